What follows belongs to an exercise in optimizing a design on an open flow for small area; a production flow would make more cautious choices. Function was checked by simulation only, so behaviour that the tests miss may differ from the original. Runs are listed by start time; runs that overlapped did not see each other's results, and the first one shown may already differ from the original design. Some runs may be left out. An edit can pass the tests and still lose a function that they never use. The clock port is modelled as an ideal driver; clocking choices that lean on that would not hold on a real chip. Power figures rest on the tool's default switching activity, not on a simulated workload.

--- flow/run.sh ---
#!/bin/bash
# synth_recipe.tcl (not shown) runs the flow's synth.tcl, then flattens the netlist and writes it again
# the make line also repeats each setting of config.mk as NAME=value (left out here)
make -C /OpenROAD-flow-scripts/flow DESIGN_CONFIG=/design/flow/config.mk WORK_HOME=/design/flow/orfs CLKGATE_MAP_FILE= SYNTH_SCRIPT=/design/flow/synth_recipe.tcl finish
--- flow/config.mk ---
export PLATFORM = sky130hd
export DESIGN_NAME = reg_file_param
export DESIGN_NICKNAME = reg_file_param
export VERILOG_FILES = /design/flow/design.v
export SDC_FILE = /design/flow/constraint.sdc
export NUM_CORES = 4
export LEC_CHECK = 0
export CAP_MARGIN = 20
export CORE_MARGIN = 2
export CORE_UTILIZATION = 50
export SETUP_SLACK_MARGIN = 0.2
export SLEW_MARGIN = 20
--- flow/constraint.sdc ---
create_clock -name core_clock -period 5.0 [get_ports {clk}]
set_input_delay 1.0000 -clock core_clock [delete_from_list [all_inputs] [get_ports {clk}]]
set_output_delay 1.0000 -clock core_clock [all_outputs]
set_load 0.01 [all_outputs]
--- flow/design.v ---
module reg_file_param #(
  parameter int unsigned XLEN  = 32,
  parameter int unsigned NREG  = 32,
  parameter int unsigned NREAD = 2,
  localparam int unsigned AW   = (NREG > 1) ? $clog2(NREG) : 1
) (
  input  logic                  clk,
  input  logic                  reset,
  input  logic                  wEn,
  input  logic [AW-1:0]         rd,
  input  logic [XLEN-1:0]       data,
  input  logic [NREAD*AW-1:0]   rs,
  output logic [NREAD*XLEN-1:0] out,
  input  logic                  issueEn,
  input  logic [AW-1:0]         issueRd,
  output logic [NREAD-1:0]      busy
);
  localparam logic [AW:0] NREG_W = NREG[AW:0];
  logic [XLEN-1:0] regs [NREG];
  logic [NREG-1:0] busy_q;
  logic            wr_ok;
  logic            iss_ok;
  assign wr_ok  = wEn     && (rd != '0)      && ({1'b0, rd} < NREG_W);
  assign iss_ok = issueEn && (issueRd != '0) && ({1'b0, issueRd} < NREG_W);
  always_ff @(posedge clk) begin
    if (reset) begin
      for (int unsigned i = 0; i < NREG; i++) begin
        regs[i] <= '0;
      end
      busy_q <= '0;
    end else begin
      if (wr_ok) begin
        regs[rd]   <= data;
        busy_q[rd] <= 1'b0;
      end
      if (iss_ok) begin
        busy_q[issueRd] <= 1'b1;
      end
    end
  end
  always_comb begin
    logic [AW-1:0] idx;
    out  = '0;
    busy = '0;
    idx  = '0;
    for (int unsigned i = 0; i < NREAD; i++) begin
      idx = rs[i*AW +: AW];
      if ((idx != '0) && ({1'b0, idx} < NREG_W)) begin
        out[i*XLEN +: XLEN] = regs[idx];
        busy[i]             = busy_q[idx];
      end
    end
  end
endmodule
==> run notes, run 1 <==
Summing the areas of all and, or, nand and nor instances in the mapped netlist gives 13.66% of the synthesized area. The signal on the critical path passes through buf_2 > buf_4 > nor2_1 > buf_4 > a22oi_1 > a311oi_2 > clkdlybuf4s50_1. Clock-pin slew was measured on the worst setup and hold paths at 0.05 ns. The setup check on the worst reg-to-reg path leaves a slack of 4.23 ns. After synthesis, the netlist uses 51 different library cells. The worst stage delay on the critical path was 0.69 ns.

TritonCTS built the clock tree. The tool flagged a number of max-cap violations equal to 0. Along the worst hold path, the cell count comes to 2.

The tools report the sequential group share of total power as 48.3%. Final count of pins violating max slew: 0. For this design the top-level I/O count stands at 122. The total DRC errors in the routed layout is 0, and the reported leakage power is 22.67 nW. Static timing analysis puts the maximum clock frequency at 206.2 MHz. The mux contribution to synthesized area is 21.87%, and the count of cells along the worst register-to-register path is 2.

Of the total synthesized cell area, the portion taken by full adders, half adders and majority gates is 0.2414%. For this block, the routed nets add up to 198.8 mm of wire. Per report_power, the clock group accounts for 37.6% of the total. The initialized floorplan defines 123 standard-cell rows. The cell taking the most area after synthesis was edfxtp_1. Entering global routing, the biggest net connects 85 pins. The startpoint identified for the worst register-to-register timing path is busy_q[13]. The worst setup path is captured at an output port.

Across every metal layer, demand over resource in global routing totals 34.17%. Final clock period utilization by the worst path: 96.97%. By count the netlist is led by and2_1, edfxtp_1, mux4_2, clkbuf_1, mux2i_1. The first-pass detailed-route iteration total is 6. The flop and latch count out of synthesis is 1056. The capture instance of the worst register-to-register path was busy_q[13]. Setup repair after global routing left no endpoint under its margin. The longest clock path from root to sink contains 3 buffers.

The mean cell area of the mapped netlist works out to 14.66 sq um. The tightest hold path in the finished design has a slack of 0.5056 ns. Start point of the critical path: rs[8]. On the critical path the largest part of the delay comes from buffers and inverters. The tools report the sum of overflow across all layers after global routing as 0. Number of flops mapped to enable cells by yosys: 1024. Final period demand of the worst path: 4.849 ns. By startpoint and endpoint, the worst setup path is classified as in -> out.

The net switching power figure was 0.005535 W; the fraction of the mapped netlist area in compound gates was 5.524%. The top fanout value on the critical path was 11. The root buffer cell chosen for the clock tree is clkbuf_16. Share of power burned in combinational logic: 14.1%. Dividing the detail-routed wire length by the instance count gives 35.16 microns. Data on the critical path is required at its endpoint by 4.00 ns. For the final routed database, the setup TNS stands at 0 ns. The tools report the clock latency reported for the late side of the worst-skew pair as 0.71 ns. Cells with a size suffix above 1 make up 27.71% of the layout. The count of nets left with antenna violations once routing finished came out at 0.

The first global-routing pass estimated 281.6 mm of wire. Sorting the synthesized cells by area gives the leading types as edfxtp_1, mux4_2, and2_1. The total power divided by cell area is 329.4 mW/mm^2, and the number of antenna violations at the first check in global routing is 11. The fraction of synthesized cell area taken by the top area cell type was 53.94%. The detailed placement HPWL is 135.4 mm, and the final estimated routing congestion in global placement is 0.9662. In this run, CTS created clock tree buffers numbering 116.

The logs give 50.54% for the effective utilization at floorplan and 3889 for the number of instances in the synthesized netlist. The worst-case IR drop observed on VDD is 0.0002449 V. The initial DRC count was 4862. The run gives 0.1167 sq mm as the die outline area.

The run finished with no timing, DRC or antenna violations. The largest clock skew in the final design is 0 ns, and the horizontal die dimension is 341.7 microns. CTS saw 1056 sinks. For this design, the CTS-stage hold fixing added 0 buffers. From synthesis to final layout, the design area changed by 14.85%. By area, the combinational part of the netlist is dominated by multiplexers. The critical path launch point type was an input port. In the synthesized netlist the dominant register cell turns out to be edfxtp_1. By instance count, the cell type seen most on the critical path is buf_4. Summing the sequential cell areas from Yosys gives 55.06% of the chip area. The slew at the pin closest to its max-slew limit was 1.073 ns; the count of vias placed by the detailed router was 37764.

The startpoint identified for the worst hold timing path is busy_q[10]. The average via count per standard cell is 6.677, and the cell area after synthesis is 0.05701 sq mm. At the end of the flow, the number of nets in the layout was 4127. In this run, post-CTS repair resized a total of 3 instances. CTS built an H-tree with a depth of 3. Input and output buffers added on the ports amount to 121. The cell at the slowest stage of the critical path was a311oi_2.

The number of setup violations in the final report is 0, and the switching share of power is 25.67%. The core outline area was 0.1128 sq mm. The count of endpoints failing hold in the final timing report is 0, and the design internal power is 0.01603 W. Endpoint with the worst hold slack: busy_q[10]. For the number of warnings printed during yosys synthesis, the log shows 1. The class of the most critical hold timing path is reg -> reg.

The via count of the first global-routing pass was 38269; the worst path arrival time was 3.85 ns. Together, buffers and inverters on the worst path number 4. The worst relative slew slack was 28.26%.

The fraction of synthesis flops using an asynchronous set or reset pin was 0%; the number of buffers inserted by post-CTS setup repair was 0. Counting every net in the synthesized netlist gives 3956. In this run the vertical extent of the chip is 341.7 microns.

The synthesized-area fraction occupied by xor and xnor cells came out at 0.04609%. and2_1 is the most common cell in the netlist.
==> through the flow <==
stage | setup slack, ns | power (W) | area [sq um] | instances | utilization (%)
floorplan | 1.626 | 0.01210 | 57010 | 3889 | -
global placement | 0.1449 | 0.01351 | 61940 | 5442 | 54.91
detailed placement | 0.1307 | 0.01357 | 61920 | 5442 | 54.89
CTS | 0.2310 | 0.02160 | 65440 | 5654 | 58.01
global route | 0.2042 | 0.02208 | 65470 | 5654 | 58.04
finish | 0.1514 | 0.02157 | 65480 | 5656 | 58.04
==> power by group through the flow <==
stage / clock network [W] / registers (W) / logic, W
6_report: 0.00810 / 0.0104 / 0.00303
2_1_floorplan: 0 / 0.0105 / 0.00162
5_1_grt: 0.00851 / 0.0105 / 0.00311
4_1_cts: 0.00819 / 0.0104 / 0.00299
3_3_place_gp: 0 / 0.0105 / 0.00296
3_5_place_dp: 0 / 0.0106 / 0.00297
==> cell usage in the layout (no fill, tap or decap), types with 66 or more instances in the layout <==
cell type        netlist  routed
and2_1              1027    1027
edfxtp_1            1024    1024
mux4_2               462     462
buf_4                 65     260
mux2i_1              132     132
o21ai_0              127     127
clkbuf_16              0     118
clkdlybuf4s50_1        0      99
buf_12                 0      90
nor2b_1               72      68
a22oi_1               66      66
a211oi_1              66      66
mux2_2                66      66
==> registers in the layout (all words and copies together), names as in the netlist <==
name and count:
regs 1024, busy_q 32
==> cells by family after synthesis <==
family	count (synthesis)
AOI/OAI and AO/OA	452
DFF	1056
buffers and inverters	427
muxes	660
xor gates and xnor gates	3
adders and majority gates	11
and+or+nand+nor	1280
==> metal layers <==
layer	share of wire (%)	routed length (microns)	track usage, %
met1	37	73060	44.78
met2	47	92990	54.07
met3	10	19970	6.794
met4	6.4	12690	18.28
met5	0.063	125	0
==> area by class of cell <==
| cell class | instances | area [sq um] |
|---|---|---|
| Inverter | 8 | 32.53 |
| Sequential cell | 1056 | 31390 |
| Clock inverter | 69 | 455.4 |
| Clock buffer | 143 | 3047 |
| Timing Repair Buffer | 472 | 4918 |
| Antenna cell | 2 | 5.005 |
| Fill cell | 8738 | 47330 |
| Tap cell | 1500 | 1877 |
| Multi-Input combinational cell | 2406 | 23750 |
==> worst max-delay path by stage <==
| stage | end | cells past startpoint | slack, ns |
|---|---|---|---|
| 4_1_cts | out[14] | 9 | 0.23 |
| 5_1_grt | out[4] | 8 | 0.20 |
| 3_5_place_dp | out[17] | 8 | 0.13 |
| 2_1_floorplan | out[62] | 8 | 1.63 |
| 3_3_place_gp | out[42] | 7 | 0.14 |
| 6_report | out[42] | 7 | 0.15 |
==> tightest hold or removal path, delay by kind of cell (launching register included) <==
kind | cells | cell delay (ns)
compound gates | 2 | 0.13
flops | 1 | 0.32
==> inputs of run 2 (changes only) <==
==> flow/design.v (replaced) <==
module rf_aoi222 (
  input  logic a1, a2, b1, b2, c1, c2,
  output logic y
);
  assign y = ~((a1 & a2) | (b1 & b2) | (c1 & c2));
endmodule
module rf_nand2 (
  input  logic a, b,
  output logic y
);
  assign y = ~(a & b);
endmodule
module rf_nand4 (
  input  logic a, b, c, d,
  output logic y
);
  assign y = ~(a & b & c & d);
endmodule
module rf_nand3 (
  input  logic a, b, c,
  output logic y
);
  assign y = ~(a & b & c);
endmodule
module rf_or3 (
  input  logic a, b, c,
  output logic y
);
  assign y = a | b | c;
endmodule
module rf_rbit (
  input  logic [31:1] sel,
  input  logic [31:1] d,
  output logic        y
);
  logic [10:0] n;
  logic [2:0]  g;
  for (genvar k = 0; k < 10; k++) begin : g_aoi
    rf_aoi222 u (.a1(sel[3*k+1]), .a2(d[3*k+1]), .b1(sel[3*k+2]), .b2(d[3*k+2]),
                 .c1(sel[3*k+3]), .c2(d[3*k+3]), .y(n[k]));
  end
  rf_nand2 u_n31 (.a(sel[31]), .b(d[31]), .y(n[10]));
  rf_nand4 u_g0 (.a(n[0]), .b(n[1]), .c(n[2]), .d(n[3]), .y(g[0]));
  rf_nand4 u_g1 (.a(n[4]), .b(n[5]), .c(n[6]), .d(n[7]), .y(g[1]));
  rf_nand3 u_g2 (.a(n[8]), .b(n[9]), .c(n[10]), .y(g[2]));
  rf_or3   u_o  (.a(g[0]), .b(g[1]), .c(g[2]), .y(y));
endmodule
module reg_file_param #(
  parameter int unsigned XLEN  = 32,
  parameter int unsigned NREG  = 32,
  parameter int unsigned NREAD = 2,
  localparam int unsigned AW   = (NREG > 1) ? $clog2(NREG) : 1
) (
  input  logic                  clk,
  input  logic                  reset,
  input  logic                  wEn,
  input  logic [AW-1:0]         rd,
  input  logic [XLEN-1:0]       data,
  input  logic [NREAD*AW-1:0]   rs,
  output logic [NREAD*XLEN-1:0] out,
  input  logic                  issueEn,
  input  logic [AW-1:0]         issueRd,
  output logic [NREAD-1:0]      busy
);
  logic [XLEN-1:0] regs [1:31];
  logic [31:1]     busy_q;
  logic [XLEN-1:0] wdata;
  logic [31:1]     wsel;
  logic [31:1]     isel;
  assign wdata = data & {XLEN{~reset}};
  always_comb begin
    for (int unsigned i = 1; i < 32; i++) begin
      wsel[i] = reset | (wEn & (rd == AW'(i)));
      isel[i] = ~reset & issueEn & (issueRd == AW'(i));
    end
  end
  always_ff @(posedge clk) begin
    for (int unsigned i = 1; i < 32; i++) begin
      if (wsel[i]) regs[i] <= wdata;
    end
  end
  always_ff @(posedge clk) begin
    busy_q <= isel | (busy_q & ~wsel);
  end
  for (genvar p = 0; p < NREAD; p++) begin : g_port
    logic [31:1] sel;
    always_comb begin
      for (int unsigned i = 1; i < 32; i++) sel[i] = (rs[p*AW +: AW] == AW'(i));
    end
    for (genvar b = 0; b < XLEN; b++) begin : g_bit
      logic [31:1] col;
      for (genvar i = 1; i < 32; i++) begin : g_col
        assign col[i] = regs[i][b];
      end
      rf_rbit u_rb (.sel(sel), .d(col), .y(out[p*XLEN + b]));
    end
    rf_rbit u_rbusy (.sel(sel), .d(busy_q), .y(busy[p]));
  end
endmodule
--- a/flow/config.mk
+++ b/flow/config.mk
@@ -10,3 +10,4 @@
 export CORE_UTILIZATION = 50
 export SETUP_SLACK_MARGIN = 0.2
 export SLEW_MARGIN = 20
+export SYNTH_HIERARCHICAL = 1
==> run notes, run 2 <==
The pre-CTS setup slack came out at -0.4317 ns (-0.5625 ns). The core outline area came out at 0.08016 sq mm (-29%). The detailed placement HPWL is 99.62 mm (-26%), and the post-layout net count is 2906 (-30%). The average via count per standard cell works out to 8.040 (+20%). Count of endpoints failing hold in the final timing report: 0 (unchanged). The average routed wire per standard cell was 41.28 microns (+17%). From synthesis to final layout, the design area changed by 26.38%. The number of setup violations in the final report was 0 (unchanged); the largest clock skew in the final design was 0 ns (unchanged).

The total power divided by cell area is 395.3 mW/mm^2 (+20%). The fraction of synthesized cell area taken by the top area cell type works out to 73.82% (+20 points). The commonest non-fill, non-tap cell in the layout was edfxtp_1. First-pass detailed-route iteration total: 14 (+8). The die outline height was 288.1 microns (-16%). The effective utilization at floorplan is 50.34% (-0.19 points). By count the netlist is led by edfxtp_1, a222oi_1, nand4_1, nand2_1, or3_1. The max-cap violation count was 0 (unchanged). The run gives 0 (unchanged) as the post-route antenna net violation count.

The run gives 0.04035 sq mm (-29%) as the cell area after synthesis. Initial DRC count: 8136 (+67%). The critical path in this run is classified as in -> out. Fraction of synthesis flops using an asynchronous set or reset pin: 0% (unchanged). The worst relative slew slack was 12.97% (-15 points); the top fanout value on the critical path was 17 (+6). The TritonCTS sink count was 1023 (-3.1%).

The sequential-to-total area share from yosys stat was 75.35% (+20 points). The clock edge transition at the registers on the reported setup and hold paths was 0.06 ns (about the same). The tools report the startpoint of the most critical register-to-register path as busy_q[30].

The tools report the global-route wire length before repair as 226.7 mm (-20%). The critical path goes through dlygate4sd2_1 > nand2b_1 > buf_4 > buf_6 > nor3_2 > buf_12 > buf_4 > a222oi_1 > nand4_1 > or3_1 > dlygate4sd2_1. The horizontal die dimension was 288.1 microns (-16%). The final clock period utilization by the worst path works out to 96.24% (-0.73 points). The largest net degree at the start of global routing came out at 49 (-42%). For this design, the slowest cell found on the critical path is or3_1. The flop and latch count out of synthesis works out to 1023 (-3.1%).

The slew at the pin closest to its max-slew limit came out at 1.305 ns (+0.2328 ns). The start point of the critical path was rs[2]. The via count of the first global-routing pass was 30713 (-20%).

Total power: 0.02016 W (-6.5%). The number of antenna violations at the first check in global routing was 4 (-7); the mean cell area of the mapped netlist was 17.67 sq um (+21%). The number of warnings printed during yosys synthesis is 8 (+7), and the worst stage delay on the critical path is 0.48 ns (-0.21 ns). Cell family contributing the most delay on the critical path: buffers and inverters. The count of vias placed by the detailed router came out at 32137 (-15%). The row count was 104 (-15%). For the maximum clock path buffer count, the log shows 3 (unchanged). The count of buffering cells on the critical path with inverters included was 6 (+2); the H-tree depth was 3 (unchanged). The run gives 0 (unchanged) as the total DRC errors in the routed layout. After synthesis, the cell types taking the most area are edfxtp_1, a222oi_1, nand4_1.

For the maximum VDD drop, the log shows 0.0003580 V (+46%). The achievable frequency is 207.8 MHz (+0.76%). The tools report the hold path startpoint as busy_q[9]. The min-delay analysis places its worst path in the category reg -> reg. The worst setup path is launched from an input port.

The largest registers in the layout are regs: 992 flops, busy_q: 31 flops. The TritonCTS buffer count was 105 (-9.5%). The net count of the mapped netlist is 2340 (-41%), and the count of input and output buffers is 121 (unchanged). The run gives 39.18% (+5.0 points) as the overall fraction of global-route tracks in use. Number of fill cells in the layout: 5778 (-34%). Setup repair after global routing left no endpoint under its margin.

The tools report the sort of element at the end of the critical path as an output port. In the layout the commonest cells are edfxtp_1, a222oi_1, buf_4, nand4_1, clkbuf_16. Reported leakage power: 17.12 nW (-24%). The run finished with no timing, DRC or antenna violations. The final estimated routing congestion in global placement came out at 0.9955 (+3.0%). The logs give 0.67 ns (-0.04 ns) for the clock latency reported for the late side of the worst-skew pair and 0 (unchanged) for the number of hold-repair buffers added at the cts stage. The slack of the critical path is 0.1880 ns (+0.03654 ns). For the required time at the worst-slack endpoint, the log shows 4.00 ns (about the same). The sum of overflow across all layers after global routing is 0 (unchanged), and the number of instances in the synthesized netlist is 2284 (-41%). Prevailing post-synth register cell: edfxtp_1. The root buffer cell chosen for the clock tree is clkbuf_16. The worst path arrival time was 3.81 ns (-0.04 ns); the number of I/O pins was 122 (unchanged).

The flip-flop count of the largest register, all copies and words added was 992 (-3.1%). The run gives 35 (-31%) as the number of unique standard cell types used by synthesis. The number of flops mapped to enable cells by yosys came out at 992 (-3.1%).

The final period demand of the worst path works out to 4.812 ns (-0.03654 ns). The tools report the die outline area as 0.08300 sq mm (-29%). Of all cell types, the one taking the most synthesized area is edfxtp_1.

The wire length after detailed routing came out at 165.0 mm (-17%). Counting flops per register, the top entry is regs. TritonCTS built the clock tree. The share of layout cells above drive strength 1 came out at 23.59% (-4.1 points).

The most frequently used cell type in the post-synthesis netlist was edfxtp_1. The final count of pins violating max slew came out at 0 (unchanged).
[run 2: cell count changes after synthesis, sizes merged, moves of 147 or more]
cell    previous run  this run
buf              150         2
a222oi             0       660
o21ai            148         1
clkbuf           269        19
and2            1027         1
mux4             462         0
[run 2: area by class of cell]
| cell class | instances | area [sq um] | area share, % |
|---|---|---|---|
| Antenna cell | 4 | 10.01 | 0.01963 |
| Inverter | 31 | 116.4 | 0.2282 |
| Timing Repair Buffer | 469 | 4994 | 9.791 |
| Clock buffer | 129 | 2718 | 5.329 |
| Clock inverter | 61 | 623.1 | 1.222 |
| Tap cell | 1060 | 1326 | 2.600 |
| Sequential cell | 1023 | 30410 | 59.62 |
| Multi-Input combinational cell | 1220 | 10810 | 21.19 |
[run 2: path summary, 6_finish.rpt]
check                to  slack (ns)  cells after the start
max             out[20]        0.19                     11
min           busy_q[9]        0.47                      2
max reg2reg  busy_q[30]        4.31                      2
min reg2reg   busy_q[9]        0.47                      2
[run 2: cells by family after synthesis]
kind of cell    share of synthesized area, %
flops                                  75.35
simple gates                           6.585
compound gates                         17.57
buf+inv                               0.4868
[run 2: worst register-to-register path, stage by stage, from the launching register on]
cell	delay, ns
dfxtp_1	0.38
inv_1	0.06
o22ai_1	0.16
[run 2: timing repair]
action / 4_1_cts / 5_1_grt
setup endpoints to repair: 66 / 34
gates cloned: 11 / 0
setup buffers: 58 / 0
gates resized for setup: 117 / 19
pin swaps: 116 / 35
[run 2: layer usage]
metal / global-route usage [%] / vias to the layer above / share of wire (%)
met4: 22.42 / 0 / 6.6
met1: 53.13 / 16009 / 34
li1: - / 12304 / -
met3: 11.01 / 539 / 17
met2: 57.01 / 3285 / 43
met5: 0 / - / 0
[run 2: metrics by stage]
stage	instances	cell area, sq um	TNS [ns]	utilization, %	hold slack, ns
after floorplan	2284	40360	0	-	0.4350
after global routing	3993	50990	0	63.61	0.4854
after global placement	3718	46080	-18.47	57.48	0.4454
after CTS	3992	50860	0	63.45	0.4665
after detailed placement	3733	46490	-12.94	58.00	0.4551
final	3997	51000	0	63.63	0.4717
[run 2: modules after synthesis (local to each module, per instance), excerpt]
| module | copies in the design | flip-flops and latches | area, sq um |
|---|---|---|---|
| rf_or3 | 66 | 0 | 6.256 |
| rf_nand2 | 66 | 0 | 3.754 |
| rf_nand3 | 66 | 0 | 5.005 |
| rf_nand4 | 132 | 0 | 6.256 |
| reg_file_param | 1 | 1023 | 31930 |
| rf_aoi222 | 660 | 0 | 10.01 |
[run 2: power by group]
part / internal [W] / switching [W] / total [W] / leakage [nW]
logic: 0.000656 / 0.00120 / 0.00186 / 5.66
clock network: 0.00443 / 0.00330 / 0.00772 / 1.62
registers: 0.0102 / 0.000361 / 0.0106 / 9.84
==> inputs of run 3 (changes only) <==
==> flow/flow/run.sh (new file) <==
#!/bin/bash
# The standard layout (standard.sh: standard synthesis, then ORFS to finish), with two
# changes passed to ORFS's make:
#  - the port buffers that ORFS inserts on every input and output are buf_2 cells instead of
#    the delay-cell buffers buffer_ports picks by default;
#  - RECOVER_POWER=100: after global routing, cells on paths with positive slack may be sized
#    down (ORFS's recover_power step), which gives back area the earlier repairs added.
# The full make output goes to flow_make.log here; ORFS keeps each step's log under orfs/logs/.
set -euo pipefail
cd "$(dirname "$0")/.."
bash standard.sh "BUFFER_PORTS_ARGS=-buffer_cell sky130_fd_sc_hd__buf_2" RECOVER_POWER=100 finish > flow_make.log 2>&1
==> flow/standard.sh (new file) <==
#!/bin/bash
# synth_recipe.tcl (not shown) runs the flow's synth.tcl, then flattens the netlist and writes it again
# the make line also repeats each setting of config.mk as NAME=value (left out here)
make -C /OpenROAD-flow-scripts/flow DESIGN_CONFIG=/design/flow/config.mk WORK_HOME=/design/flow/orfs CLKGATE_MAP_FILE= SYNTH_SCRIPT=/design/flow/synth_recipe.tcl "${@:-finish}"
--- a/flow/config.mk
+++ b/flow/config.mk
@@ -8,6 +8,9 @@
 export CAP_MARGIN = 20
 export CORE_MARGIN = 2
 export CORE_UTILIZATION = 50
-export SETUP_SLACK_MARGIN = 0.2
+export CTS_BUF_LIST = sky130_fd_sc_hd__clkbuf_8
+export CTS_CLUSTER_DIAMETER = 100
+export CTS_CLUSTER_SIZE = 16
+export SETUP_SLACK_MARGIN = 0
 export SLEW_MARGIN = 20
 export SYNTH_HIERARCHICAL = 1
removed: flow/run.sh
==> run notes, run 3 <==
The worst path arrival time came out at 3.85 ns (+0.04 ns). Largest clock skew in the final design: 0 ns (unchanged). In the layout the commonest cells are edfxtp_1, a222oi_1, nand4_1, clkbuf_1.

The flop and latch count out of synthesis is 1023 (unchanged), and the net count of the mapped netlist is 2340 (unchanged). The root buffer cell was clkbuf_8. The run gives 2284 (unchanged) as the number of instances in the synthesized netlist. The tools report the number of unique standard cell types used by synthesis as 35 (unchanged). The TritonCTS sink count was 1023 (unchanged). In this run the critical register-to-register path is launched from busy_q[28]. The flow ran to the end, but the layout failed its checks. The total DRC errors in the routed layout is 0 (unchanged). The horizontal die dimension is 288.1 microns (unchanged).

The total power divided by cell area is 359.7 mW/mm^2 (-9.0%), and the post-layout net count is 2644 (-9.0%). The biggest area contributor in the post-synthesis netlist is edfxtp_1. The average via count per standard cell is 8.261 (+2.7%). The start point of the critical path is rs[4]. The tools report the detailed placement HPWL as 87.12 mm (-13%). The cell area after layout is 0.04488 sq mm (-12%), and the top fanout value on the critical path is 33 (+16). For the final count of pins violating max slew, the log shows 1508 (+1508).

The share of layout cells above drive strength 1 came out at 11.61% (-12 points). By area the synthesized netlist is led by edfxtp_1, a222oi_1, nand4_1. Relative to the synthesized area, the layout overhead comes to 11.21%. For the post-route antenna net violation count, the log shows 0 (unchanged).

Class of the most critical hold timing path: reg -> reg. The run gives 75.35% (unchanged) as the sequential-to-total area share from yosys stat. On the critical path, the stage with the largest delay is an instance of or3_1.

The number of warnings printed during yosys synthesis was 8 (unchanged). The run gives 0.01614 W (-20%) as the total power. The final clock period utilization by the worst path is 96.95% (+0.71 points), and the via count of the first global-routing pass is 28498 (-7.2%).

The tools report the die outline area as 0.08300 sq mm (unchanged). The cell area after synthesis is 0.04035 sq mm (unchanged). The final period demand of the worst path was 4.848 ns (+0.03552 ns).

Setup repair after global routing left no endpoint under its margin. The run did not pass the layout checks because of max-capacitance violations, max-slew violations. For the H-tree depth, the log shows 3 (unchanged). The commonest non-fill, non-tap cell in the layout is edfxtp_1. The worst relative slew slack is -75.29% (-88 points). The tools report the number of antenna violations at the first check in global routing as 3 (-1). The run gives 7919 (-2.7%) as the initial DRC count. The row count was 104 (unchanged). The count of endpoints failing hold in the final timing report was 0 (unchanged). The top register by number of flip-flops was regs. The wire length after detailed routing is 154.1 mm (-6.6%). The run gives 53 (+53) as the max-cap violation count. The worst stage delay on the critical path was 0.58 ns (+0.10 ns).

Prevailing post-synth register cell: edfxtp_1. The maximum clock path buffer count was 3 (unchanged). The logs give 206.3 MHz (-0.73%) for the achievable frequency and 0.04407 sq mm (-5.2%) for the placed cell area.

The run gives 0 (unchanged) as the sum of overflow across all layers after global routing. The number of I/O pins was 122 (unchanged). The kind of critical path is in -> out. For the global-route wire length before repair, the log shows 211.1 mm (-6.9%). The startpoint identified for the worst hold timing path is busy_q[6]. The run gives 6396 (+11%) as the number of fill cells in the layout. By count the netlist is led by edfxtp_1, a222oi_1, nand4_1, nand2_1, or3_1. The largest registers in the layout are regs: 992 flops, busy_q: 31 flops.

The overall fraction of global-route tracks in use was 36.45% (-2.7 points); the reported leakage power was 14.21 nW (-17%). The logs give 0 (unchanged) for the number of hold-repair buffers added at the cts stage and 0 ns (unchanged) for the summed negative setup slack over all endpoints. STA classifies the critical path endpoint as an output port. The clock edge transition at the registers on the reported setup and hold paths was 0.10 ns (+0.04 ns). The flip-flop count of the largest register, all copies and words added works out to 992 (unchanged). By instance count, the cell type seen most on the critical path is buf_2. The effective utilization at floorplan is 50.34% (unchanged), and the required time at the worst-slack endpoint is 4.00 ns (about the same). TritonCTS built the clock tree. The tools report the core outline area as 0.08016 sq mm (unchanged). Count of input and output buffers: 121 (unchanged). The clock latency reported for the late side of the worst-skew pair was 0.70 ns (+0.03 ns); the TritonCTS buffer count was 74 (-30%). For the number of cells upsized or downsized after cts, the log shows 0 (-100%). The critical path goes through buf_2 > nand2b_1 > nor3_1 > buf_2 > a222oi_1 > nand4_1 > or3_1 > clkbuf_1. Fraction of synthesis flops using an asynchronous set or reset pin: 0% (unchanged). Count of vias placed by the detailed router: 30327 (-5.6%). For the first-pass detailed-route iteration total, the log shows 13 (-1). The die outline height works out to 288.1 microns (unchanged).

Among all cell types in the netlist, the one instantiated most often is edfxtp_1. The number of flops mapped to enable cells by yosys was 992 (unchanged); the number of setup violations in the final report was 0 (unchanged). The critical path launch point type was an input port. The run gives 55 (+12%) as the largest net degree at the start of global routing. The fraction of synthesized cell area taken by the top area cell type was 73.82% (unchanged). The run gives 1.012 (+1.6%) as the final estimated routing congestion in global placement. The mean cell area of the mapped netlist is 17.67 sq um (unchanged), and the average routed wire per standard cell is 41.98 microns (+1.7%).

Slew at the pin closest to its max-slew limit: 2.615 ns (+1.310 ns). For the maximum VDD drop, the log shows 0.0002136 V (-40%). The number of buffers inserted by post-CTS setup repair was 0 (-100%).
-- run 3: path summary, 6_finish.rpt --
| check | slack, ns | depth (start not counted) | endpoint |
|---|---|---|---|
| worst min register to register | 0.48 | 2 | busy_q[6] |
| worst max-delay path | 0.15 | 8 | out[30] |
| worst max register to register | 4.31 | 2 | busy_q[28] |
| worst min-delay path | 0.48 | 2 | busy_q[6] |
-- run 3: layout make-up --
| class | instances | area (sq um) | area share, % |
|---|---|---|---|
| flip-flops and latches | 1023 | 30410 | 67.76 |
| well taps | 1060 | 1326 | 2.955 |
| clock inverters | 18 | 83.83 | 0.1868 |
| clock buffers | 79 | 1087 | 2.423 |
| inverters | 31 | 117.6 | 0.2621 |
| multi-input cells | 1209 | 10180 | 22.68 |
| repair buffers | 249 | 1670 | 3.722 |
| diodes | 2 | 5.005 | 0.01115 |
-- run 3: kinds of logic (layout without fill, tap and decap cells) --
group | Yosys count | in the layout | share of synthesized area [%]
simple gates | 487 | 487 | 6.585
compound gates | 722 | 722 | 17.57
other cells | 0 | 2 | 0
flops | 1023 | 1023 | 75.35
buf+inv | 52 | 377 | 0.4868
-- run 3: where the power goes --
part	internal, W	switching, W
logic	0.000352	0.00112
clock network	0.00144	0.00266
registers	0.0102	0.000354
-- run 3: per-module statistics from Yosys, one instance, submodules excluded, a selection --
module / copies in the design / cells inside
reg_file_param: 1 / 1294
rf_aoi222: 660 / 1
rf_nand2: 66 / 1
rf_nand3: 66 / 1
rf_nand4: 132 / 1
rf_or3: 66 / 1
-- run 3: per-layer routing --
metal  GRT usage [%]  vias to the layer above  share of wire [%]  wire length [microns]
met5               0                        -                  0                      0
met4           17.77                        0                6.0                   9237
met2           53.57                     3039                 43                  66750
met3           11.74                      529                 17                  25660
li1                -                    11659                  -                      -
met1           49.20                    15100                 34                  52450
-- run 3: worst max-delay path, delay by kind of cell --
family / cells / cell delay, ns
and+or+nand+nor: 4 / 1.46
buffers and inverters: 3 / 0.81
AOI/OAI and AO/OA: 1 / 0.52
-- run 3: per-stage QoR --
step,cells,hold WS (ns),utilization [%],setup slack [ns]
after detailed placement,3571,0.4629,54.98,0.4687
after global placement,3570,0.4561,54.92,0.4702
after CTS,3668,0.4782,56.44,0.4558
after floorplan,2284,0.4350,-,0.2874
final,3671,0.4792,55.99,0.1525
after global routing,3670,0.4962,55.99,0.1606
==> inputs of run 4 (changes only) <==
--- a/flow/design.v
+++ b/flow/design.v
@@ -27,6 +27,14 @@
   output logic y
 );
   assign y = a | b | c;
+endmodule
+module rf_dec (
+  input  logic [4:0]  idx,
+  output logic [31:1] sel
+);
+  always_comb begin
+    for (int unsigned i = 1; i < 32; i++) sel[i] = (idx == 5'(i));
+  end
 endmodule
 module rf_rbit (
   input  logic [31:1] sel,
@@ -83,17 +91,16 @@
     busy_q <= isel | (busy_q & ~wsel);
   end
   for (genvar p = 0; p < NREAD; p++) begin : g_port
-    logic [31:1] sel;
-    always_comb begin
-      for (int unsigned i = 1; i < 32; i++) sel[i] = (rs[p*AW +: AW] == AW'(i));
-    end
+    logic [31:1] sel_lo, sel_hi;
+    rf_dec u_dec_lo (.idx(rs[p*AW +: AW]), .sel(sel_lo));
+    rf_dec u_dec_hi (.idx(rs[p*AW +: AW]), .sel(sel_hi));
     for (genvar b = 0; b < XLEN; b++) begin : g_bit
       logic [31:1] col;
       for (genvar i = 1; i < 32; i++) begin : g_col
         assign col[i] = regs[i][b];
       end
-      rf_rbit u_rb (.sel(sel), .d(col), .y(out[p*XLEN + b]));
+      rf_rbit u_rb (.sel(b < XLEN/2 ? sel_lo : sel_hi), .d(col), .y(out[p*XLEN + b]));
     end
-    rf_rbit u_rbusy (.sel(sel), .d(busy_q), .y(busy[p]));
+    rf_rbit u_rbusy (.sel(sel_hi), .d(busy_q), .y(busy[p]));
   end
 endmodule
==> flow/flow/run.sh (replaced) <==
#!/bin/bash
# The standard layout (standard.sh: standard synthesis, then ORFS to finish), with one
# change: the port buffers that ORFS inserts on every input and output are buf_2 cells instead
# of the delay-cell buffers buffer_ports picks by default. The full make output goes to
# flow_make.log here; ORFS keeps each step's log under orfs/logs/.
set -euo pipefail
cd "$(dirname "$0")/.."
bash standard.sh "BUFFER_PORTS_ARGS=-buffer_cell sky130_fd_sc_hd__buf_2" finish > flow_make.log 2>&1
==> run notes, run 4 <==
The run finished with no timing, DRC or antenna violations. The post-route antenna net violation count was 0 (unchanged). The H-tree depth came out at 3 (unchanged). The tree is rooted in a clkbuf_8. The number of cells upsized or downsized after cts was 0 (unchanged); the number of buffers inserted by post-CTS setup repair was 0 (unchanged). The run gives 0.01599 W (-0.94%) as the total power. The sum of overflow across all layers after global routing was 0 (unchanged).

For the number of antenna violations at the first check in global routing, the log shows 7 (+4). The detailed placement HPWL was 90.09 mm (+3.4%); the total power divided by cell area was 353.5 mW/mm^2 (-1.7%). The worst path arrival time is 3.66 ns (-0.19 ns), and the post-synthesis share of cell area spent on full adders, half adders and majority gates is 0% (unchanged). The largest total area in the synthesized netlist belongs to edfxtp_1. The library cell used most frequently in the layout, excluding fill and tap cells, is edfxtp_1. The maximum clock path buffer count was 3 (unchanged). The clock edge transition at the registers on the reported setup and hold paths is 0.11 ns (about the same). Synthesized-area fraction occupied by xor and xnor cells: 0% (unchanged). The flop and latch count out of synthesis was 1023 (unchanged); the number of flops mapped to enable cells by yosys was 992 (unchanged). The cell area after synthesis was 0.04080 sq mm (+1.1%); the required time at the worst-slack endpoint was 4.00 ns (about the same). The wire length after detailed routing is 147.8 mm (-4.1%). For the max-cap violation count, the log shows 0 (-100%). The cell area after layout is 0.04523 sq mm (+0.78%).

Final estimated routing congestion in global placement: 1.091 (+7.8%). The mux contribution to synthesized area was 0% (unchanged); the mean cell area of the mapped netlist was 17.26 sq um (-2.3%). The final clock period utilization by the worst path was 93.25% (-3.7 points); the minimum setup slack among reg-to-reg paths was 4.33 ns (+0.02 ns). Setup repair after global routing left no endpoint under its margin. The fraction of synthesized cell area taken by the top area cell type came out at 73.01% (-0.81 points).

The run gives 17.79% (+93 points) as the worst relative slew slack. Startpoint of the most critical register-to-register path: busy_q[27]. Final period demand of the worst path: 4.663 ns (-0.1849 ns). The sequential-to-total area share from yosys stat came out at 74.53% (-0.83 points).

By area the synthesized netlist is led by edfxtp_1, a222oi_1, nand4_1. The number of instances in the synthesized netlist is 2364 (+3.5%), and the number of cells on the worst hold path is 2 (unchanged). The core outline area is 0.08068 sq mm (+0.65%), and the TritonCTS sink count is 1023 (unchanged).

The clock latency reported for the late side of the worst-skew pair was 0.72 ns (+0.02 ns); the slew at the pin closest to its max-slew limit was 1.233 ns (-1.382 ns). The share of layout cells above drive strength 1 was 15.98% (+4.4 points). The fraction of synthesis flops using an asynchronous set or reset pin was 0% (unchanged). Effective utilization at floorplan: 50.58% (+0.23 points). TritonCTS built the clock tree. The synthesized-area fraction occupied by and/or/nand/nor cells works out to 7.580% (+0.99 points). The most used flip-flop cell after synthesis is edfxtp_1. The net count of the mapped netlist came out at 2420 (+3.4%).

The average via count per standard cell is 7.965 (-3.6%). The count of endpoints failing hold in the final timing report came out at 0 (unchanged). The post-layout net count was 2747 (+3.9%). The cell that appears most often on the critical path is buf_2. The total DRC errors in the routed layout is 0 (unchanged). The slowest stage of the critical path belongs to the cell nor2_1. The tools report the number of hold-repair buffers added at the cts stage as 0 (unchanged). The flip-flop count of the largest register, all copies and words added is 992 (unchanged).

The area growth from synthesis to layout is 10.86%. The tools report the via count of the first global-routing pass as 28804 (+1.1%). The die outline height was 289.7 microns (+0.54%); the fraction of the mapped netlist area in compound gates was 17.36% (-0.21 points). Count of vias placed by the detailed router: 30106 (-0.73%). The largest registers in the layout are regs: 992 flops, busy_q: 31 flops.

The tools report the row count as 104 (unchanged). For the number of unique standard cell types used by synthesis, the log shows 34 (-2.9%). Die outline area: 0.08391 sq mm (+1.1%). The largest net degree at the start of global routing is 34 (-38%). The overall fraction of global-route tracks in use was 34.62% (-1.8 points); the placed cell area was 0.04402 sq mm (-0.12%). The run gives 0 (-100%) as the final count of pins violating max slew. The average routed wire per standard cell is 39.11 microns (-6.8%). In the layout the commonest cells are edfxtp_1, a222oi_1, buf_4, nand4_1, nor2_1. The global-route wire length before repair came out at 205.6 mm (-2.6%). The endpoint with the worst hold slack is busy_q[22]. The count of buffering cells on the critical path with inverters included is 3 (unchanged), and the maximum VDD drop is 0.0002376 V (+11%).

For the summed negative setup slack over all endpoints, the log shows 0 ns (unchanged). The number of I/O pins came out at 122 (unchanged). The count of cells along the worst register-to-register path was 1 (-1). In this design, the largest share of critical-path delay is due to simple AND/OR/NAND/NOR gates. The min-delay analysis places its worst path in the category reg -> reg.

The logs give 14 (+1) for the first-pass detailed-route iteration total and 9 (+1) for the number of warnings printed during yosys synthesis. Top register by number of flip-flops: regs. For the largest clock skew in the final design, the log shows 0 ns (unchanged). The achievable frequency was 214.5 MHz (+4.0%); the horizontal die dimension was 289.7 microns (+0.54%). The initial DRC count is 7615 (-3.8%), and the count of input and output buffers is 121 (unchanged). The critical path goes through buf_2 > or3b_4 > nor2_1 > buf_4 > a222oi_1 > nand4_1 > or3_1 > buf_2. The critical path launch point type is an input port. The tools report the capture instance of the worst register-to-register path as busy_q[27]. The tools report the reported leakage power as 14.86 nW (+4.6%). The most frequently used cell type in the post-synthesis netlist is edfxtp_1. The kind of critical path was in -> out.

For the number of setup violations in the final report, the log shows 0 (unchanged). The hold path startpoint is busy_q[22]. Top fanout value on the critical path: 16 (-52%). The worst stage delay on the critical path came out at 0.85 ns (+0.27 ns). The largest family of logic cells by synthesized area was compound AO/OA/AOI/OAI gates. The end-of-flow core utilization was 56.07% (+0.074 points); the TritonCTS buffer count was 73 (-1.4%).

The commonest cells after synthesis are edfxtp_1, a222oi_1, nand4_1, nor2_1, nand2_1. The run gives 6306 (-1.4%) as the number of fill cells in the layout. STA classifies the critical path endpoint as an output port.
## run 4: cell count changes in the layout (fill, tap and decap cells not counted), sizes merged, moves of 9 or more
cell / delta
a21oi: +10
nor3: -18
clkbuf: -110
or3b: +12
buf: +133
a22o: +10
a21o: -10
nor2: +81
o2bb2ai: +14
o32ai: -10
o22ai: -12
diode: +9
## run 4: worst max path at each step
stage	depth (start not counted)	slack, ns	end	from
floorplan	6	1.52	busy[0]	rs[4]
global placement	7	0.41	out[15]	rs[2]
detailed placement	8	0.52	out[38]	rs[6]
CTS	8	0.51	out[38]	rs[6]
global route	8	0.32	out[38]	rs[6]
finish	8	0.34	out[38]	rs[6]
## run 4: kinds of logic (layout without fill, tap and decap cells)
| group | Yosys count | after routing |
|---|---|---|
| and+or+nand+nor | 563 | 563 |
| DFF | 1023 | 1023 |
| AOI/OAI and AO/OA | 722 | 722 |
| buffers and inverters | 56 | 401 |
| other | 0 | 11 |
## run 4: where the power goes
group          total [W]  internal [W]  switching [W]
Clock            0.00395       0.00136        0.00259
Combinational    0.00147      0.000401        0.00107
Sequential        0.0106        0.0102       0.000378
## run 4: per-module statistics from Yosys, one instance, submodules excluded, a selection
module          copies in the design  cells inside
rf_aoi222                        660             1
rf_dec                             4            46
reg_file_param                     1          1190
rf_nand3                          66             1
rf_nand2                          66             1
rf_or3                            66             1
rf_nand4                         132             1
## run 4: per-stage QoR
stage               hold WS (ns)  worst slack (ns)  std cells
floorplan                 0.4350             1.522       2364
global placement          0.4443            0.4081       3673
detailed placement        0.4544            0.5167       3676
CTS                       0.4698            0.5144       3769
global route              0.4901            0.3220       3770
finish                    0.4710            0.3373       3780
## run 4: final cells by class
class	count	area [sq um]	area share [%]
multi-input combinational	1285	10440	23.07
antenna	11	27.53	0.06086
clock buffer	74	1018	2.252
sequential	1023	30410	67.23
tap	1060	1326	2.932
timing repair buffer	277	1814	4.011
clock inverter	19	83.83	0.1853
inverter	31	116.4	0.2573
## run 4: per-layer routing
layer  track usage [%]  up-vias  wire length [microns]
li1                  -    11924                      -
met1             45.24    14896                  48960
met2             55.31     2732                  67820
met3             5.965      552                  20690
met4             19.49        2                  10370
met5                 0        -                      8
## run 4: worst min-delay path, delay by kind of cell (launching register included)
| kind | cells | cell delay (ns) |
|---|---|---|
| flops | 1 | 0.34 |
| buf+inv | 1 | 0.05 |
| compound gates | 1 | 0.05 |
==> inputs of run 5 (changes only) <==
==> flow/run.sh (new file) <==
#!/bin/bash
# synth_recipe.tcl (not shown) runs the flow's synth.tcl, then flattens the netlist and writes it again
# the make line also repeats each setting of config.mk as NAME=value (left out here)
make -C /OpenROAD-flow-scripts/flow DESIGN_CONFIG=/design/flow/config.mk WORK_HOME=/design/flow/orfs CLKGATE_MAP_FILE= SYNTH_SCRIPT=/design/flow/synth_recipe.tcl finish
removed: flow/flow/run.sh
removed: flow/standard.sh
==> run notes, run 5 <==
The worst setup path is of the in -> out kind. The tools report the number of warnings printed during yosys synthesis as 9 (unchanged). For the largest net degree at the start of global routing, the log shows 48 (+41%).

The H-tree depth is 3 (unchanged), and the overall fraction of global-route tracks in use is 34.58% (-0.043 points). For the initial DRC count, the log shows 7442 (-2.3%). Number of setup violations in the final report: 1 (+1). The core outline area is 0.08068 sq mm (unchanged), and the total DRC errors in the routed layout is 0 (unchanged).

The logs give 3 (unchanged) for the maximum clock path buffer count and 2420 (unchanged) for the net count of the mapped netlist. The library cell used most frequently in the layout, excluding fill and tap cells, is edfxtp_1. The run gives 199.7 MHz (-6.9%) as the achievable frequency. In this run the layout check failures are negative setup slack. The flop and latch count out of synthesis was 1023 (unchanged).

The total power divided by cell area was 334.7 mW/mm^2 (-5.3%). The reported leakage power is 16.52 nW (+11%). The count of input and output buffers is 121 (unchanged), and the horizontal die dimension is 289.7 microns (unchanged).

Share of layout cells above drive strength 1: 19.63% (+3.6 points). The number of flops mapped to enable cells by yosys is 992 (unchanged). TritonCTS built the clock tree. The slowest stage of the critical path belongs to the cell clkdlybuf4s50_1. For the number of instances in the synthesized netlist, the log shows 2364 (unchanged). The tools report the capture instance of the worst register-to-register path as busy_q[13]. The fraction of synthesized cell area taken by the top area cell type was 73.01% (unchanged). The top cell types in the final layout, fill and taps aside, are edfxtp_1, a222oi_1, buf_4, nand4_1, nor2_1. The synthesis-to-finish area growth was 19.72%; the count of buffering cells on the critical path with inverters included was 6 (+3). The timing endpoint of the critical path was out[27].

The average via count per standard cell is 7.783 (-2.3%). The instance count on the critical path was 11 (+3); the worst relative slew slack was 18.40% (+0.61 points). Slew at the pin closest to its max-slew limit: 1.224 ns (-0.009203 ns). Start point of the critical path: rs[2]. The clock latency reported for the late side of the worst-skew pair came out at 0.72 ns (about the same).

The average routed wire per standard cell was 37.20 microns (-4.9%); the via count of the first global-routing pass was 29913 (+3.9%). The worst stage delay on the critical path is 0.49 ns (-0.36 ns). The maximum VDD drop is 0.0003140 V (+32%), and the final estimated routing congestion in global placement is 0.9784 (-10%). The number of cells on the worst hold path was 2 (unchanged).

The tools report the sequential-to-total area share from yosys stat as 74.53% (unchanged). The total power is 0.01635 W (+2.3%), and the number of I/O pins is 122 (unchanged). The final clock period utilization by the worst path was 100.1% (+6.9 points); the top fanout value on the critical path was 12 (-4). The run gives 0.08391 sq mm (unchanged) as the die outline area.

The max-cap violation count was 0 (unchanged); the final period demand of the worst path was 5.006 ns (+0.3436 ns). For the count of endpoints failing hold in the final timing report, the log shows 0 (unchanged). For this run, the leading register cell type out of synthesis is edfxtp_1. The largest clock skew in the final design was 0 ns (unchanged); the effective utilization at floorplan was 50.58% (unchanged). Class of the most critical hold timing path: reg -> reg. The biggest area contributor in the post-synthesis netlist is edfxtp_1. The worst path arrival time was 4.01 ns (+0.35 ns); the TritonCTS buffer count was 73 (unchanged). Global-route wire length before repair: 207.1 mm (+0.73%). After synthesis, the most frequently instantiated cells are edfxtp_1, a222oi_1, nand4_1, nor2_1, nand2_1. The first-pass detailed-route iteration total was 11 (-3). Flip-flop count of the largest register, all copies and words added: 992 (unchanged). The pre-CTS setup slack was -0.3365 ns (-0.8532 ns). STA classifies the critical path startpoint as an input port. The minimum setup slack among reg-to-reg paths is 4.30 ns (-0.03 ns). The mean cell area of the mapped netlist works out to 17.26 sq um (unchanged).

For the cell area after synthesis, the log shows 0.04080 sq mm (unchanged). The tools report the number of unique standard cell types used by synthesis as 34 (unchanged). For the detailed placement HPWL, the log shows 93.83 mm (+4.2%). The flow ran to the end, but the layout failed its checks. The most common cell in the synthesized netlist is edfxtp_1.

The logs give -0.006283 ns (-0.3436 ns) for the slack of the critical path and 0 (unchanged) for the sum of overflow across all layers after global routing. The post-layout net count is 2946 (+7.2%). The fraction of synthesis flops using an asynchronous set or reset pin is 0% (unchanged). The run gives 1023 (unchanged) as the TritonCTS sink count.

Cell family contributing the most delay on the critical path: buffers and inverters. The logs give 4.00 ns (about the same) for the required time at the worst-slack endpoint and 0 (unchanged) for the post-route antenna net violation count. The clock edge transition at the registers on the reported setup and hold paths came out at 0.10 ns (about the same).

The die outline height is 289.7 microns (unchanged), and the count of vias placed by the detailed router is 30975 (+2.9%). The tools report the final count of pins violating max slew as 0 (unchanged). The critical path goes through clkdlybuf4s50_1 > buf_4 > buf_4 > nand3b_1 > nor2_1 > buf_12 > buf_12 > a222oi_1 > nand4_1 > or3_4 > clkdlybuf4s50_1.

Sort of element at the end of the critical path: an output port. The largest registers in the layout are regs: 992 flops, busy_q: 31 flops. The tools report the number of antenna violations at the first check in global routing as 5 (-2).

Setup repair after global routing could not meet its margin everywhere. The tools report the wire length after detailed routing as 148.1 mm (+0.15%). The startpoint of the most critical register-to-register path is busy_q[13]. The cell sitting at the root of the clock tree is a clkbuf_8.

Yosys attributes the largest share of cell area to edfxtp_1, a222oi_1, nand4_1. The top register by number of flip-flops is regs. The count of cells along the worst register-to-register path came out at 1 (unchanged).

The row count came out at 104 (unchanged).
==> run 5: cell counts after synthesis <==
Identical to the previous run, type by type.
==> run 5: what timing repair did <==
| item | 4_1_cts | 5_1_grt |
|---|---|---|
| endpoints found under the setup margin | 66 | 52 |
| hold buffers | 0 | 0 |
| cloned | 0 | 0 |
| gates resized for setup | 60 | 57 |
| hold endpoints to repair | 0 | 0 |
| setup buffers | 6 | 2 |
| pin swaps | 64 | 87 |
==> run 5: area by class of cell <==
type	count	area [sq um]
clock inverter	24	115.1
timing repair buffer	476	5160
clock buffer	75	1032
inverter	31	117.6
tap	1060	1326
sequential	1023	30410
multi-input combinational	1285	10670
antenna	6	15.01
fill	5972	31830
==> run 5: how the worst min path moves through the flow <==
stage	start	endpoint	slack, ns
after floorplan	busy_q[23]	busy_q[23]	0.43
after global placement	busy_q[6]	busy_q[6]	0.44
after detailed placement	busy_q[24]	busy_q[24]	0.45
after CTS	busy_q[24]	busy_q[24]	0.47
after global routing	busy_q[21]	busy_q[21]	0.49
final	busy_q[24]	busy_q[24]	0.47
==> run 5: per-layer routing <==
metal / track usage, % / up-vias / part of all wire (%)
li1: - / 12334 / -
met1: 44.76 / 15378 / 34
met2: 54.17 / 2802 / 45
met3: 8.650 / 457 / 14
met4: 18.37 / 4 / 6.4
met5: 0 / - / 0.018
==> run 5: report_power, final <==
group          leakage [nW]  total [W]  switching [W]  internal, W
logic                  6.01    0.00177        0.00111     0.000658
registers              9.84     0.0106       0.000361       0.0102
clock network         0.667    0.00403        0.00264      0.00139
total                  16.5     0.0164        0.00411       0.0122
==> run 5: cell families (layout without fill, tap and decap cells) <==
family	after synthesis	after routing	share of synthesized area [%]
AO/OA/AOI/OAI	722	722	17.36
buffers and inverters	56	606	0.5305
flip-flops	1023	1023	74.53
other	0	6	0
AND/OR/NAND/NOR	563	563	7.580
==> run 5: Yosys stat by module, one instance, submodules excluded, excerpt <==
module	copies in the design	flip-flops and latches
rf_nand3	66	0
rf_nand4	132	0
rf_dec	4	0
rf_aoi222	660	0
reg_file_param	1	1023
rf_or3	66	0
rf_nand2	66	0
==> run 5: through the flow <==
step	setup TNS (ns)	area [sq um]	utilization (%)	instances	hold slack, ns
CTS	0	48530	60.15	3972	0.4680
detailed placement	-9.662	47200	58.50	3867	0.4539
finish	-0.006283	48850	60.55	3980	0.4709
global route	-0.01999	48840	60.54	3976	0.4920
global placement	-13.58	47120	58.41	3865	0.4440
floorplan	0	40800	-	2364	0.4350
==> inputs of run 6 (changes only) <==
==> flow/flow/run.sh (new file) <==
#!/bin/bash
# The standard layout (standard.sh: standard synthesis, then ORFS to finish), with two
# changes passed to ORFS's make:
#  - the port buffers that ORFS inserts on every input and output are buf_2 cells instead of
#    the delay-cell buffers buffer_ports picks by default;
#  - flow/post_cts.tcl runs at the end of the CTS step (ORFS's POST_CTS_TCL hook): it takes
#    out repair buffers and sizes logic cells down where slew, capacitance and timing allow.
# The full make output goes to flow_make.log here; ORFS keeps each step's log under orfs/logs/.
set -euo pipefail
cd "$(dirname "$0")/.."
bash standard.sh "BUFFER_PORTS_ARGS=-buffer_cell sky130_fd_sc_hd__buf_2" \
  "POST_CTS_TCL=$PWD/flow/post_cts.tcl" finish > flow_make.log 2>&1
==> flow/flow/post_cts.tcl (new file) <==
set ds_t0 [clock seconds]
sta::make_equiv_cells [get_libs *]
set_max_transition 1.2 [current_design]
estimate_parasitics -placement
set ::ds_slew0 [sta::max_slew_violation_count]
set ::ds_cap0 [sta::max_capacitance_violation_count]
proc ds_ok {} {
  if {[sta::max_slew_violation_count] > $::ds_slew0} { return 0 }
  if {[sta::max_capacitance_violation_count] > $::ds_cap0} { return 0 }
  if {[sta::worst_slack_cmd max] < 0.35e-9} { return 0 }
  if {[sta::worst_slack_cmd min] < 0.05e-9} { return 0 }
  return 1
}
puts "downsize: start area [expr {[rsz::design_area]*1e12}] slew_v $::ds_slew0 cap_v $::ds_cap0 ws [sta::worst_slack_cmd max] ok [ds_ok]"
proc ds_area {} { return [expr {[rsz::design_area]*1e12}] }
# Phase 1.
set unbuf 0
set bnames {}
foreach b [get_cells *] { lappend bnames [get_full_name $b] }
foreach bn $bnames {
  set b [get_cells -quiet $bn]
  if {$b eq ""} continue
  set bm [get_property $b liberty_cell]
  if {$bm eq "" || $bm eq "NULL"} continue
  if {![regexp {__buf_\d+$} [get_name $bm]]} continue
  set ain [get_pins -of_objects $b -filter "direction == input"]
  set nin [get_nets -of_objects $ain]
  if {$nin eq ""} continue
  if {[llength [get_ports -quiet -of_objects $nin]] > 0} continue
  set xout [get_pins -of_objects $b -filter "direction == output"]
  set nout [get_nets -of_objects $xout]
  if {[llength [get_ports -quiet -of_objects $nout]] > 0} continue
  set drv [get_pins -quiet -of_objects $nin -filter "direction == output"]
  if {[llength $drv] != 1} continue
  set loads [get_pins -quiet -of_objects $nin -filter "direction == input"]
  if {[llength $loads] != 1} continue
  set g [get_cells -of_objects $drv]
  set gm [get_property $g liberty_cell]
  if {$gm eq "" || $gm eq "NULL"} continue
  if {[regexp {df|clkbuf|clkinv} [get_name $gm]]} continue
  set ba [get_property $bm area]
  set ga [get_property $gm area]
  set odb_b [[ord::get_db_block] findInst [get_name $b]]
  set loc [$odb_b getLocation]
  set bname [get_name $b]
  set gpin [get_full_name $drv]
  remove_buffers [list $b]
  estimate_parasitics -placement
  set done [ds_ok]
  if {!$done} {
    set cands {}
    foreach c [sta::find_equiv_cells $gm] {
      if {[regexp {probe|lpflow|clkbuf|clkdly|dlygate|dlymetal|clkinv} [get_name $c]]} continue
      set a [get_property $c area]
      if {$a > $ga + 1e-6 && $a < $ga + $ba - 1e-6} { lappend cands [list $c $a] }
    }
    foreach ca [lsort -real -increasing -index 1 $cands] {
      replace_cell $g [lindex $ca 0]
      estimate_parasitics -placement
      if {[ds_ok]} { set done 1; break }
    }
  }
  if {$done} { incr unbuf; continue }
  replace_cell $g $gm
  estimate_parasitics -placement
  set gnet [get_nets -of_objects [get_pins $gpin]]
  set dbu [[ord::get_db_block] getDbUnitsPerMicron]
  insert_buffer -buffer_cell $bm -net $gnet -location [list [expr {[lindex $loc 0]/double($dbu)}] [expr {[lindex $loc 1]/double($dbu)}]]
  estimate_parasitics -placement
}
puts "downsize: removed $unbuf buffers, area [ds_area] ws [sta::worst_slack_cmd max] ok [ds_ok]"
set insts {}
foreach inst [get_cells *] {
  set lc [get_property $inst liberty_cell]
  if {$lc eq "" || $lc eq "NULL"} continue
  set cn [get_name $lc]
  if {[regexp {df|tap|fill|decap|diode|clkbuf|clkinv|conb} $cn]} continue
  lappend insts [list $inst $lc [get_property $lc area]]
}
set insts [lsort -real -decreasing -index 2 $insts]
set changed 0
foreach e $insts {
  lassign $e inst lc a0
  set cands {}
  foreach c [sta::find_equiv_cells $lc] {
    set cname [get_name $c]
    if {[regexp {probe|lpflow|clkbuf|clkdly|dlygate|dlymetal|clkinv} $cname]} continue
    set a [get_property $c area]
    if {$a < $a0 - 1e-6} { lappend cands [list $c $a] }
  }
  if {$cands eq ""} continue
  foreach ca [lsort -real -increasing -index 1 $cands] {
    lassign $ca c a
    replace_cell $inst $c
    estimate_parasitics -placement
    if {[ds_ok]} { incr changed; break }
    replace_cell $inst $lc
    estimate_parasitics -placement
  }
}
set_max_transition 1.5 [current_design]
detailed_placement
check_placement -verbose
estimate_parasitics -placement
puts "downsize: changed $changed area [expr {[rsz::design_area]*1e12}] ws [sta::worst_slack_cmd max] in [expr {[clock seconds]-$ds_t0}] s"
==> flow/standard.sh (new file) <==
#!/bin/bash
# synth_recipe.tcl (not shown) runs the flow's synth.tcl, then flattens the netlist and writes it again
# the make line also repeats each setting of config.mk as NAME=value (left out here)
make -C /OpenROAD-flow-scripts/flow DESIGN_CONFIG=/design/flow/config.mk WORK_HOME=/design/flow/orfs CLKGATE_MAP_FILE= SYNTH_SCRIPT=/design/flow/synth_recipe.tcl "${@:-finish}"
--- a/flow/config.mk
+++ b/flow/config.mk
@@ -11,6 +11,6 @@
 export CTS_BUF_LIST = sky130_fd_sc_hd__clkbuf_8
 export CTS_CLUSTER_DIAMETER = 100
 export CTS_CLUSTER_SIZE = 16
-export SETUP_SLACK_MARGIN = 0
+export SETUP_SLACK_MARGIN = 0.1
 export SLEW_MARGIN = 20
 export SYNTH_HIERARCHICAL = 1
removed: flow/run.sh
==> run notes, run 6 <==
The slew at the pin closest to its max-slew limit works out to 1.230 ns (+0.006465 ns). The run finished with no timing, DRC or antenna violations. The overall fraction of global-route tracks in use came out at 34.60% (about the same).

The maximum VDD drop was 0.0002368 V (-25%); the flip-flop count of the largest register, all copies and words added was 992 (unchanged). The biggest area contributor in the post-synthesis netlist is edfxtp_1. After synthesis, the most frequently instantiated cells are edfxtp_1, a222oi_1, nand4_1, nor2_1, nand2_1. The run gives 34 (unchanged) as the number of unique standard cell types used by synthesis. The sequential-to-total area share from yosys stat was 74.53% (unchanged). The run gives 0 (unchanged) as the sum of overflow across all layers after global routing. Initial DRC count: 7986 (+7.3%).

For the count of endpoints failing hold in the final timing report, the log shows 0 (unchanged). The row count came out at 104 (unchanged). The total DRC errors in the routed layout is 0 (unchanged), and the number of I/O pins is 122 (unchanged).

Count of input and output buffers: 121 (unchanged). Leaving out fill and tap cells, the most frequent cell in the layout is edfxtp_1. The endpoint identified for the worst register-to-register timing path is busy_q[27].

The horizontal die dimension is 289.7 microns (unchanged), and the required time at the worst-slack endpoint is 4.00 ns (about the same). The count of vias placed by the detailed router is 29775 (-3.9%). In the post-synthesis netlist, the cell with the most instances is edfxtp_1. The clock edge transition at the registers on the reported setup and hold paths was 0.11 ns (about the same). The footprint of the flip-flops and latches is 0.03041 sq mm (unchanged), and the count of cells along the worst register-to-register path is 1 (unchanged). The area growth from synthesis to layout is 8.948%. The number of flops mapped to enable cells by yosys works out to 992 (unchanged). Hold path startpoint: busy_q[29]. Flop and latch count out of synthesis: 1023 (unchanged).

The net switching power figure was 0.004030 W (-2.0%). The timing endpoint of the critical path is out[15]. The fraction of power consumed by the clock network was 24.7% (about the same). The number of warnings printed during yosys synthesis was 9 (unchanged). More flip-flops sit in one register than any other, and that register is regs.

Prevailing post-synth register cell: edfxtp_1. Die outline area: 0.08391 sq mm (unchanged). The most critical setup path has its startpoint at rs[4].

The max-cap violation count was 0 (unchanged). The detailed placement HPWL was 90.09 mm (-4.0%). First-pass detailed-route iteration total: 12 (+1). The tools report the net count of the mapped netlist as 2420 (unchanged). The run gives 1023 (unchanged) as the TritonCTS sink count. The top fanout value on the critical path is 15 (+3). The critical path is of the in -> out type.

The final count of pins violating max slew is 0 (unchanged). The design internal power was 0.01190 W (-2.8%); the summed negative setup slack over all endpoints was 0 ns (+0.006283 ns). For the number of fill cells in the layout, the log shows 6454 (+8.1%). Critical path launch point type: an input port. Setup repair after global routing left no endpoint under its margin. In the layout the commonest cells are edfxtp_1, a222oi_1, buf_1, nand4_1, clkbuf_8. The fraction of synthesis flops using an asynchronous set or reset pin was 0% (unchanged).

The average routed wire per standard cell was 39.83 microns (+7.1%); the total power was 0.01593 W (-2.6%). The logs give 1.091 (+11%) for the final estimated routing congestion in global placement and 0 ns (unchanged) for the largest clock skew in the final design. The worst path arrival time came out at 3.82 ns (-0.19 ns). The achievable frequency is 207.3 MHz (+3.8%), and the reported leakage power is 13.93 nW (-16%).

The via count of the first global-routing pass was 28624 (-4.3%); the share of layout cells above drive strength 1 was 10.02% (-9.6 points). The fraction of synthesized cell area taken by the top area cell type was 73.01% (unchanged); the final clock period utilization by the worst path was 96.48% (-3.6 points). The worst register-to-register path begins at busy_q[27]. The tools report the largest net degree at the start of global routing as 34 (-29%). The wire length after detailed routing is 147.7 mm (-0.28%). The total power divided by cell area came out at 358.3 mW/mm^2 (+7.0%). The global-route wire length before repair came out at 205.0 mm (-1.0%).

For the effective utilization at floorplan, the log shows 50.58% (unchanged). The tools report the worst relative slew slack as 17.97% (-0.43 points). The tools report the post-route antenna net violation count as 0 (unchanged).

The run gives 2364 (unchanged) as the number of instances in the synthesized netlist. Switching share of power: 25.30% (+0.16 points). The minimum setup slack among reg-to-reg paths is 4.32 ns (+0.02 ns), and the cell area after synthesis is 0.04080 sq mm (unchanged). The core outline area is 0.08068 sq mm (unchanged). The post-layout net count was 2674 (-9.2%). End-of-flow core utilization: 55.10% (-5.4 points).

Sorting the synthesized cells by area gives the leading types as edfxtp_1, a222oi_1, nand4_1. The sequential group share of total power was 66.4% (+1.8 points). The tools report the area of the multi-input gates as 0.01061 sq mm (-0.57%). The number of setup violations in the final report came out at 0 (-1). The clock latency reported for the late side of the worst-skew pair came out at 0.72 ns (about the same). The average via count per standard cell came out at 8.032 (+3.2%). Number of antenna violations at the first check in global routing: 7 (+2).

For the share of power burned in combinational logic, the log shows 8.9% (-1.9 points). The worst hold path belongs to the class reg -> reg. The mean cell area of the mapped netlist came out at 17.26 sq um (unchanged).

The largest registers in the layout are regs: 992 flops, busy_q: 31 flops. The worst setup path is captured at an output port. The final period demand of the worst path is 4.824 ns (-0.1821 ns), and the die outline height is 289.7 microns (unchanged).

TritonCTS built the clock tree.
-- run 6: logic make-up (layout without fill, tap and decap cells) --
logic type             Yosys count  count (layout)  synth area share (%)
flip-flops                    1023            1023                 74.53
AND/OR/NAND/NOR                563             563                 7.580
buffers and inverters           56             328                0.5305
AO/OA/AOI/OAI                  722             722                 17.36
other                            0              11                     0
-- run 6: worst min path at each step --
| stage | cells past startpoint | slack [ns] | endpoint |
|---|---|---|---|
| 3_5_place_dp | 2 | 0.45 | busy_q[16] |
| 3_3_place_gp | 2 | 0.44 | busy_q[10] |
| 5_1_grt | 2 | 0.49 | busy_q[31] |
| 6_report | 2 | 0.47 | busy_q[29] |
| 2_1_floorplan | 2 | 0.43 | busy_q[23] |
-- run 6: routing by layer --
layer  GRT usage, %  share of wire, %
met2          54.89                46
met3          6.617                13
met4          19.85               6.6
met5              0                 0
met1          44.96                34
-- run 6: per-module statistics from Yosys (local to each module, per instance), excerpt --
module / area [sq um] / copies in the design / flip-flops and latches / cells
reg_file_param: 31510 / 1 / 1023 / 1190
rf_or3: 6.256 / 66 / 0 / 1
rf_nand4: 6.256 / 132 / 0 / 1
rf_aoi222: 10.01 / 660 / 0 / 1
rf_dec: 217.7 / 4 / 0 / 46
rf_nand2: 3.754 / 66 / 0 / 1
rf_nand3: 5.005 / 66 / 0 / 1
-- run 6: cell type report, without the clock buffers --
type / instances / area share (%)
multi-input combinational: 1285 / 23.87
timing repair buffer: 204 / 1.945
antenna: 11 / 0.06192
sequential: 1023 / 68.41
inverter: 31 / 0.2618
tap: 1060 / 2.983
clock inverter: 19 / 0.1773
-- run 6: worst max-delay path: stages --
cell      delay, ns
buf_2          0.15
nand2b_1       0.38
nor2_1         0.11
buf_1          0.46
a222oi_1       0.67
nand4_1        0.32
or3_1          0.55
buf_1          0.17
-- run 6: per-stage QoR --
step | instances | setup WS [ns] | hold WS [ns] | area [sq um]
final | 3707 | 0.1759 | 0.4699 | 44450
after detailed placement | 3676 | 0.5167 | 0.4544 | 44020
after global routing | 3697 | 0.1693 | 0.4901 | 44430
after floorplan | 2364 | 1.522 | 0.4350 | 40800
after global placement | 3673 | 0.4081 | 0.4443 | 43890
-- run 6: power groups by stage --
stage	sequential [W]	clock (W)	combinational (W)
after floorplan	0.0106	0	0.000663
after global placement	0.0107	0	0.00138
after detailed placement	0.0108	0	0.00141
after global routing	0.0106	0.00426	0.00145
final	0.0106	0.00393	0.00142
==> inputs of run 7 (changes only) <==
--- a/flow/design.v
+++ b/flow/design.v
@@ -3,6 +3,12 @@
   output logic y
 );
   assign y = ~((a1 & a2) | (b1 & b2) | (c1 & c2));
+endmodule
+module rf_ao22 (
+  input  logic a1, a2, b1, b2,
+  output logic y
+);
+  assign y = (a1 & a2) | (b1 & b2);
 endmodule
 module rf_nand2 (
   input  logic a, b,
@@ -82,10 +88,17 @@
       isel[i] = ~reset & issueEn & (issueRd == AW'(i));
     end
   end
+  logic [31:1]     wsel_n;
+  logic [XLEN-1:0] nxt [1:31];
+  assign wsel_n = ~wsel;
+  for (genvar i = 1; i < 32; i++) begin : g_row
+    for (genvar b = 0; b < XLEN; b++) begin : g_bit
+      rf_ao22 u_ld (.a1(regs[i][b]), .a2(wsel_n[i]), .b1(wdata[b]), .b2(wsel[i]),
+                    .y(nxt[i][b]));
+    end
+  end
   always_ff @(posedge clk) begin
-    for (int unsigned i = 1; i < 32; i++) begin
-      if (wsel[i]) regs[i] <= wdata;
-    end
+    for (int unsigned i = 1; i < 32; i++) regs[i] <= nxt[i];
   end
   always_ff @(posedge clk) begin
     busy_q <= isel | (busy_q & ~wsel);
--- a/flow/flow/post_cts.tcl
+++ b/flow/flow/post_cts.tcl
@@ -7,7 +7,7 @@
 proc ds_ok {} {
   if {[sta::max_slew_violation_count] > $::ds_slew0} { return 0 }
   if {[sta::max_capacitance_violation_count] > $::ds_cap0} { return 0 }
-  if {[sta::worst_slack_cmd max] < 0.35e-9} { return 0 }
+  if {[sta::worst_slack_cmd max] < 0.60e-9} { return 0 }
   if {[sta::worst_slack_cmd min] < 0.05e-9} { return 0 }
   return 1
 }
--- a/flow/config.mk
+++ b/flow/config.mk
@@ -10,7 +10,7 @@
 export CORE_UTILIZATION = 50
 export CTS_BUF_LIST = sky130_fd_sc_hd__clkbuf_8
 export CTS_CLUSTER_DIAMETER = 100
-export CTS_CLUSTER_SIZE = 16
+export CTS_CLUSTER_SIZE = 14
 export SETUP_SLACK_MARGIN = 0.1
 export SLEW_MARGIN = 20
 export SYNTH_HIERARCHICAL = 1
==> run notes, run 7 <==
The number of cells on the worst hold path came out at 1 (-1). The run gives 10057 (+26%) as the initial DRC count. TritonCTS built the clock tree.

The top fanout value on the critical path came out at 17 (+2). Counting flops per register, the top entry is regs. The clock latency reported for the late side of the worst-skew pair was 0.73 ns (about the same). Kind of critical path: in -> out. The number of instances in the synthesized netlist is 3361 (+42%), and the detailed placement HPWL is 116.6 mm (+29%).

By area the synthesized netlist is led by dfxtp_1, a22o_1, a222oi_1. The horizontal die dimension was 285.3 microns (-1.5%). The average routed wire per standard cell was 39.32 microns (-1.3%).

The run gives 11 (+2) as the number of warnings printed during yosys synthesis. The flip-flop count of the largest register, all copies and words added was 992 (unchanged); the total placed cells including tap cells was 4747 (+29%). The filler-free cell count of the finished design was 4857 (+31%).

The prevailing post-synth register cell is dfxtp_1. The startpoint identified for the worst register-to-register timing path is regs[7][31]. Achievable frequency: 204.6 MHz (-1.3%).

Of all cell types, the one taking the most synthesized area is dfxtp_1. The largest net degree at the start of global routing was 39 (+15%). Setup repair after global routing left no endpoint under its margin.

The largest registers in the layout are regs: 992 flops, busy_q: 31 flops. The fraction of synthesis flops using an asynchronous set or reset pin works out to 0% (unchanged). The count of input and output buffers was 121 (unchanged). The logs give 0.0002405 V (+1.6%) for the maximum VDD drop and 0 (unchanged) for the number of setup violations in the final report.

Endpoint with the worst hold slack: busy_q[11]. The start point of the critical path is rs[6]. The die outline height was 285.3 microns (-1.5%); the cell area after synthesis was 0.03956 sq mm (-3.0%).

Count of cells along the worst register-to-register path: 1 (unchanged). The tools report the largest clock skew in the final design as 0 ns (unchanged). The synthesis-to-finish area growth is 13.70%, and the post-route antenna net violation count is 0 (unchanged). The class of the most critical hold timing path is reg -> reg. The startpoint identified for the worst hold timing path is busy_q[11]. The worst path arrival time is 3.89 ns (+0.07 ns), and the minimum setup slack among reg-to-reg paths is 4.17 ns (-0.15 ns). The count of endpoints failing hold in the final timing report is 0 (unchanged), and the row count is 103 (-0.96%).

The core outline area was 0.07861 sq mm (-2.6%). Leaving out fill and tap cells, the most frequent cell in the layout is dfxtp_1. The sum of overflow across all layers after global routing is 0 (unchanged). Total power divided by cell area: 355.0 mW/mm^2 (-0.90%). The fraction of synthesized cell area taken by the top area cell type came out at 51.76% (-21 points).

The reported leakage power was 17.59 nW (+26%). The clock edge transition at the registers on the reported setup and hold paths was 0.09 ns (-0.02 ns); the count of vias placed by the detailed router was 40756 (+37%). For the number of I/O pins, the log shows 122 (unchanged). The tools report the global-route wire length before repair as 270.9 mm (+32%).

The sequential-to-total area share from yosys stat was 51.76% (-23 points). The final period demand of the worst path was 4.888 ns (+0.06370 ns); the net count of the mapped netlist was 3417 (+41%). The final clock period utilization by the worst path is 97.76% (+1.3 points), and the slew at the pin closest to its max-slew limit is 1.233 ns (+0.002688 ns). The final count of pins violating max slew was 0 (unchanged); the TritonCTS sink count was 1023 (unchanged). In the layout the commonest cells are dfxtp_1, a22o_1, a222oi_1, buf_4, nand4_1. The run gives 38198 (+33%) as the via count of the first global-routing pass. The number of unique standard cell types used by synthesis was 29 (-15%); the final estimated routing congestion in global placement was 0.9977 (-8.5%). The most common cell in the synthesized netlist is dfxtp_1. Average via count per standard cell: 8.391 (+4.5%).

The worst relative slew slack came out at 17.79% (-0.18 points). The wire length after detailed routing came out at 191.0 mm (+29%). The die outline area was 0.08139 sq mm (-3.0%); the effective utilization at floorplan was 50.33% (-0.25 points). The number of fill cells in the layout was 6644 (+2.9%). The flop and latch count out of synthesis was 1023 (unchanged); the required time at the worst-slack endpoint was 4.00 ns (about the same).

The mean cell area of the mapped netlist works out to 11.77 sq um (-32%). The post-layout net count was 3839 (+44%); the total DRC errors in the routed layout was 0 (unchanged). The run gives 0 ns (unchanged) as the summed negative setup slack over all endpoints. The run finished with no timing, DRC or antenna violations.

The number of flops mapped to enable cells by yosys was 0 (-100%). The overall fraction of global-route tracks in use came out at 44.58% (+10 points). Sort of element at the end of the critical path: an output port. The tools report the max-cap violation count as 0 (unchanged). Sorting the synthesized cells by how often they occur yields dfxtp_1, a22o_1, a222oi_1, nand4_1, nor2_1. The share of layout cells above drive strength 1 works out to 14.38% (+4.4 points). The number of antenna violations at the first check in global routing came out at 19 (+12). The critical path launch point type was an input port. The tools report the capture instance of the worst register-to-register path as regs[7][31].

The first-pass detailed-route iteration total is 14 (+2).
[run 7: cell types whose count changed after synthesis, moves of 8 or more]
cell       previous run  this run
a31oi_1               0         8
a32o_1                0         8
dfxtp_1              31      1023
a21oi_1              11        23
a21o_1               20         0
o2bb2ai_1            20         0
a22o_1               10      1015
edfxtp_1            992         0
[run 7: stage by stage]
stage / hold slack (ns) / utilization (%) / cell area (sq um) / total power, W / worst slack (ns)
global route: 0.5251 / 57.19 / 44960 / 0.01636 / 0.1602
floorplan: 0.4615 / - / 39560 / 0.01059 / 0.9572
detailed placement: 0.4809 / 55.58 / 43700 / 0.01164 / 0.5305
global placement: 0.4728 / 55.58 / 43690 / 0.01155 / 0.4649
finish: 0.5061 / 57.22 / 44980 / 0.01597 / 0.1122
[run 7: worst max path at each step]
| stage | to | depth (start not counted) |
|---|---|---|
| 2_1_floorplan | regs[7][0] | 5 |
| 5_1_grt | out[50] | 9 |
| 3_3_place_gp | out[48] | 8 |
| 3_5_place_dp | out[47] | 8 |
| 6_report | out[50] | 8 |
[run 7: routing by layer]
layer	global-route usage, %	wire [microns]
met3	12.98	28800
met5	0.2907	79
met4	30.29	15590
met1	57.07	66970
met2	64.92	79530
[run 7: power breakdown]
part	internal (W)	switching [W]
Sequential	0.00883	0.000581
Clock	0.00156	0.00280
Combinational	0.000844	0.00137
[run 7: per-module statistics from Yosys (local to each module, per instance), a selection]
module          flops+latches  area [sq um]  copies in the design
rf_nand2                    0         3.754                    66
rf_or3                      0         6.256                    66
rf_ao22                     0         8.758                   992
rf_nand3                    0         5.005                    66
reg_file_param           1023         21580                     1
rf_aoi222                   0         10.01                   660
rf_dec                      0         217.7                     4
rf_nand4                    0         6.256                   132
[run 7: kinds of logic after synthesis]
group / after synthesis / share of synthesized area [%]
flip-flops: 1023 / 51.76
AND/OR/NAND/NOR: 566 / 7.856
buffers and inverters: 58 / 0.5945
AO/OA/AOI/OAI: 1714 / 39.79
[run 7: final cells by class, without the clock buffers]
cell class              instances  area [sq um]  area share, %
repair buffers                364          2482          5.518
well taps                    1050          1314          2.921
inverters                      31         116.4         0.2587
clock inverters                 6         53.80         0.1196
flip-flops and latches       1023         20480          45.53
diodes                         17         42.54        0.09457
multi-input cells            2280         19310          42.93
[run 7: worst max-delay path: stages]
cell	delay [ns]
buf_2	0.18
or3b_4	0.36
nor2_1	0.06
buf_4	0.23
a222oi_1	1.00
nand4_1	0.30
or3_1	0.55
buf_2	0.19
==> inputs of run 8 (changes only) <==
--- a/flow/config.mk
+++ b/flow/config.mk
@@ -10,7 +10,8 @@
 export CORE_UTILIZATION = 50
 export CTS_BUF_LIST = sky130_fd_sc_hd__clkbuf_8
 export CTS_CLUSTER_DIAMETER = 100
-export CTS_CLUSTER_SIZE = 14
+export CTS_CLUSTER_SIZE = 16
+export PLACE_DENSITY = 0.8
 export SETUP_SLACK_MARGIN = 0.1
 export SLEW_MARGIN = 20
 export SYNTH_HIERARCHICAL = 1
==> run notes, run 8 <==
The run finished with no timing, DRC or antenna violations. The wire length after detailed routing is 172.0 mm (-9.9%). The summed negative setup slack over all endpoints was 0 ns (unchanged); the flop and latch count out of synthesis was 1023 (unchanged). The logs give 0.07861 sq mm (unchanged) for the core outline area and 0 (unchanged) for the final count of pins violating max slew. Among all stages on the critical path, the largest delay is contributed by a222oi_1.

The net switching power figure was 0.004571 W (-3.7%); the number of setup violations in the final report was 0 (unchanged). The cell taking the most area after synthesis was dfxtp_1. For the clock latency reported for the late side of the worst-skew pair, the log shows 0.71 ns (-0.02 ns).

The tools report the final estimated routing congestion in global placement as 1.096 (+9.8%). The class of the most critical hold timing path was reg -> reg. For the first-pass detailed-route iteration total, the log shows 15 (+1).

The final period demand of the worst path was 4.755 ns (-0.1329 ns). The largest registers in the layout are regs: 992 flops, busy_q: 31 flops. Kind of critical path: in -> out. For the worst relative slew slack, the log shows 17.84% (+0.049 points).

After synthesis, the most frequently instantiated cells are dfxtp_1, a22o_1, a222oi_1, nand4_1, nor2_1. The fraction of synthesis flops using an asynchronous set or reset pin came out at 0% (unchanged). The run gives 3361 (unchanged) as the number of instances in the synthesized netlist. The reported leakage power came out at 17.43 nW (-0.92%).

For the required time at the worst-slack endpoint, the log shows 4.00 ns (about the same). In the post-synthesis netlist, the biggest area contributors are dfxtp_1, a22o_1, a222oi_1. The horizontal die dimension works out to 285.3 microns (unchanged). The total DRC errors in the routed layout is 0 (unchanged), and the post-route antenna net violation count is 0 (unchanged). TritonCTS built the clock tree. Traced cell by cell, the critical path runs through buf_2 > nand3b_1 > nor2_1 > buf_4 > a222oi_1 > nand4_1 > or3_1 > buf_2. The cell family contributing the most delay on the critical path is simple AND/OR/NAND/NOR gates.

The synthesis-to-finish area growth was 12.89%. The flip-flop count of the largest register, all copies and words added is 992 (unchanged), and the total power divided by cell area is 349.1 mW/mm^2 (-1.7%). The share of layout cells above drive strength 1 was 13.67% (-0.71 points); the die outline area was 0.08139 sq mm (unchanged). Leaving out fill and tap cells, the most frequent cell in the layout is dfxtp_1. The achievable frequency is 210.3 MHz (+2.8%), and the number of flops mapped to enable cells by yosys is 0 (unchanged). Number of I/O pins: 122 (unchanged). The top fanout value on the critical path was 16 (-1). The sort of element at the end of the critical path is an output port. The post-layout net count is 3811 (-0.73%), and the sequential-to-total area share from yosys stat is 51.76% (unchanged).

Fraction of synthesized cell area taken by the top area cell type: 51.76% (unchanged). Setup repair after global routing left no endpoint under its margin. The initial DRC count came out at 10954 (+8.9%). Prevailing post-synth register cell: dfxtp_1. The run gives 60.3% (+1.4 points) as the sequential group share of total power. Number of unique standard cell types used by synthesis: 29 (unchanged). For the detailed placement HPWL, the log shows 103.8 mm (-11%). The count of vias placed by the detailed router came out at 40716 (-0.098%). The tools report the net count of the mapped netlist as 3417 (unchanged).

The largest net degree at the start of global routing is 42 (+7.7%). For the count of endpoints failing hold in the final timing report, the log shows 0 (unchanged). The worst register-to-register path begins at regs[17][15]. The via count of the first global-routing pass is 37410 (-2.1%), and the TritonCTS sink count is 1023 (unchanged). Cell occurring most often along the worst timing path: buf_2.

The average via count per standard cell is 8.449 (+0.69%). The worst setup path is launched from an input port. Number of antenna violations at the first check in global routing: 15 (-4).

The slew at the pin closest to its max-slew limit was 1.228 ns (-0.005264 ns). The count of buffering cells on the critical path with inverters included is 3 (unchanged), and the fraction of power consumed by the clock network is 25.8% (-1.5 points). The share of power burned in combinational logic came out at 13.9% (about the same). The total power is 0.01559 W (-2.4%). The mean cell area of the mapped netlist was 11.77 sq um (unchanged). The maximum VDD drop is 0.0002208 V (-8.2%). Number of warnings printed during yosys synthesis: 11 (unchanged). The worst path arrival time was 3.75 ns (-0.14 ns). The run gives 0 (unchanged) as the max-cap violation count. The count of input and output buffers was 121 (unchanged); the largest clock skew in the final design was 0 ns (unchanged).

Row count: 103 (unchanged). The worst stage delay on the critical path was 0.78 ns (-0.22 ns). The average routed wire per standard cell is 35.70 microns (-9.2%).

Leaving out fill and tap cells, the most frequent cells in the layout are dfxtp_1, a22o_1, a222oi_1, buf_4, nand4_1. For the sum of overflow across all layers after global routing, the log shows 0 (unchanged). Counting flops per register, the top entry is regs.

In this run the worst setup path begins at rs[1]. The final clock period utilization by the worst path works out to 95.10% (-2.7 points). The die outline height works out to 285.3 microns (unchanged). dfxtp_1 is the most common cell in the netlist. The clock edge transition at the registers on the reported setup and hold paths came out at 0.10 ns (about the same).

The effective utilization at floorplan was 50.33% (unchanged); the overall fraction of global-route tracks in use was 39.71% (-4.9 points). The global-route wire length before repair was 247.4 mm (-8.7%). The run gives 0.03956 sq mm (unchanged) as the cell area after synthesis.

The switching share of power works out to 29.31% (-0.40 points). The run gives 0.01102 W (-1.8%) as the design internal power. The worst hold path begins at busy_q[3].
==> run 8: cell types whose count changed in the layout (fill, tap and decap cells not counted), sizes merged <==
cell / delta
clkinv: -7
diode: -7
clkbuf: -11
clkinvlp: +2
buf: -18
inv: +3
==> run 8: layer usage <==
metal	part of all wire [%]	vias to the layer above	global-route usage [%]
met5	0.089	-	0.05814
li1	-	16084	-
met1	34	19212	52.16
met4	7.8	12	23.38
met3	19	1000	14.89
met2	39	4408	55.40
==> run 8: per-module statistics from Yosys (local to each module, per instance), a selection <==
module          cells  area (sq um)  flops+latches  copies in the design
rf_or3              1         6.256              0                    66
rf_aoi222           1         10.01              0                   660
rf_nand2            1         3.754              0                    66
reg_file_param   1195         21580           1023                     1
rf_dec             46         217.7              0                     4
rf_nand3            1         5.005              0                    66
==> run 8: cells by family (layout without fill, tap and decap cells) <==
| family | after synthesis | in the layout | share of synthesized area [%] |
|---|---|---|---|
| AOI/OAI and AO/OA | 1714 | 1714 | 39.79 |
| DFF | 1023 | 1023 | 51.76 |
| and+or+nand+nor | 566 | 566 | 7.856 |
| buffers and inverters | 58 | 456 | 0.5945 |
| other | 0 | 10 | 0 |
==> run 8: stage by stage <==
| step | area [sq um] | setup slack [ns] | hold slack (ns) | instances | utilization [%] |
|---|---|---|---|---|---|
| 2_1_floorplan | 39560 | 0.9572 | 0.4615 | 3361 | - |
| 3_3_place_gp | 43550 | 0.5093 | 0.4681 | 4729 | 55.39 |
| 3_5_place_dp | 43550 | 0.4581 | 0.4827 | 4729 | 55.39 |
| 5_1_grt | 44640 | 0.2905 | 0.5268 | 4811 | 56.79 |
| 6_report | 44660 | 0.2451 | 0.5107 | 4819 | 56.82 |
==> run 8: worst paths after layout <==
| kind | to | slack, ns | cells after the start |
|---|---|---|---|
| worst max-delay path | out[13] | 0.25 | 8 |
| worst min register to register | busy_q[3] | 0.51 | 1 |
| worst max register to register | regs[17][15] | 4.24 | 1 |
| worst min-delay path | busy_q[3] | 0.51 | 1 |
==> run 8: cell type report, without the clock buffers <==
| type | count | area, sq um |
|---|---|---|
| antenna | 10 | 25.02 |
| multi-input combinational | 2280 | 19320 |
| timing repair buffer | 346 | 2355 |
| tap | 1050 | 1314 |
| sequential | 1023 | 20480 |
| clock inverter | 4 | 26.28 |
| inverter | 31 | 116.4 |
| fill | 6664 | 33950 |
==> run 8: power by group through the flow <==
stage | Combinational [W] | Sequential [W] | Clock (W)
3_3_place_gp | 0.00198 | 0.00951 | 0
3_5_place_dp | 0.00202 | 0.00953 | 0
6_report | 0.00217 | 0.00940 | 0.00402
5_1_grt | 0.00219 | 0.00946 | 0.00425
2_1_floorplan | 0.00121 | 0.00938 | 0
==> inputs of run 9 (changes only) <==
--- a/flow/flow/post_cts.tcl
+++ b/flow/flow/post_cts.tcl
@@ -4,11 +4,13 @@
 estimate_parasitics -placement
 set ::ds_slew0 [sta::max_slew_violation_count]
 set ::ds_cap0 [sta::max_capacitance_violation_count]
+set ::ds_setup0 [expr {min(0.60e-9, [sta::worst_slack_cmd max])}]
+set ::ds_hold0 [expr {min(0.05e-9, [sta::worst_slack_cmd min])}]
 proc ds_ok {} {
   if {[sta::max_slew_violation_count] > $::ds_slew0} { return 0 }
   if {[sta::max_capacitance_violation_count] > $::ds_cap0} { return 0 }
-  if {[sta::worst_slack_cmd max] < 0.60e-9} { return 0 }
-  if {[sta::worst_slack_cmd min] < 0.05e-9} { return 0 }
+  if {[sta::worst_slack_cmd max] < $::ds_setup0} { return 0 }
+  if {[sta::worst_slack_cmd min] < $::ds_hold0} { return 0 }
   return 1
 }
 puts "downsize: start area [expr {[rsz::design_area]*1e12}] slew_v $::ds_slew0 cap_v $::ds_cap0 ws [sta::worst_slack_cmd max] ok [ds_ok]"
==> run notes, run 9 <==
The flow ran to the end and the layout has no timing, DRC or antenna violations. The tools report the initial DRC count as 11330 (+3.4%). The hold path startpoint was busy_q[3]. The slew at the pin closest to its max-slew limit is 1.322 ns (+0.09372 ns). The average via count per standard cell is 8.550 (+1.2%).

The count of buffering cells on the critical path with inverters included is 2 (-1), and the met1 demand-to-capacity share in global routing is 52.13% (about the same). The cell family contributing the most delay on the critical path was simple AND/OR/NAND/NOR gates. The number of warnings printed during yosys synthesis came out at 11 (unchanged).

The number of cells on the worst hold path was 1 (unchanged). The logs give 3.96 ns (+0.21 ns) for the worst path arrival time and 4.00 ns (about the same) for the required time at the worst-slack endpoint. The register with the most flip-flops in the final layout is regs. The row count was 103 (unchanged). The net count of the mapped netlist is 3417 (unchanged). The worst setup path is launched from an input port. Clock latency reported for the late side of the worst-skew pair: 0.71 ns (about the same).

The peak-usage layer in the global routing report was met2. The signal on the critical path passes through buf_2 > nand2b_1 > nor2_2 > a222oi_1 > nand4_1 > or3_1 > buf_1. The class of the most critical hold timing path was reg -> reg. The reported leakage power was 16.33 nW (-6.3%).

Summed negative setup slack over all endpoints: 0 ns (unchanged). Die outline height: 285.3 microns (unchanged). The sequential-to-total area share from yosys stat was 51.76% (unchanged). The tools report the maximum VDD drop as 0.0002230 V (+0.96%).

The count of cells along the worst register-to-register path came out at 1 (unchanged). The met2 capacity usage during global routing was 55.47% (+0.067 points); the flop and latch count out of synthesis was 1023 (unchanged). The horizontal die dimension is 285.3 microns (unchanged). The average routed wire per standard cell was 36.40 microns (+2.0%); the die outline area was 0.08139 sq mm (unchanged).

The logs give 0 (unchanged) for the max-cap violation count and 0 (unchanged) for the sum of overflow across all layers after global routing. The mean cell area of the mapped netlist was 11.77 sq um (unchanged). The library cells used most frequently in the layout, excluding fill and tap cells, are dfxtp_1, a22o_1, a222oi_1, buf_1, nand4_1.

The first-pass detailed-route iteration total is 17 (+2). The library cell used most frequently in the layout, excluding fill and tap cells, is dfxtp_1. The final clock period utilization by the worst path was 99.19% (+4.1 points); the final period demand of the worst path was 4.960 ns (+0.2047 ns).

The endpoint with the worst hold slack is busy_q[3]. The worst stage delay on the critical path was 1.12 ns (+0.34 ns). The number of fill cells in the layout is 6883 (+3.3%). The worst relative slew slack was 11.80% (-6.0 points); the number of I/O pins was 122 (unchanged). The synthesis-to-finish area growth came out at 9.541%.

The logs give 15 (unchanged) for the number of antenna violations at the first check in global routing and 171.5 mm (-0.32%) for the wire length after detailed routing. dfxtp_1 takes more of the synthesized area than any other cell. The prevailing post-synth register cell is dfxtp_1. The total power divided by cell area was 357.7 mW/mm^2 (+2.5%); the final count of pins violating max slew was 0 (unchanged). Kind of critical path: in -> out.

The worst register-to-register path begins at regs[17][13]. The flip-flop count of the largest register, all copies and words added was 992 (unchanged); the fraction of synthesized cell area taken by the top area cell type was 51.76% (unchanged). The logs give 37026 (-1.0%) for the via count of the first global-routing pass and 3698 (-3.0%) for the post-layout net count. Clock edge transition at the registers on the reported setup and hold paths: 0.10 ns (about the same). The top fanout value on the critical path is 17 (+1).

The overall fraction of global-route tracks in use was 39.69% (about the same). The run gives 0.07861 sq mm (unchanged) as the core outline area. The minimum setup slack among reg-to-reg paths is 4.25 ns (about the same), and the count of endpoints failing hold in the final timing report is 0 (unchanged). For the count of vias placed by the detailed router, the log shows 40279 (-1.1%). Ranked by instance count, the synthesized netlist is headed by dfxtp_1, a22o_1, a222oi_1, nand4_1, nor2_1. The TritonCTS sink count was 1023 (unchanged); the total DRC errors in the routed layout was 0 (unchanged).

Number of setup violations in the final report: 0 (unchanged). Detailed placement HPWL: 103.8 mm (unchanged). The cell area after synthesis came out at 0.03956 sq mm (unchanged). The global-route wire length before repair was 247.1 mm (-0.11%); the met3 track utilization from global routing was 14.87% (-0.016 points). The tools report the effective utilization at floorplan as 50.33% (unchanged).

Setup repair after global routing left no endpoint under its margin. The tools report the largest net degree at the start of global routing as 42 (unchanged). The largest registers in the layout are regs: 992 flops, busy_q: 31 flops.

Achievable frequency: 201.6 MHz (-4.1%). The share of layout cells above drive strength 1 is 8.420% (-5.3 points). After synthesis, the cell types taking the most area are dfxtp_1, a22o_1, a222oi_1. The run gives 0.5096 ns (-0.001061 ns) as the worst hold-check slack. The capture instance of the worst register-to-register path is regs[17][13].

The tools report the final estimated routing congestion in global placement as 1.096 (unchanged). In the post-synthesis netlist, the cell with the most instances is dfxtp_1. The number of flops mapped to enable cells by yosys is 0 (unchanged), and the number of unique standard cell types used by synthesis is 29 (unchanged).

The largest individual stage delay along the critical path comes from the cell nor2_2. The fraction of synthesis flops using an asynchronous set or reset pin is 0% (unchanged). The number of instances in the synthesized netlist came out at 3361 (unchanged). The tools report the largest clock skew in the final design as 0 ns (unchanged).

STA classifies the critical path endpoint as an output port. TritonCTS built the clock tree. The count of input and output buffers was 121 (unchanged); the post-route antenna net violation count was 0 (unchanged).
==> run 9: worst max-delay path by stage <==
stage                     start    endpoint  slack (ns)  cells past startpoint
final                     rs[8]     out[48]        0.04                      7
after floorplan           rd[2]  regs[7][0]        0.96                      5
after global placement    rs[1]      out[3]        0.51                      8
after global routing      rs[1]     out[13]        0.10                      8
after detailed placement  rs[0]     out[14]        0.46                      8
==> run 9: final cells by class, without the clock buffers <==
class	count	area, sq um	area share [%]
timing repair buffer	233	1032	2.382
antenna	15	37.54	0.08661
multi-input combinational	2280	19300	44.53
tap	1050	1314	3.031
inverter	31	116.4	0.2685
sequential	1023	20480	47.25
clock inverter	4	26.28	0.06063
==> run 9: per-module statistics from Yosys, one instance, submodules excluded, excerpt <==
module,cell area (sq um),times used
reg_file_param,21580,1
rf_ao22,8.758,992
rf_aoi222,10.01,660
rf_dec,217.7,4
rf_nand2,3.754,66
rf_nand3,5.005,66
==> run 9: layer usage <==
layer	part of all wire (%)	vias to the layer above
met5	0.026	-
li1	-	15863
met2	39	4354
met1	35	19065
met4	7.9	6
met3	18	991
==> run 9: cell families after synthesis <==
logic type,count (synthesis),share of synthesized area (%)
DFF,1023,51.76
buffers and inverters,58,0.5945
AOI/OAI and AO/OA,1714,39.79
and+or+nand+nor,566,7.856
==> run 9: where the power goes <==
group	internal (W)	total [W]	switching, W	leakage [nW]
logic	0.000762	0.00209	0.00132	7.28
registers	0.00883	0.00940	0.000571	8.50
clock network	0.00136	0.00402	0.00266	0.545
==> run 9: through the flow <==
stage	cells	instance area, sq um	worst slack, ns	utilization, %	power, W
floorplan	3361	39560	0.9572	-	0.01059
global route	4698	43310	0.1031	55.09	0.01582
global placement	4729	43550	0.5093	55.39	0.01148
detailed placement	4729	43550	0.4581	55.39	0.01156
finish	4711	43340	0.04041	55.13	0.01550
==> inputs of run 10 (changes only) <==
--- a/flow/config.mk
+++ b/flow/config.mk
@@ -12,6 +12,6 @@
 export CTS_CLUSTER_DIAMETER = 100
 export CTS_CLUSTER_SIZE = 16
 export PLACE_DENSITY = 0.8
-export SETUP_SLACK_MARGIN = 0.1
+export SETUP_SLACK_MARGIN = 0.2
 export SLEW_MARGIN = 20
 export SYNTH_HIERARCHICAL = 1
==> run notes, run 10 <==
The run finished with no timing, DRC or antenna violations. For the number of setup violations in the final report, the log shows 0 (unchanged). For the number of warnings printed during yosys synthesis, the log shows 11 (unchanged). The synthesized design spends more area on one cell type than any other, namely dfxtp_1.

The largest net degree at the start of global routing is 42 (unchanged). The tools report the worst path arrival time as 3.85 ns (-0.11 ns). The final estimated routing congestion in global placement is 1.096 (unchanged).

In the synthesized netlist, the cells that appear most often are dfxtp_1, a22o_1, a222oi_1, nand4_1, nor2_1. The maximum VDD drop was 0.0002195 V (-1.5%). The largest registers in the layout are regs: 992 flops, busy_q: 31 flops. The synthesis-to-finish area growth is 9.592% (about the same), and the cell area after synthesis is 0.03956 sq mm (unchanged).

The tools report the largest clock skew in the final design as 0 ns (unchanged). The post-layout net count is 3700 (+0.054%), and the worst hold-check slack is 0.5096 ns (+0.00002600 ns). For the global-route wire length before repair, the log shows 247.1 mm (unchanged).

The switching share of power works out to 29.41% (about the same). For the clock latency reported for the late side of the worst-skew pair, the log shows 0.71 ns (about the same). The mean cell area of the mapped netlist works out to 11.77 sq um (unchanged). The run gives 3417 (unchanged) as the net count of the mapped netlist. Among all cell types in the netlist, the one instantiated most often is dfxtp_1. The count of vias placed by the detailed router is 40229 (-0.12%), and the die outline area is 0.08139 sq mm (unchanged). The mux contribution to synthesized area was 0% (unchanged); the total DRC errors in the routed layout was 0 (unchanged). The count of endpoints failing hold in the final timing report came out at 0 (unchanged). After synthesis, the cell types taking the most area are dfxtp_1, a22o_1, a222oi_1. The run gives 13.5% (about the same) as the share of power burned in combinational logic. The average via count per standard cell was 8.545 (about the same); the number of unique standard cell types used by synthesis was 29 (unchanged). TritonCTS built the clock tree. The register with the most flip-flops in the final layout is regs. For the summed negative setup slack over all endpoints, the log shows 0 ns (unchanged).

The initial DRC count was 11018 (-2.8%). The tools report the cell area after layout as 0.04336 sq mm (about the same). The detailed placement HPWL is 103.8 mm (unchanged). The critical path launch point type was an input port. The tools report the number of I/O pins as 122 (unchanged).

The most used flip-flop cell after synthesis is dfxtp_1. The slew at the pin closest to its max-slew limit is 1.279 ns (-0.04265 ns), and the achievable frequency is 206.2 MHz (+2.3%). The wire length after detailed routing was 171.5 mm (about the same); the share of layout cells above drive strength 1 was 8.553% (+0.13 points). The fraction of synthesized cell area taken by the top area cell type was 51.76% (unchanged).

The flop and latch count out of synthesis came out at 1023 (unchanged). Top fanout value on the critical path: 16 (-1). By area, the combinational part of the netlist is dominated by compound AO/OA/AOI/OAI gates. The critical path is of the in -> out type.

For the worst relative slew slack, the log shows 14.74% (+2.9 points). The total power divided by cell area came out at 357.7 mW/mm^2 (about the same). The die outline height was 285.3 microns (unchanged); the core outline area was 0.07861 sq mm (unchanged). The final period demand of the worst path came out at 4.850 ns (-0.1092 ns).

The average routed wire per standard cell came out at 36.42 microns (about the same). The clock edge transition at the registers on the reported setup and hold paths was 0.10 ns (about the same); the first-pass detailed-route iteration total was 15 (-2). Start point of the critical path: rs[6]. The overall fraction of global-route tracks in use is 39.69% (unchanged). The run gives 15 (unchanged) as the number of antenna violations at the first check in global routing. The row count is 103 (unchanged), and the number of flops mapped to enable cells by yosys is 0 (unchanged). The reported leakage power is 16.34 nW (about the same), and the flip-flop count of the largest register, all copies and words added is 992 (unchanged). The run gives 60.6% (about the same) as the sequential group share of total power. The net switching power figure came out at 0.004561 W (+0.15%). For the TritonCTS sink count, the log shows 1023 (unchanged). The fraction of synthesis flops using an asynchronous set or reset pin was 0% (unchanged). The sequential-to-total area share from yosys stat was 51.76% (unchanged); the max-cap violation count was 0 (unchanged). The synthesized-area fraction occupied by xor and xnor cells was 0% (unchanged).

The run gives 4.26 ns (about the same) as the minimum setup slack among reg-to-reg paths. The design internal power was 0.01095 W (about the same). The synthesized-area fraction occupied by and/or/nand/nor cells came out at 7.856% (unchanged).

The horizontal die dimension came out at 285.3 microns (unchanged). Setup repair after global routing left no endpoint under its margin. The count of cells along the worst register-to-register path is 1 (unchanged). The post-route antenna net violation count is 0 (unchanged), and the via count of the first global-routing pass is 37026 (unchanged). In the layout the commonest cells are dfxtp_1, a22o_1, a222oi_1, buf_1, nand4_1. The number of instances in the synthesized netlist was 3361 (unchanged); the sum of overflow across all layers after global routing was 0 (unchanged). STA classifies the critical path endpoint as an output port. Placed cell area: 0.04355 sq mm (unchanged). The most critical setup path has its endpoint at out[46].

The fraction of the mapped netlist area in compound gates came out at 39.79% (unchanged). The effective utilization at floorplan is 50.33% (unchanged). The path class of the tightest hold or removal check is reg -> reg.

The worst register-to-register path ends at regs[17][13]. The worst register-to-register path begins at regs[17][13]. The count of input and output buffers is 121 (unchanged).

The library cell used most frequently in the layout, excluding fill and tap cells, is dfxtp_1. The required time at the worst-slack endpoint came out at 4.00 ns (about the same). The final count of pins violating max slew is 0 (unchanged). The fraction of power consumed by the clock network is 25.9% (about the same), and the post-synthesis share of cell area spent on full adders, half adders and majority gates is 0% (unchanged). The final clock period utilization by the worst path came out at 97.01% (-2.2 points).
-- run 10: per-layer routing --
layer / vias to the layer above / GRT usage (%) / wire [microns] / part of all wire (%)
met5: - / 0.05814 / 150 / 0.087
met4: 8 / 23.21 / 13200 / 7.7
met3: 945 / 14.87 / 31360 / 18
met2: 4397 / 55.47 / 67660 / 39
met1: 19003 / 52.13 / 59110 / 34
li1: 15876 / - / - / -
-- run 10: layout make-up, without the clock buffers --
class / count / area (sq um)
multi-input cells: 2280 / 19320
flip-flops and latches: 1023 / 20480
inverters: 31 / 116.4
fillers: 6880 / 35250
repair buffers: 235 / 1047
diodes: 10 / 25.02
clock inverters: 4 / 26.28
well taps: 1050 / 1314
-- run 10: how the worst min path moves through the flow --
| stage | from | endpoint | slack (ns) | depth (start not counted) |
|---|---|---|---|---|
| after floorplan | busy_q[28] | busy_q[28] | 0.46 | 1 |
| after global placement | busy_q[28] | busy_q[28] | 0.47 | 1 |
| after detailed placement | busy_q[22] | busy_q[22] | 0.48 | 1 |
| after global routing | busy_q[10] | busy_q[10] | 0.53 | 1 |
| final | busy_q[28] | busy_q[28] | 0.51 | 1 |
-- run 10: stage by stage --
stage	std cells	setup slack [ns]	util, %	total power [W]
5_1_grt	4700	0.2180	55.13	0.01582
3_3_place_gp	4729	0.5093	55.39	0.01148
3_5_place_dp	4729	0.4581	55.39	0.01156
2_1_floorplan	3361	0.9572	-	0.01059
6_report	4708	0.1496	55.16	0.01551
-- run 10: cell families (layout without fill, tap and decap cells) --
logic type | Yosys count | after routing
other | 0 | 10
buffers and inverters | 58 | 345
flip-flops | 1023 | 1023
AO/OA/AOI/OAI | 1714 | 1714
AND/OR/NAND/NOR | 566 | 566
-- run 10: per-module statistics from Yosys (local to each module, per instance), excerpt --
module | times used | cells
rf_ao22 | 992 | 1
reg_file_param | 1 | 1195
rf_nand2 | 66 | 1
rf_or3 | 66 | 1
rf_nand3 | 66 | 1
rf_nand4 | 132 | 1
rf_dec | 4 | 46
rf_aoi222 | 660 | 1
-- run 10: critical path: stages --
cell      delay (ns)
buf_2           0.27
nand3b_1        0.25
nor2_1          0.87
buf_1           0.50
a222oi_1        0.21
nand4_1         0.28
or3_1           0.28
buf_1           0.18
-- run 10: power by group through the flow --
stage	Sequential, W	Clock [W]	Combinational [W]
after floorplan	0.00938	0	0.00121
after global placement	0.00951	0	0.00198
after detailed placement	0.00953	0	0.00202
after global routing	0.00946	0.00425	0.00211
final	0.00940	0.00402	0.00209
==> inputs of run 11 (changes only) <==
--- a/flow/config.mk
+++ b/flow/config.mk
@@ -10,7 +10,7 @@
 export CORE_UTILIZATION = 50
 export CTS_BUF_LIST = sky130_fd_sc_hd__clkbuf_8
 export CTS_CLUSTER_DIAMETER = 100
-export CTS_CLUSTER_SIZE = 16
+export CTS_CLUSTER_SIZE = 15
 export PLACE_DENSITY = 0.8
 export SETUP_SLACK_MARGIN = 0.2
 export SLEW_MARGIN = 20
==> run notes, run 11 <==
The logs give 36935 (-0.25%) for the via count of the first global-routing pass and 0.004606 W (+0.98%) for the net switching power figure. For the net count of the mapped netlist, the log shows 3417 (unchanged). The horizontal die dimension is 285.3 microns (unchanged). The count of input and output buffers is 121 (unchanged). The share of layout cells above drive strength 1 works out to 8.725% (+0.17 points). In this run the worst hold path is classified as reg -> reg.

The run gives 3.90 ns (+0.05 ns) as the worst path arrival time. The largest registers in the layout are regs: 992 flops, busy_q: 31 flops. The end-of-flow core utilization was 55.27% (+0.12 points); the first-pass detailed-route iteration total was 20 (+5). Setup repair after global routing could not meet its margin everywhere. The filler-free cell count of the finished design is 4714 (+0.13%). Ranked by flip-flop count, first place goes to regs. The logs give 13.4% (about the same) for the share of power burned in combinational logic and 51.76% (unchanged) for the sequential-to-total area share from yosys stat.

The achievable frequency came out at 204.0 MHz (-1.1%). Row count: 103 (unchanged). The design internal power was 0.01104 W (+0.81%). TritonCTS built the clock tree.

The total placed cells including tap cells is 4729 (unchanged). For the total DRC errors in the routed layout, the log shows 0 (unchanged). The critical path in this run is classified as in -> out.

The summed negative setup slack over all endpoints came out at 0 ns (unchanged). The flow ran to the end and the layout has no timing, DRC or antenna violations. For the core outline area, the log shows 0.07861 sq mm (unchanged). The total power was 0.01564 W (+0.86%); the final clock period utilization by the worst path was 98.06% (+1.1 points). The worst setup path is captured at an output port. From synthesis to final layout, the design area changed by 9.823%. The most used flip-flop cell after synthesis is dfxtp_1. Among all cell types in the netlist, the one instantiated most often is dfxtp_1. The mean cell area of the mapped netlist was 11.77 sq um (unchanged).

Leaving out fill and tap cells, the most frequent cell in the layout is dfxtp_1. The top fanout value on the critical path was 16 (unchanged); the cell area after synthesis was 0.03956 sq mm (unchanged). Final count of pins violating max slew: 0 (unchanged). The clock edge transition at the registers on the reported setup and hold paths was 0.10 ns (about the same). The tools report the post-layout net count as 3707 (+0.19%). The number of I/O pins is 122 (unchanged), and the clock latency reported for the late side of the worst-skew pair is 0.72 ns (about the same). Reported leakage power: 16.38 nW (+0.26%). The number of fill cells in the layout was 6848 (-0.47%); the detailed placement HPWL was 103.8 mm (unchanged). The initial DRC count is 10977 (-0.37%). The run gives 1023 (unchanged) as the TritonCTS sink count. Sorting the synthesized cells by area gives the leading types as dfxtp_1, a22o_1, a222oi_1. The count of vias placed by the detailed router was 40355 (+0.31%); the sequential group share of total power was 60.1% (-0.5 points).

The switching share of power is 29.44% (+0.034 points). The cell taking the most area after synthesis was dfxtp_1. The top cell types in the final layout, fill and taps aside, are dfxtp_1, a22o_1, a222oi_1, buf_1, nand4_1. The required time at the worst-slack endpoint was 4.00 ns (about the same); the max-cap violation count was 0 (unchanged).

The number of warnings printed during yosys synthesis is 11 (unchanged). The number of antenna violations at the first check in global routing is 13 (-2), and the fraction of synthesis flops using an asynchronous set or reset pin is 0% (unchanged). Count of endpoints failing hold in the final timing report: 0 (unchanged). The flip-flop count of the largest register, all copies and words added works out to 992 (unchanged). The number of flops mapped to enable cells by yosys works out to 0 (unchanged).

Worst relative slew slack: 12.36% (-2.4 points). The run gives 4.25 ns (about the same) as the minimum setup slack among reg-to-reg paths. The worst setup path is launched from an input port. Flop and latch count out of synthesis: 1023 (unchanged). The final period demand of the worst path works out to 4.903 ns (+0.05252 ns). The run gives 0.0002340 V (+6.6%) as the maximum VDD drop.

For the largest net degree at the start of global routing, the log shows 42 (unchanged). The overall fraction of global-route tracks in use was 39.66% (about the same). The number of unique standard cell types used by synthesis was 29 (unchanged).

For the largest clock skew in the final design, the log shows 0 ns (unchanged). The total power divided by cell area is 360.0 mW/mm^2 (+0.65%). The number of instances in the synthesized netlist was 3361 (unchanged); the final estimated routing congestion in global placement was 1.096 (unchanged). The average via count per standard cell was 8.561 (+0.19%); the post-route antenna net violation count was 0 (unchanged).

The fraction of power consumed by the clock network came out at 26.6% (+0.7 points). In the synthesized netlist, the cells that appear most often are dfxtp_1, a22o_1, a222oi_1, nand4_1, nor2_1. The average routed wire per standard cell is 36.50 microns (+0.20%), and the global-route wire length before repair is 246.7 mm (-0.17%).

The effective utilization at floorplan was 50.33% (unchanged); the die outline height was 285.3 microns (unchanged). The slew at the pin closest to its max-slew limit works out to 1.315 ns (+0.03566 ns). The logs give 0 (unchanged) for the sum of overflow across all layers after global routing and 0.08139 sq mm (unchanged) for the die outline area. The wire length after detailed routing was 172.0 mm (+0.33%); the fraction of synthesized cell area taken by the top area cell type was 51.76% (unchanged). The number of setup violations in the final report is 0 (unchanged).
[run 11: changes by cell type in the layout (fill, tap and decap cells not counted), sizes merged]
cell	previous run	this run
buf	227	232
clkbuf	83	85
diode	10	8
clkinv	0	1
[run 11: power groups by stage]
stage / combinational, W / sequential, W / clock, W
finish: 0.00209 / 0.00940 / 0.00415
global route: 0.00211 / 0.00946 / 0.00439
floorplan: 0.00121 / 0.00938 / 0
detailed placement: 0.00202 / 0.00953 / 0
global placement: 0.00198 / 0.00951 / 0
[run 11: final cells by class, without the clock buffers]
| class | count | area [sq um] | area share (%) |
|---|---|---|---|
| inverter | 31 | 116.4 | 0.2678 |
| antenna | 8 | 20.02 | 0.04607 |
| tap | 1050 | 1314 | 3.024 |
| multi-input combinational | 2280 | 19330 | 44.48 |
| timing repair buffer | 237 | 1051 | 2.419 |
| sequential | 1023 | 20480 | 47.13 |
| clock inverter | 5 | 42.54 | 0.09791 |
[run 11: logic make-up (layout without fill, tap and decap cells)]
kind of cell	Yosys count	after routing	share of synthesized area, %
buffers and inverters	58	353	0.5945
other	0	8	0
AO/OA/AOI/OAI	1714	1714	39.79
AND/OR/NAND/NOR	566	566	7.856
flip-flops	1023	1023	51.76
[run 11: path summary, 6_finish.rpt]
check                                    end  cells after the start    startpoint
worst max-delay path                  out[9]                      9         rs[2]
worst min-delay path              busy_q[31]                      1    busy_q[31]
worst max register to register  regs[17][13]                      1  regs[17][13]
worst min register to register    busy_q[31]                      1    busy_q[31]
[run 11: metrics by stage]
stage | setup WS (ns) | hold slack [ns] | area (sq um)
finish | 0.09708 | 0.5069 | 43450
detailed placement | 0.4581 | 0.4827 | 43550
floorplan | 0.9572 | 0.4615 | 39560
global placement | 0.5093 | 0.4681 | 43550
global route | 0.1947 | 0.5259 | 43430
[run 11: Yosys stat by module, one instance, submodules excluded, a selection]
module | flip-flops and latches | cells inside | times used | area [sq um]
rf_or3 | 0 | 1 | 66 | 6.256
rf_nand4 | 0 | 1 | 132 | 6.256
rf_dec | 0 | 46 | 4 | 217.7
reg_file_param | 1023 | 1195 | 1 | 21580
rf_aoi222 | 0 | 1 | 660 | 10.01
rf_nand3 | 0 | 1 | 66 | 5.005
rf_nand2 | 0 | 1 | 66 | 3.754
rf_ao22 | 0 | 1 | 992 | 8.758
[run 11: layer usage]
layer	share of wire, %	global-route usage, %	vias to the layer above	routed length (microns)
met5	0.12	0.8140	-	203
met3	18	14.42	966	31830
li1	-	-	15888	-
met4	7.6	23.09	12	12990
met2	39	55.44	4404	67930
met1	34	52.33	19085	59090
[run 11: worst max-delay path, stage by stage]
cell	delay (ns)
buf_2	0.26
or3_1	0.23
buf_1	0.19
nor2_1	0.12
buf_2	0.29
a222oi_1	0.90
nand4_1	0.25
or3_1	0.48
buf_1	0.16

[what the ideal ports hide]
The results above use ideal ports. As a check the final layouts listed here were re-extracted and re-timed, cells and wires unchanged. Step 1 assumes that a clkbuf_16 drives the clock port and a buf_2 every other input. Step 2 moves the port delays by t, midway between the first and last clock arrival at a register: inputs arrive t later, outputs are due t later. That takes back most of the time a late clock gives input paths. Three values: ideal ports, drivers, drivers and shift; two values: the first two.
| run | t, ns | setup WS [ns] | hold WS [ns] | worst setup path at the end |
|---|---|---|---|---|
| run 1 | 0.794 | 0.151 / 0.126 / 0.126 | 0.506 / 0.506 / 0.506 | input to output |
| run 2 | 0.735 | 0.188 / 0.164 / 0.164 | 0.472 / 0.472 / 0.472 | input to output |
| run 3 | 0.769 | 0.152 / 0.125 / 0.125 | 0.479 / 0.479 / 0.479 | input to output |
| run 4 | 0.780 | 0.337 / 0.205 / 0.205 | 0.471 / 0.471 / 0.471 | input to output |
| run 5 | 0.781 | -0.006 / -0.036 / -0.036 | 0.471 / 0.471 / 0.471 | input to output |
| run 6 | 0.770 | 0.176 / 0.052 / 0.052 | 0.470 / 0.470 / 0.470 | input to output |
| run 7 | 0.819 | 0.112 / -0.041 / -0.041 | 0.506 / 0.506 / 0.506 | input to output |
| run 8 | 0.794 | 0.245 / 0.172 / 0.172 | 0.511 / 0.511 / 0.511 | input to output |
| run 9 | 0.786 | 0.040 / -0.029 / -0.029 | 0.510 / 0.510 / 0.510 | input to output |
| run 10 | 0.784 | 0.150 / 0.069 / 0.069 | 0.510 / 0.510 / 0.510 | input to output |
| run 11 | 0.794 | 0.097 / 0.006 / 0.006 | 0.507 / 0.507 / 0.507 | input to output |
Met with ideal ports but missed after step 2: setup timing in run 7 and run 9. For run 7, which loses most, drivers alone change the setup slack by -0.153 ns; drivers and shift together by -0.153 ns.
